From an optimization exercise on the open Yosys and OpenROAD flow, aimed at small area; shortcuts taken in it are not production practice. The RTL was checked by simulation tests, not by an equivalence proof against the original design. The runs stand in the order in which they began. Some may have run side by side, so a run need not build on the results above it, and the first need not be the original design. The series may have gaps, and a smaller design here may also do less where the tests do not look. No activity file was given, so power comes from the tool's default toggle rates.

==> flow/config.mk <==
export PLATFORM = sky130hd
export DESIGN_NAME = mips_exec_datapath
export DESIGN_NICKNAME = mips_exec_datapath
export VERILOG_FILES = /design/flow/design.v
export SDC_FILE = /design/flow/constraint.sdc
export NUM_CORES = 4
export LEC_CHECK = 0
export CAP_MARGIN = 20
export CORE_MARGIN = 2
export CORE_UTILIZATION = 30
export PLACE_DENSITY = 0.5
export SLEW_MARGIN = 20
==> flow/constraint.sdc <==
create_clock -name core_clock -period 14.0 [get_ports {clk}]
set_input_delay 2.8000 -clock core_clock [delete_from_list [all_inputs] [get_ports {clk}]]
set_output_delay 2.8000 -clock core_clock [all_outputs]
set_load 0.01 [all_outputs]
==> flow/design.v <==
package mips_pkg;
  typedef enum logic [5:0] {
    OP_RTYPE = 6'b000000,
    OP_J     = 6'b000010,
    OP_JAL   = 6'b000011,
    OP_ADDIU = 6'b001001,
    OP_SLTI  = 6'b001010,
    OP_SLTIU = 6'b001011,
    OP_ANDI  = 6'b001100,
    OP_ORI   = 6'b001101,
    OP_XORI  = 6'b001110,
    OP_LW    = 6'b100011,
    OP_SW    = 6'b101011
  } opcode_t;
  typedef enum logic [5:0] {
    FN_SLL  = 6'b000000,
    FN_SRL  = 6'b000010,
    FN_SRA  = 6'b000011,
    FN_SLLV = 6'b000100,
    FN_SRLV = 6'b000110,
    FN_SRAV = 6'b000111,
    FN_JR   = 6'b001000,
    FN_ADDU = 6'b100001,
    FN_SUBU = 6'b100011,
    FN_AND  = 6'b100100,
    FN_OR   = 6'b100101,
    FN_XOR  = 6'b100110,
    FN_NOR  = 6'b100111,
    FN_SLT  = 6'b101010,
    FN_SLTU = 6'b101011
  } fn_t;
endpackage
module alu
(
  input  logic [5:0]  fncode,
  input  logic [31:0] op_a,
  input  logic [31:0] op_b,
  input  logic [4:0]  shamt,
  output logic [31:0] result
);
  always_comb begin
    result = 32'd0;
    case (fncode)
      mips_pkg::FN_ADDU: result = op_a + op_b;
      mips_pkg::FN_SUBU: result = op_a - op_b;
      mips_pkg::FN_AND:  result = op_a & op_b;
      mips_pkg::FN_OR:   result = op_a | op_b;
      mips_pkg::FN_XOR:  result = op_a ^ op_b;
      mips_pkg::FN_NOR:  result = ~(op_a | op_b);
      mips_pkg::FN_SLT:  result = {31'd0, $signed(op_a) < $signed(op_b)};
      mips_pkg::FN_SLTU: result = {31'd0, op_a < op_b};
      mips_pkg::FN_SLL:  result = op_b << shamt;
      mips_pkg::FN_SRL:  result = op_b >> shamt;
      mips_pkg::FN_SRA:  result = $signed(op_b) >>> shamt;
      mips_pkg::FN_SLLV: result = op_b << op_a[4:0];
      mips_pkg::FN_SRLV: result = op_b >> op_a[4:0];
      mips_pkg::FN_SRAV: result = $signed(op_b) >>> op_a[4:0];
      default: result = 32'd0;
    endcase
  end
endmodule
module alu_ctrl
(
  input  logic [5:0] opcode,
  input  logic [5:0] rtype_fncode,
  output logic [5:0] fncode
);
  always_comb begin
    fncode = mips_pkg::FN_ADDU;
    case (opcode)
      mips_pkg::OP_RTYPE: fncode = rtype_fncode;
      mips_pkg::OP_ANDI:  fncode = mips_pkg::FN_AND;
      mips_pkg::OP_ORI:   fncode = mips_pkg::FN_OR;
      mips_pkg::OP_XORI:  fncode = mips_pkg::FN_XOR;
      mips_pkg::OP_SLTI:  fncode = mips_pkg::FN_SLT;
      mips_pkg::OP_SLTIU: fncode = mips_pkg::FN_SLTU;
      default:  fncode = mips_pkg::FN_ADDU;
    endcase
  end
endmodule
module reg_file (
  input  logic        clk,
  input  logic        reset,
  input  logic [4:0]  addr_a,
  input  logic [4:0]  addr_b,
  input  logic [4:0]  write_addr,
  input  logic        write,
  input  logic [31:0] data_in,
  output logic [31:0] a,
  output logic [31:0] b,
  output logic [31:0] register_v0
);
  logic [31:0] regs_q [32];
  always_ff @(posedge clk) begin
    for (int i = 0; i < 32; i++) begin
      if (reset) regs_q[i] <= 32'd0;
      else if (write && write_addr != 5'd0 && write_addr == 5'(i)) regs_q[i] <= data_in;
    end
  end
  assign a = (addr_a == 5'd0) ? 32'd0 : regs_q[addr_a];
  assign b = (addr_b == 5'd0) ? 32'd0 : regs_q[addr_b];
  assign register_v0 = regs_q[2];
endmodule
module mips_exec_datapath
(
  input  logic        clk,
  input  logic        reset,
  input  logic [4:0]  addr_a,
  input  logic [4:0]  addr_b,
  input  logic [4:0]  write_addr,
  input  logic        write,
  input  logic [31:0] data_in,
  input  logic [5:0]  opcode,
  input  logic [5:0]  rtype_fncode,
  input  logic [4:0]  shamt,
  input  logic        alu_b_sel,
  input  logic [31:0] imm,
  output logic [31:0] a,
  output logic [31:0] b,
  output logic [5:0]  fncode,
  output logic [31:0] alu_out,
  output logic [31:0] register_v0
);
  logic [31:0] alu_b;
  reg_file u_reg_file (
    .clk(clk), .reset(reset), .addr_a(addr_a), .addr_b(addr_b),
    .write_addr(write_addr), .write(write), .data_in(data_in),
    .a(a), .b(b), .register_v0(register_v0)
  );
  alu_ctrl u_alu_ctrl (.opcode(opcode), .rtype_fncode(rtype_fncode), .fncode(fncode));
  assign alu_b = alu_b_sel ? imm : b;
  alu u_alu (.fncode(fncode), .op_a(a), .op_b(alu_b), .shamt(shamt), .result(alu_out));
endmodule
==> flow/run.sh <==
#!/bin/bash
# synth_recipe.tcl (not shown) runs the flow's synth.tcl, then flattens the netlist and writes it again
# the make line also repeats each setting of config.mk as NAME=value (left out here)
make -C /OpenROAD-flow-scripts/flow DESIGN_CONFIG=/design/flow/config.mk WORK_HOME=/design/flow/orfs CLKGATE_MAP_FILE= SYNTH_SCRIPT=/design/flow/synth_recipe.tcl finish
==> results of run 1 <==
## worst paths after layout
| kind | startpoint | to | slack (ps) |
|---|---|---|---|
| min reg2reg | u_reg_file.regs_q[7][14] | u_reg_file.regs_q[7][14] | 470 |
| max | addr_a[3] | alu_out[25] | 250 |
| min | u_reg_file.regs_q[7][14] | u_reg_file.regs_q[7][14] | 470 |
| max reg2reg | u_reg_file.regs_q[2][3] | u_reg_file.regs_q[2][3] | 12900 |
## area by class of cell
| class | count | area share, % |
|---|---|---|
| Clock inverter | 40 | 0.8099 |
| Antenna cell | 41 | 0.1479 |
| Tap cell | 2640 | 4.762 |
| Multi-Input combinational cell | 6486 | 53.23 |
| Clock buffer | 157 | 4.612 |
| Sequential cell | 992 | 28.63 |
| Inverter | 106 | 0.5736 |
| Timing Repair Buffer | 594 | 7.237 |
## worst min-delay path, delay by kind of cell (launching register included)
| family | cells | cell delay (ps) |
|---|---|---|
| AO/OA/AOI/OAI | 1 | 50 |
| flip-flops | 1 | 320 |
| AND/OR/NAND/NOR | 1 | 50 |
## cell families (layout without fill, tap and decap cells)
logic type,after synthesis,count (layout)
other,0,41
muxes,202,202
DFF,992,992
xor gates and xnor gates,8,8
buffers and inverters,907,897
and+or+nand+nor,3711,3711
AOI/OAI and AO/OA,2465,2465
adders and majority gates,100,100
## cell usage after synthesis, drive strengths merged (14+ instances only)
| cell type | n |
|---|---|
| a211oi | 39 |
| a21o | 15 |
| a2bb2oi | 17 |
| nor4 | 31 |
| nand2 | 2373 |
| ha | 98 |
| o211ai | 55 |
| nor3b | 14 |
| a22o | 64 |
| a21oi | 1194 |
| nand4 | 126 |
| a221oi | 83 |
| buf | 140 |
| a211o | 15 |
| and3 | 455 |
| a222oi | 24 |
| o21ai | 108 |
| nand2b | 25 |
| mux2 | 35 |
| a31oi | 32 |
| a221o | 30 |
| mux2i | 162 |
| inv | 105 |
| clkbuf | 661 |
| and2 | 32 |
| o2111ai | 16 |
| o21bai | 22 |
| nand3 | 187 |
| nor3 | 95 |
| a22oi | 486 |
| nor2 | 244 |
| dfxtp | 992 |
| o221ai | 15 |
| nand3b | 18 |
| nor2b | 23 |
| and4 | 17 |
| a2111oi | 138 |
## layer usage
layer,global-route usage (%),up-vias
li1,-,29830
met1,51.81,36390
met2,62.30,6947
met3,14.26,2135
met4,33.07,24
met5,0.2131,-
## where the power goes
part | total [mW] | internal [mW] | leakage [nW] | switching (mW)
sequential | 2.87 | 2.84 | 8.00 | 0.0277
clock | 3.14 | 1.77 | 1.84 | 1.37
combinational | 1.03 | 0.261 | 15.4 | 0.771
total | 7.05 | 4.88 | 25.2 | 2.17
## through the flow
step	std cells	worst slack (ps)	power (mW)
final	11060	253.7	7.047
after global routing	11020	206.5	7.142
after CTS	11020	637.3	6.977
after detailed placement	10820	645.3	3.907
after global placement	10820	727.0	3.910
after floorplan	8385	3447	3.405
==> flow_metrics.env, run 1 <==
export IMPL_status="complete, no violations"
export IMPL_synth_edf_count=0
export IMPL_final_antenna_net_count=0
export IMPL_clock_sinks=992
export IMPL_grt_max_degree=167
export IMPL_drv_slew=0
export IMPL_die_y_um=450.1
export IMPL_yosysUniqueCellTypes=108
export IMPL_cpMostUsedCell="o31ai_1"
export IMPL_wl_per_cell_um=41.32
export IMPL_synth_area_mm2=0.05969
export IMPL_antenna_found_initial=48
export IMPL_wl_met3_mm=60.09
export IMPL_syn_inst=8385
export IMPL_firstDrtPassIters=13
export IMPL_portBuffers=233
export IMPL_crit_buf_inv=5
export IMPL_holdBufCountCts=0
export IMPL_grt_pass1_wl_mm=604.2
export IMPL_hpwlAfterDp_mm=296.3
export IMPL_synth_xor_area_share_pct=0.1174
export IMPL_cp_slowest_stage_delay_ps=760
export IMPL_cts_inserted_buffers=109
export IMPL_cp_start_kind="input pin"
export IMPL_crit_type="in -> out"
export IMPL_end_kind="output pin"
export IMPL_core_area_mm2=0.1976
export IMPL_nets=8489
export IMPL_maxCapViolations=0
export IMPL_wl_mm=456.8
export IMPL_post_cts_buffers=0
export IMPL_cts_root_buf="clkbuf_16"
export IMPL_crit_family="compound AO/OA/AOI/OAI gates"
export IMPL_cts_tree="built"
export IMPL_mostFrequentLayoutCells="nand2_1 (2,354), a21oi_1 (1,193), dfxtp_1 (992), a22oi_1 (481), and3_1 (452)"
export IMPL_worstPathArrival_ps=10950
export IMPL_hold_ws_ps=471.5
export IMPL_num_rows=163
export IMPL_seq_area_mm2=0.01986
export IMPL_ys_flop_type="dfxtp_1"
export IMPL_synth_adder_area_share_pct=2.121
export IMPL_skew_ps=0
export IMPL_crit_chain="clkdlybuf4s50_1 -> buf_4 -> nor3b_1 -> and2_2 -> a22oi_1 -> nand4b_1 -> o31a_1 -> inv_1 -> ha_1 -> a211oi_1 -> o21bai_1 -> a221oi_1 -> o31ai_1 -> buf_4 -> a31oi_1 -> o31ai_1 -> a31oi_1 -> o31ai_1 -> xnor2_1 -> nor2_1 -> or4_1 -> clkdlybuf4s50_1"
export IMPL_htreeDepth=3
export IMPL_maxUsedRoutingLayer="met5"
export IMPL_finalCritPeriodShare_pct=98.19
export IMPL_final_area_mm2=0.06937
export IMPL_worst_pin_slew_ps=1335
export IMPL_worstHoldPathType="reg -> reg"
export IMPL_relSlewSlack_pct=10.28
export IMPL_synth_nets=8585
export IMPL_top_regs="u_reg_file.regs_q: 992 flops"
export IMPL_synth_compound_area_share_pct=26.83
export IMPL_crit_fanout=23
export IMPL_gp_congestion=1.041
export IMPL_synth_warnings=4
export IMPL_clock_latency_ps=780
export IMPL_powerDensity_mw_per_mm2=101.6
export IMPL_multi_input_area_mm2=0.03692
export IMPL_final_util_pct=35.10
export IMPL_place_area_mm2=0.06553
export IMPL_reg2reg_depth=2
export IMPL_ys_seq_area_share_pct=33.27
export IMPL_synth_top_cell_area_share_pct=33.27
export IMPL_die_w_um=450.1
export IMPL_synth_area_leaders="dfxtp_1 (33%), nand2_1 (15%), a21oi_1 (10%)"
export IMPL_start_util_pct=30.20
export IMPL_synthSimpleGateAreaFrac_pct=27.82
export IMPL_setup_violations=0
export IMPL_num_io_pins=234
export IMPL_max_freq_ghz=0.07275
export IMPL_largest_reg_flops=992
export IMPL_synthArstFlopShare_pct=0
export IMPL_rsz0062_at_grt="no"
export IMPL_wl_met1_mm=166.3
export IMPL_cp_depth=22
export IMPL_clkTransAtPathRegs_ps=60
export IMPL_synthMuxAreaShare_pct=3.714
export IMPL_grt_pass1_vias=67210
export IMPL_avgSynthCellArea_um2=7.119
export IMPL_min_path_cells=2
export IMPL_vdd_ir_drop_max_uv=105.1
export IMPL_drcViolationCount=0
export IMPL_synth_comb_area_leader="simple AND/OR/NAND/NOR gates"
export IMPL_vias=75320
export IMPL_nFillCells=20970
export IMPL_final_common_cell="nand2_1"
export IMPL_die_area_mm2=0.2026
export IMPL_drtIter0Drc=14620
export IMPL_synth_seq_cells=992
export IMPL_hold_viol=0
export IMPL_gr_total_overflow=0
export IMPL_synth_top_area_cell="dfxtp_1"
export IMPL_vias_per_cell=6.812
export IMPL_drive_above_1_share_pct=9.719
export IMPL_routed_wl_met2_mm=187.4
export IMPL_critPathRequiredTime_ps=11200
export IMPL_area_growth_pct=16.21
export IMPL_p_leak_nw=25.19
export IMPL_crit_slowest_cell="clkdlybuf4s50_1"
export IMPL_regMostFlops="u_reg_file.regs_q"
export IMPL_grtUsageTotal_pct=42.83
export IMPL_post_route_min_period_ps=13750
export IMPL_clockBufferDepth=3
export IMPL_tns_ps=0
export IMPL_cts_resized=0
==> run 2, diff against run 1 <==
--- a/flow/design.v
+++ b/flow/design.v
@@ -34,30 +34,102 @@
 (
   input  logic [5:0]  fncode,
   input  logic [31:0] op_a,
-  input  logic [31:0] op_b,
+  input  logic [31:0] reg_b,
+  input  logic [31:0] imm,
+  input  logic        b_sel,
   input  logic [4:0]  shamt,
   output logic [31:0] result
 );
-  always_comb begin
-    result = 32'd0;
-    case (fncode)
-      mips_pkg::FN_ADDU: result = op_a + op_b;
-      mips_pkg::FN_SUBU: result = op_a - op_b;
-      mips_pkg::FN_AND:  result = op_a & op_b;
-      mips_pkg::FN_OR:   result = op_a | op_b;
-      mips_pkg::FN_XOR:  result = op_a ^ op_b;
-      mips_pkg::FN_NOR:  result = ~(op_a | op_b);
-      mips_pkg::FN_SLT:  result = {31'd0, $signed(op_a) < $signed(op_b)};
-      mips_pkg::FN_SLTU: result = {31'd0, op_a < op_b};
-      mips_pkg::FN_SLL:  result = op_b << shamt;
-      mips_pkg::FN_SRL:  result = op_b >> shamt;
-      mips_pkg::FN_SRA:  result = $signed(op_b) >>> shamt;
-      mips_pkg::FN_SLLV: result = op_b << op_a[4:0];
-      mips_pkg::FN_SRLV: result = op_b >> op_a[4:0];
-      mips_pkg::FN_SRAV: result = $signed(op_b) >>> op_a[4:0];
-      default: result = 32'd0;
-    endcase
-  end
+  logic        is_arith, is_and, is_or, is_xor, is_nor, is_slt, is_sltu;
+  logic        is_shr, is_shl, sh_arith, sh_var, do_sub;
+  logic [31:0] op_b, bx, p, g, sum;
+  logic        c31, c32, lt_s, lt_u;
+  logic [4:0]  sa;
+  logic [31:0] sh_in, sh_out;
+  logic        fill;
+  always_comb begin
+    is_arith = fncode == mips_pkg::FN_ADDU || fncode == mips_pkg::FN_SUBU;
+    is_and  = fncode == mips_pkg::FN_AND;
+    is_or   = fncode == mips_pkg::FN_OR;
+    is_xor  = fncode == mips_pkg::FN_XOR;
+    is_nor  = fncode == mips_pkg::FN_NOR;
+    is_slt  = fncode == mips_pkg::FN_SLT;
+    is_sltu = fncode == mips_pkg::FN_SLTU;
+    is_shl  = fncode[5:3] == 3'b000 && fncode[1:0] == 2'b00;
+    is_shr  = fncode[5:3] == 3'b000 && fncode[1] == 1'b1;
+    sh_arith = fncode[0];
+    sh_var   = fncode[2];
+    do_sub   = fncode == mips_pkg::FN_SUBU || is_slt || is_sltu;
+  end
+  assign op_b = b_sel ? imm : reg_b;
+  assign bx = op_b ^ {32{do_sub}};
+  assign p = op_a ^ bx;
+  assign g = op_a & bx;
+  alu_adder u_add (.p(p), .g(g), .cin(do_sub), .sum(sum), .c31(c31), .c32(c32));
+  assign lt_u = ~c32;
+  assign lt_s = sum[31] ^ c31 ^ c32;
+  assign sa = sh_var ? op_a[4:0] : shamt;
+  for (genvar i = 0; i < 32; i++) begin : g_rev_in
+    assign sh_in[i] = is_shl ? op_b[31 - i] : op_b[i];
+  end
+  assign fill = sh_arith & op_b[31];
+  assign sh_out = 32'($signed({fill, sh_in}) >>> sa);
+  always_comb begin
+    for (int i = 0; i < 32; i++) begin
+      result[i] = (is_arith & sum[i])
+                | (is_and & g[i])
+                | (is_or & (p[i] | g[i]))
+                | (is_xor & p[i])
+                | (is_nor & ~(p[i] | g[i]))
+                | (is_shr & sh_out[i])
+                | (is_shl & sh_out[31 - i]);
+    end
+    result[0] = result[0] | (is_slt & lt_s) | (is_sltu & lt_u);
+  end
+endmodule
+module alu_adder
+(
+  input  logic [31:0] p,
+  input  logic [31:0] g,
+  input  logic        cin,
+  output logic [31:0] sum,
+  output logic        c31,
+  output logic        c32
+);
+  logic [31:0] gg [6];
+  logic [31:0] pp [6];
+  logic [31:0] gd [5];
+  logic [31:0] pd [5];
+  logic [32:0] c;
+  always_comb begin
+    gg[0] = g;
+    pp[0] = p;
+    gg[0][0] = g[0] | (p[0] & cin);
+    for (int l = 0; l < 5; l++) begin
+      gg[l+1] = gg[l];
+      pp[l+1] = pp[l];
+      for (int i = (2 << l) - 1; i < 32; i += (2 << l)) begin
+        gg[l+1][i] = gg[l][i] | (pp[l][i] & gg[l][i - (1 << l)]);
+        pp[l+1][i] = pp[l][i] & pp[l][i - (1 << l)];
+      end
+    end
+  end
+  always_comb begin
+    gd[0] = gg[5];
+    pd[0] = pp[5];
+    for (int l = 0; l < 4; l++) begin
+      gd[l+1] = gd[l];
+      pd[l+1] = pd[l];
+      for (int i = 3 * (8 >> l) - 1; i < 32; i += 2 * (8 >> l)) begin
+        gd[l+1][i] = gd[l][i] | (pd[l][i] & gd[l][i - (8 >> l)]);
+        pd[l+1][i] = pd[l][i] & pd[l][i - (8 >> l)];
+      end
+    end
+  end
+  assign c = {gd[4], cin};
+  assign sum = p ^ c[31:0];
+  assign c31 = c[31];
+  assign c32 = c[32];
 endmodule
 module alu_ctrl
 (
@@ -90,16 +162,76 @@
   output logic [31:0] b,
   output logic [31:0] register_v0
 );
-  logic [31:0] regs_q [32];
-  always_ff @(posedge clk) begin
-    for (int i = 0; i < 32; i++) begin
-      if (reset) regs_q[i] <= 32'd0;
-      else if (write && write_addr != 5'd0 && write_addr == 5'(i)) regs_q[i] <= data_in;
-    end
-  end
-  assign a = (addr_a == 5'd0) ? 32'd0 : regs_q[addr_a];
-  assign b = (addr_b == 5'd0) ? 32'd0 : regs_q[addr_b];
-  assign register_v0 = regs_q[2];
+  logic        ph_q;
+  logic [31:0] regs_q [1:31];
+  logic [31:0] dp;
+  logic [31:0] ma, mb;
+  always_ff @(posedge clk) ph_q <= ~reset & ~ph_q;
+  assign dp = data_in ^ {32{ph_q}};
+  for (genvar i = 1; i < 32; i++) begin : g_reg
+    logic we, en, enb;
+    assign we  = write && write_addr == 5'(i);
+    assign en  = reset | we;
+    assign enb = reset | ~we;
+    rf_row u_row (.clk(clk), .en(en), .enb(enb), .dp(dp), .q(regs_q[i]));
+  end
+  logic [31:1] sel_a, sel_b;
+  logic [32*31-1:0] flat;
+  for (genvar i = 1; i < 32; i++) begin : g_flat
+    assign sel_a[i] = addr_a == 5'(i);
+    assign sel_b[i] = addr_b == 5'(i);
+    assign flat[32*(i-1) +: 32] = regs_q[i];
+  end
+  rf_read_mux u_mux_a (.sel(sel_a), .d(flat), .m(ma));
+  rf_read_mux u_mux_b (.sel(sel_b), .d(flat), .m(mb));
+  assign a = ma ^ {32{ph_q & (addr_a != 5'd0)}};
+  assign b = mb ^ {32{ph_q & (addr_b != 5'd0)}};
+  assign register_v0 = regs_q[2] ^ {32{ph_q}};
+endmodule
+module rf_read_mux (
+  input  logic [31:1]       sel,
+  input  logic [32*31-1:0]  d,
+  output logic [31:0]       m
+);
+  logic [32*11-1:0] y;
+  for (genvar k = 0; k < 9; k++) begin : g_aoi3
+    rf_aoi3 u_aoi (.s(sel[3*k+1 +: 3]), .d0(d[32*(3*k) +: 32]), .d1(d[32*(3*k+1) +: 32]),
+                   .d2(d[32*(3*k+2) +: 32]), .y(y[32*k +: 32]));
+  end
+  for (genvar k = 0; k < 2; k++) begin : g_aoi2
+    rf_aoi2 u_aoi (.s(sel[28+2*k +: 2]), .d0(d[32*(27+2*k) +: 32]), .d1(d[32*(28+2*k) +: 32]),
+                   .y(y[32*(9+k) +: 32]));
+  end
+  always_comb begin
+    m = 32'd0;
+    for (int k = 0; k < 11; k++) m = m | ~y[32*k +: 32];
+  end
+endmodule
+module rf_aoi3 (
+  input  logic [2:0]  s,
+  input  logic [31:0] d0,
+  input  logic [31:0] d1,
+  input  logic [31:0] d2,
+  output logic [31:0] y
+);
+  assign y = ~((d0 & {32{s[0]}}) | (d1 & {32{s[1]}}) | (d2 & {32{s[2]}}));
+endmodule
+module rf_aoi2 (
+  input  logic [1:0]  s,
+  input  logic [31:0] d0,
+  input  logic [31:0] d1,
+  output logic [31:0] y
+);
+  assign y = ~((d0 & {32{s[0]}}) | (d1 & {32{s[1]}}));
+endmodule
+module rf_row (
+  input  logic        clk,
+  input  logic        en,
+  input  logic        enb,
+  input  logic [31:0] dp,
+  output logic [31:0] q
+);
+  always_ff @(posedge clk) q <= ~(({32{en}} | q) & ({32{enb}} | dp));
 endmodule
 module mips_exec_datapath
 (
@@ -121,13 +253,12 @@
   output logic [31:0] alu_out,
   output logic [31:0] register_v0
 );
-  logic [31:0] alu_b;
   reg_file u_reg_file (
     .clk(clk), .reset(reset), .addr_a(addr_a), .addr_b(addr_b),
     .write_addr(write_addr), .write(write), .data_in(data_in),
     .a(a), .b(b), .register_v0(register_v0)
   );
   alu_ctrl u_alu_ctrl (.opcode(opcode), .rtype_fncode(rtype_fncode), .fncode(fncode));
-  assign alu_b = alu_b_sel ? imm : b;
-  alu u_alu (.fncode(fncode), .op_a(a), .op_b(alu_b), .shamt(shamt), .result(alu_out));
-endmodule
+  alu u_alu (.fncode(fncode), .op_a(a), .reg_b(b), .imm(imm), .b_sel(alu_b_sel), .shamt(shamt),
+             .result(alu_out));
+endmodule
--- a/flow/config.mk
+++ b/flow/config.mk
@@ -10,3 +10,4 @@
 export CORE_UTILIZATION = 30
 export PLACE_DENSITY = 0.5
 export SLEW_MARGIN = 20
+export SYNTH_HIERARCHICAL = 1
==> run 2 against run 1 <==
Compared with the run above:
- largest cell class unchanged
- maximum frequency is 0.16% lower
- count of clock-buffer cells in the layout is 6 lower
- clock power is 8.0% lower
- design area is 20% lower
- cell count is 37% lower
- critical path depth is 8 higher
- sequential cell count is 1 higher
- highest routed layer unchanged
- sequential power is 14% higher
- worst hold slack worse by 2.9 ps
- non-clock buffer count is 114 lower
- via count is 34% lower
- critical path type unchanged
==> flow_metrics.env, run 2 <==
export IMPL_synth_seq_cells=993
export IMPL_avgSynthCellArea_um2=10.02
export IMPL_die_area_mm2=0.1617
export IMPL_clkPwrFrac_pct=34.3
export IMPL_firstDrtPassIters=14
export IMPL_cp_start_kind="input pin"
export IMPL_ys_flop_type="dfxtp_1"
export IMPL_area_growth_pct=16.32
export IMPL_skew_ps=26.93
export IMPL_mostFrequentLayoutCells="o22ai_1 (1,006), dfxtp_1 (992), a222oi_1 (578), buf_4 (243), clkdlybuf4s50_1 (232)"
export IMPL_largest_reg_flops=992
export IMPL_stdcell_count=7013
export IMPL_post_cts_buffers=0
export IMPL_holdBufCountCts=0
export IMPL_num_rows=146
export IMPL_final_antenna_net_count=0
export IMPL_synth_area_leaders="dfxtp_1 (42%), o22ai_1 (13%), a222oi_1 (12%)"
export IMPL_nFillCells=15990
export IMPL_synth_nets=4925
export IMPL_drcViolationCount=0
export IMPL_wl_mm=254.4
export IMPL_maxCapViolations=0
export IMPL_clock_sinks=993
export IMPL_end_kind="output pin"
export IMPL_crit_buf_inv=4
export IMPL_num_io_pins=234
export IMPL_synth_area_mm2=0.04754
export IMPL_gp_congestion=1.044
export IMPL_drv_slew=0
export IMPL_intPower_mw=5.626
export IMPL_status="complete, no violations"
export IMPL_grt_pass1_wl_mm=353.7
export IMPL_crit_type="in -> out"
export IMPL_nets=5034
export IMPL_vias=49450
export IMPL_powerDensity_mw_per_mm2=152.0
export IMPL_regToRegSetupSlack_ps=11130
export IMPL_post_route_min_period_ps=13770
export IMPL_synthArstFlopShare_pct=0
export IMPL_hp_start="u_reg_file.g_reg[15].u_row.q[19]"
export IMPL_portBuffers=233
export IMPL_die_w_um=402.1
export IMPL_final_common_cell="o22ai_1"
export IMPL_drtIter0Drc=11260
export IMPL_relSlewSlack_pct=13.46
export IMPL_core_area_mm2=0.1578
export IMPL_hpwlAfterDp_mm=165.3
export IMPL_regMostFlops="u_reg_file.g.u_row.q"
export IMPL_clockBufferDepth=3
export IMPL_vdd_ir_drop_max_uv=105.1
export IMPL_clock_latency_ps=730
export IMPL_dp_cells=6820
export IMPL_htreeDepth=3
export IMPL_syn_inst=4745
export IMPL_power_frac_seq_pct=38.8
export IMPL_final_util_pct=35.04
export IMPL_yosys_top_cells_count="o22ai_1 (1,006), dfxtp_1 (993), a222oi_1 (578)"
export IMPL_yosysUniqueCellTypes=89
export IMPL_start_util_pct=30.12
export IMPL_p_switching_mw=2.779
export IMPL_min_path_cells=1
export IMPL_synth_most_common_cell="o22ai_1"
export IMPL_reg2reg_depth=3
export IMPL_rr_endpoint="u_reg_file.g_reg[7].u_row.q[21]"
export IMPL_hold_end="u_reg_file.g_reg[15].u_row.q[19]"
export IMPL_crit_slowest_cell="clkdlybuf4s50_1"
export IMPL_synth_top_cell_area_share_pct=41.82
export IMPL_grt_pass1_vias=45850
export IMPL_crit_fanout=15
export IMPL_ys_seq_area_share_pct=41.82
export IMPL_die_y_um=402.1
export IMPL_worst_pin_slew_ps=1295
export IMPL_cp_slowest_stage_delay_ps=700
export IMPL_drive_above_1_share_pct=12.34
export IMPL_grtUsageTotal_pct=29.74
export IMPL_cts_inserted_buffers=102
export IMPL_critPathRequiredTime_ps=11200
export IMPL_setup_violations=0
export IMPL_grt_max_degree=57
export IMPL_synth_edf_count=0
export IMPL_cts_tree="built"
export IMPL_worstPathArrival_ps=10970
export IMPL_p_leak_nw=19.78
export IMPL_gr_total_overflow=0
export IMPL_wl_per_cell_um=36.27
export IMPL_r2r_start="u_reg_file.ph_q"
export IMPL_swShare_pct=33.06
export IMPL_crit_family="simple AND/OR/NAND/NOR gates"
export IMPL_finalCritPeriodShare_pct=98.34
export IMPL_vias_per_cell=7.052
export IMPL_synth_warnings=17
export IMPL_rsz0062_at_grt="no"
export IMPL_top_regs="u_reg_file.g.u_row.q: 992 flops, u_reg_file.ph_q: 1 flops"
export IMPL_worstHoldPathType="reg -> reg"
export IMPL_cts_resized=0
export IMPL_max_freq_ghz=0.07263
export IMPL_tns_ps=0
export IMPL_antenna_found_initial=12
export IMPL_cts_root_buf="clkbuf_16"
export IMPL_synth_top_area_cell="dfxtp_1"
export IMPL_hold_viol=0
export IMPL_clkTransAtPathRegs_ps=60
export IMPL_pwr_share_comb_pct=26.9
-- run 2: how the worst max path moves through the flow --
stage | from | end | slack [ps] | cells past startpoint
floorplan | opcode[1] | alu_out[0] | 2550 | 29
global placement | addr_b[3] | alu_out[0] | 490 | 30
global route | addr_b[3] | alu_out[0] | 80 | 30
detailed placement | addr_b[3] | alu_out[0] | 440 | 30
finish | addr_b[3] | alu_out[0] | 230 | 30
CTS | addr_b[3] | alu_out[0] | 440 | 30
-- run 2: logic make-up (layout without fill, tap and decap cells) --
kind of cell	Yosys count	in the layout	synth area share, %
fa+ha+maj	80	80	2.106
xor+xnor	181	181	3.335
mux	143	143	3.469
flops	993	993	41.82
buf+inv	558	747	8.488
other cells	0	7	0
simple gates	695	695	7.501
compound gates	2095	2095	33.28
-- run 2: layer usage --
metal	up-vias	track usage (%)	wire length [µm]
li1	20250	-	-
met1	24430	38.98	99090
met2	4011	42.30	103300
met3	756	9.427	33480
met4	10	17.97	18350
met5	-	0.2081	111
-- run 2: per-stage QoR --
step | area, µm² | power [mW] | hold slack, ps | worst slack, ps
floorplan | 47540 | 4.438 | 442.9 | 2554
global placement | 51660 | 5.484 | 450.6 | 485.9
global route | 55290 | 8.638 | 480.5 | 78.33
CTS | 55220 | 8.349 | 469.2 | 439.6
detailed placement | 51720 | 5.496 | 459.6 | 441.9
finish | 55300 | 8.406 | 468.6 | 231.8
-- run 2: layout make-up --
class / count / area (µm²) / share of cell area, %
diodes: 7 / 17.52 / 0.03168
clock buffers: 151 / 3019 / 5.460
clock inverters: 33 / 479.2 / 0.8666
inverters: 83 / 311.5 / 0.5634
multi-input cells: 3194 / 24730 / 44.73
flip-flops and latches: 993 / 19880 / 35.96
well taps: 2072 / 2592 / 4.688
repair buffers: 480 / 4262 / 7.707
-- run 2: power groups by stage --
stage	Combinational (mW)	Sequential [mW]	Clock [mW]
6_report	2.26	3.26	2.89
5_1_grt	2.34	3.28	3.02
4_1_cts	2.20	3.25	2.91
3_5_place_dp	2.19	3.31	0
3_3_place_gp	2.18	3.30	0
2_1_floorplan	1.19	3.25	0
-- run 2: worst register-to-register path, cell delays in order, from the launching register on --
cell,delay [ps]
dfxtp_4,680
buf_4,750
xor2_4,1020
o22ai_1,240
-- run 2: modules after synthesis (local to each module, per instance), a selection --
module       flops+latches  cell area [µm²]  cells inside  times used
alu_ctrl                 0            123.9            18           1
alu                      0             6775           943           1
rf_aoi3                  0            402.9            41          18
rf_aoi2                  0            289.0            38           4
reg_file                 1             2272           341           1
rf_row                  32            889.6            70          31
rf_read_mux              0            760.7           128           2
alu_adder                0            858.3           127           1
==> run 3, diff against run 2 <==
--- a/flow/design.v
+++ b/flow/design.v
@@ -42,10 +42,11 @@
 );
   logic        is_arith, is_and, is_or, is_xor, is_nor, is_slt, is_sltu;
   logic        is_shr, is_shl, sh_arith, sh_var, do_sub;
-  logic [31:0] op_b, bx, p, g, sum;
+  logic        en_g, en_p, en_n;
+  logic [31:0] op_b, p, g, sum, res;
   logic        c31, c32, lt_s, lt_u;
   logic [4:0]  sa;
-  logic [31:0] sh_in, sh_out;
+  logic [31:0] sh_in_n, sh_out;
   logic        fill;
   always_comb begin
     is_arith = fncode == mips_pkg::FN_ADDU || fncode == mips_pkg::FN_SUBU;
@@ -60,31 +61,97 @@
     sh_arith = fncode[0];
     sh_var   = fncode[2];
     do_sub   = fncode == mips_pkg::FN_SUBU || is_slt || is_sltu;
-  end
-  assign op_b = b_sel ? imm : reg_b;
-  assign bx = op_b ^ {32{do_sub}};
-  assign p = op_a ^ bx;
-  assign g = op_a & bx;
+    en_g = is_and | is_or;
+    en_p = is_xor | is_or;
+    en_n = is_nor;
+  end
+  alu_pre u_pre (.a(op_a), .rb(reg_b), .imm(imm), .bsel(b_sel), .sub(do_sub),
+                 .ob(op_b), .p(p), .g(g));
   alu_adder u_add (.p(p), .g(g), .cin(do_sub), .sum(sum), .c31(c31), .c32(c32));
   assign lt_u = ~c32;
   assign lt_s = sum[31] ^ c31 ^ c32;
   assign sa = sh_var ? op_a[4:0] : shamt;
-  for (genvar i = 0; i < 32; i++) begin : g_rev_in
-    assign sh_in[i] = is_shl ? op_b[31 - i] : op_b[i];
-  end
   assign fill = sh_arith & op_b[31];
-  assign sh_out = 32'($signed({fill, sh_in}) >>> sa);
-  always_comb begin
-    for (int i = 0; i < 32; i++) begin
-      result[i] = (is_arith & sum[i])
-                | (is_and & g[i])
-                | (is_or & (p[i] | g[i]))
-                | (is_xor & p[i])
-                | (is_nor & ~(p[i] | g[i]))
-                | (is_shr & sh_out[i])
-                | (is_shl & sh_out[31 - i]);
+  alu_rev u_rev (.d(op_b), .rev(is_shl), .qn(sh_in_n));
+  alu_shr u_shr (.dn(sh_in_n), .fill(fill), .sa(sa), .q(sh_out));
+  alu_post u_post (.p(p), .g(g), .sum(sum), .sh(sh_out), .arith(is_arith), .en_g(en_g),
+                   .en_p(en_p), .en_n(en_n), .shr(is_shr), .shl(is_shl), .r(res));
+  assign result = {res[31:1], res[0] | (is_slt & lt_s) | (is_sltu & lt_u)};
+endmodule
+module alu_pre
+(
+  input  logic [31:0] a,
+  input  logic [31:0] rb,
+  input  logic [31:0] imm,
+  input  logic        bsel,
+  input  logic        sub,
+  output logic [31:0] ob,
+  output logic [31:0] p,
+  output logic [31:0] g
+);
+  logic [31:0] bx;
+  assign ob = bsel ? imm : rb;
+  assign bx = ob ^ {32{sub}};
+  assign p = a ^ bx;
+  assign g = a & bx;
+endmodule
+module alu_post
+(
+  input  logic [31:0] p,
+  input  logic [31:0] g,
+  input  logic [31:0] sum,
+  input  logic [31:0] sh,
+  input  logic        arith,
+  input  logic        en_g,
+  input  logic        en_p,
+  input  logic        en_n,
+  input  logic        shr,
+  input  logic        shl,
+  output logic [31:0] r
+);
+  always_comb begin
+    for (int i = 0; i < 32; i++)
+      r[i] = (arith & sum[i]) | (en_g & g[i]) | (en_p & p[i]) | (en_n & ~(p[i] | g[i]))
+           | (shr & sh[i]) | (shl & sh[31 - i]);
+  end
+endmodule
+module alu_rev
+(
+  input  logic [31:0] d,
+  input  logic        rev,
+  output logic [31:0] qn
+);
+  for (genvar i = 0; i < 32; i++) begin : g_bit
+    assign qn[i] = ~(rev ? d[31 - i] : d[i]);
+  end
+endmodule
+module alu_shr
+(
+  input  logic [31:0] dn,
+  input  logic        fill,
+  input  logic [4:0]  sa,
+  output logic [31:0] q
+);
+  logic [31:0] s1, s2, s3, s4;
+  alu_shr_stage #(.K(1))  u_s0 (.d(dn), .fill(~fill), .s(sa[0]), .qn(s1));
+  alu_shr_stage #(.K(2))  u_s1 (.d(s1), .fill(fill),  .s(sa[1]), .qn(s2));
+  alu_shr_stage #(.K(4))  u_s2 (.d(s2), .fill(~fill), .s(sa[2]), .qn(s3));
+  alu_shr_stage #(.K(8))  u_s3 (.d(s3), .fill(fill),  .s(sa[3]), .qn(s4));
+  alu_shr_stage #(.K(16)) u_s4 (.d(s4), .fill(~fill), .s(sa[4]), .qn(q));
+endmodule
+module alu_shr_stage #(parameter int K = 1)
+(
+  input  logic [31:0] d,
+  input  logic        fill,
+  input  logic        s,
+  output logic [31:0] qn
+);
+  for (genvar i = 0; i < 32; i++) begin : g_bit
+    if (i + K < 32) begin : g_in
+      assign qn[i] = ~(s ? d[i + K] : d[i]);
+    end else begin : g_fill
+      assign qn[i] = ~(s ? fill : d[i]);
     end
-    result[0] = result[0] | (is_slt & lt_s) | (is_sltu & lt_u);
   end
 endmodule
 module alu_adder
--- a/flow/config.mk
+++ b/flow/config.mk
@@ -7,7 +7,10 @@
 export LEC_CHECK = 0
 export CAP_MARGIN = 20
 export CORE_MARGIN = 2
-export CORE_UTILIZATION = 30
-export PLACE_DENSITY = 0.5
+export CORE_UTILIZATION = 60
+export CTS_BUF_LIST = sky130_fd_sc_hd__clkbuf_16
+export CTS_CLUSTER_DIAMETER = 60
+export CTS_CLUSTER_SIZE = 30
+export PLACE_DENSITY = 0.75
 export SLEW_MARGIN = 20
 export SYNTH_HIERARCHICAL = 1
==> run 3 against run 2 <==
Compared with the run above:
- synthesized cell count down 8.9%
- die area down 52%
- critical path type unchanged
- largest power group unchanged
- clock power down 27%
- sequential share of layout area up 4.2 points
- sequential power is essentially flat
- count of clock-buffer cells in the layout shrank 91
- largest cell class unchanged
- highest routed layer unchanged
==> flow_metrics.env, run 3 <==
export IMPL_hold_viol=0
export IMPL_die_y_um=279.7
export IMPL_cpMostUsedCell="ha_1"
export IMPL_clock_latency_ps=760
export IMPL_wl_mm=194.4
export IMPL_worstHoldPathType="reg -> reg"
export IMPL_power_mw=7.266
export IMPL_final_area_mm2=0.04957
export IMPL_holdBufCountCts=0
export IMPL_max_freq_ghz=0.07572
export IMPL_dp_cells=5244
export IMPL_final_antenna_net_count=0
export IMPL_stdcell_count=5374
export IMPL_drive_above_1_share_pct=10.63
export IMPL_num_rows=101
export IMPL_rsz0062_at_grt="no"
export IMPL_synth_comb_area_leader="compound AO/OA/AOI/OAI gates"
export IMPL_finalCritPeriodShare_pct=94.34
export IMPL_tns_ps=0
export IMPL_hpwlAfterDp_mm=123.3
export IMPL_place_area_mm2=0.04712
export IMPL_crit_family="simple AND/OR/NAND/NOR gates"
export IMPL_synth_area_mm2=0.04562
export IMPL_drcViolationCount=0
export IMPL_largest_reg_flops=992
export IMPL_nets=4481
export IMPL_core_area_mm2=0.07557
export IMPL_avgSynthCellArea_um2=10.55
export IMPL_portBuffers=233
export IMPL_die_area_mm2=0.07825
export IMPL_synth_nets=4472
export IMPL_cp_slowest_stage_delay_ps=510
export IMPL_synthArstFlopShare_pct=0
export IMPL_cts_tree="built"
export IMPL_crit_fanout=32
export IMPL_relSlewSlack_pct=21.71
export IMPL_synth_area_leaders="dfxtp_1 (44%), o22ai_1 (14%), a222oi_1 (13%)"
export IMPL_gr_total_overflow=0
export IMPL_vias_per_cell=8.398
export IMPL_crit_slowest_cell="clkdlybuf4s50_1"
export IMPL_post_route_min_period_ps=13210
export IMPL_syn_inst=4323
export IMPL_powerDensity_mw_per_mm2=146.6
export IMPL_ys_seq_area_share_pct=43.58
export IMPL_min_path_cells=1
export IMPL_crit_buf_inv=3
export IMPL_setup_violations=0
export IMPL_synth_xor_area_share_pct=3.398
export IMPL_cp_depth=27
export IMPL_cp_start_kind="input pin"
export IMPL_drv_slew=0
export IMPL_end_kind="output pin"
export IMPL_drtIter0Drc=13110
export IMPL_die_w_um=279.7
export IMPL_clock_sinks=993
export IMPL_synth_edf_count=0
export IMPL_crit_type="in -> out"
export IMPL_gp_congestion=1.025
export IMPL_clockBufferDepth=3
export IMPL_yosys_top_cells_count="dfxtp_1 (993), o22ai_1 (993), a222oi_1 (580)"
export IMPL_synth_adder_area_share_pct=1.344
export IMPL_synthSimpleGateAreaFrac_pct=6.607
export IMPL_firstDrtPassIters=21
export IMPL_start_util_pct=60.37
export IMPL_synth_seq_cells=993
export IMPL_ys_flop_type="dfxtp_1"
export IMPL_status="complete, no violations"
export IMPL_grt_pass1_wl_mm=277.5
export IMPL_cts_inserted_buffers=60
export IMPL_grt_max_degree=65
export IMPL_final_util_pct=65.59
export IMPL_regMostFlops="u_reg_file.g.u_row.q"
export IMPL_grtUsageTotal_pct=47.06
export IMPL_mostFrequentLayoutCells="o22ai_1 (993), dfxtp_1 (992), a222oi_1 (580), clkdlybuf4s50_1 (232), mux2i_1 (192)"
export IMPL_htreeDepth=2
export IMPL_maxCapViolations=0
export IMPL_top_regs="u_reg_file.g.u_row.q: 992 flops, u_reg_file.ph_q: 1 flops"
export IMPL_worstPathArrival_ps=10410
export IMPL_synth_warnings=18
export IMPL_cts_root_buf="clkbuf_16"
export IMPL_post_cts_buffers=0
export IMPL_synthMuxAreaShare_pct=5.373
export IMPL_cts_resized=0
export IMPL_critPathRequiredTime_ps=11200
export IMPL_vias=45130
export IMPL_synth_top_cell_area_share_pct=43.58
export IMPL_area_growth_pct=8.659
export IMPL_yosysUniqueCellTypes=62
export IMPL_synth_compound_area_share_pct=31.06
export IMPL_grt_pass1_vias=40800
export IMPL_wl_per_cell_um=36.17
export IMPL_p_leak_nw=18.05
export IMPL_num_io_pins=234
export IMPL_synth_top_area_cell="dfxtp_1"
export IMPL_final_common_cell="o22ai_1"
export IMPL_reg2reg_depth=4
export IMPL_clkTransAtPathRegs_ps=80
export IMPL_antenna_found_initial=29
export IMPL_worst_pin_slew_ps=1173
export IMPL_vdd_ir_drop_max_uv=117.3
export IMPL_skew_ps=68.29
[run 3: cell types whose count changed in the layout (fill, tap and decap cells not counted), moves of 37 or more]
cell       before  now
mux2i_1       101  192
buf_4         243  162
nand2_1       137   59
inv_1          82    5
nor2_1        105   39
nor2_2         10   61
nor2_4         53    3
a221oi_1       50    3
clkbuf_16     104   60
a22oi_1       143  185
a21oi_1        79   42
o21ai_0        45    8
[run 3: metrics by stage]
stage	hold slack [ps]	setup WS (ps)
6_report	474.2	792.9
5_1_grt	485.3	630.0
4_1_cts	473.7	1016
3_5_place_dp	459.4	1020
3_3_place_gp	451.2	1067
2_1_floorplan	442.9	3154
[run 3: logic make-up (layout without fill, tap and decap cells)]
group,after synthesis,count (layout)
AND/OR/NAND/NOR,547,547
flip-flops,993,993
other,0,13
AO/OA/AOI/OAI,1870,1870
XOR/XNOR,177,177
buffers and inverters,458,518
adder cells (fa/ha/maj),49,49
multiplexers,229,229
[run 3: final timing paths]
| kind | from | endpoint | slack, ps |
|---|---|---|---|
| max reg2reg | u_reg_file.ph_q | u_reg_file.g_reg[27].u_row.q[1] | 10390 |
| min | u_reg_file.g_reg[20].u_row.q[0] | u_reg_file.g_reg[20].u_row.q[0] | 470 |
| max | addr_b[0] | alu_out[0] | 790 |
| min reg2reg | u_reg_file.g_reg[20].u_row.q[0] | u_reg_file.g_reg[20].u_row.q[0] | 470 |
[run 3: layout make-up]
| type | instances | area [µm²] |
|---|---|---|
| timing repair buffer | 400 | 3681 |
| antenna | 13 | 32.53 |
| clock buffer | 60 | 1501 |
| fill | 6096 | 26000 |
| inverter | 5 | 18.77 |
| clock inverter | 53 | 802.0 |
| sequential | 993 | 19880 |
| multi-input combinational | 2872 | 22430 |
| tap | 978 | 1224 |
[run 3: per-module statistics from Yosys (local to each module, per instance), excerpt]
module       cell area [µm²]  copies in the design  flip-flops and latches  cells inside
alu_post                1150                     1                       0           174
rf_row                 889.6                    31                      32            70
alu_adder              858.3                     1                       0           127
rf_read_mux            760.7                     2                       0           128
rf_aoi3                402.9                    18                       0            41
alu_shr                3.754                     1                       0             1
[run 3: report_power, final]
group	switching [mW]	total (mW)	internal (mW)
logic	1.11	1.90	0.781
clock network	1.19	2.11	0.921
registers	0.200	3.26	3.06
total	2.51	7.27	4.76
[run 3: layer usage]
metal / share of wire [%] / vias to the layer above / routed length [µm] / global-route usage (%)
met5: 0.083 / - / 161 / 0.1876
met4: 7.3 / 24 / 14210 / 27.35
met3: 17 / 844 / 32660 / 17.81
met2: 41 / 4299 / 79420 / 68.52
met1: 35 / 21580 / 67940 / 59.42
li1: - / 18390 / - / -
==> run 4, diff against run 3 <==
==> flow/flow/run.sh (new file) <==
#!/bin/bash
# Own layout flow: the standard flow (standard synthesis unchanged), except that the
# port buffers that global placement inserts on every input and output use the smallest
# buffer cell instead of the default; repair may still resize them where timing needs it.
set -euo pipefail
bash standard.sh "BUFFER_PORTS_ARGS=-buffer_cell sky130_fd_sc_hd__buf_1" finish > standard_flow.log 2>&1
==> flow/standard.sh (new file) <==
#!/bin/bash
# synth_recipe.tcl (not shown) runs the flow's synth.tcl, then flattens the netlist and writes it again
# the make line also repeats each setting of config.mk as NAME=value (left out here)
make -C /OpenROAD-flow-scripts/flow DESIGN_CONFIG=/design/flow/config.mk WORK_HOME=/design/flow/orfs CLKGATE_MAP_FILE= SYNTH_SCRIPT=/design/flow/synth_recipe.tcl "${@:-finish}"
removed: flow/run.sh
==> run 4 against run 3 <==
Compared with the run above:
- routed wire length decreased by 2.0%
- area after synthesis unchanged
- sequential power about the same
- design area decreased by 3.3%
- non-clock buffer count decreased by 7
- worst hold slack got worse by 1.6 ps
- register-to-register slack improved by 260 ps
- maximum frequency increased by 5.5%
- critical path type unchanged
- largest cell class unchanged
- largest power group unchanged
==> flow_metrics.env, run 4 <==
export IMPL_clkTransAtPathRegs_ps=90
export IMPL_max_freq_ghz=0.07991
export IMPL_final_antenna_net_count=0
export IMPL_skew_ps=37.79
export IMPL_worstPathArrival_ps=9710
export IMPL_cts_root_buf="clkbuf_16"
export IMPL_die_w_um=279.7
export IMPL_start_util_pct=60.37
export IMPL_synth_area_mm2=0.04562
export IMPL_multi_input_area_mm2=0.02249
export IMPL_mostFrequentLayoutCells="o22ai_1 (993), dfxtp_1 (992), a222oi_1 (580), buf_1 (232), mux2i_1 (192)"
export IMPL_gr_total_overflow=0
export IMPL_p_leak_nw=17.32
export IMPL_num_rows=101
export IMPL_gp_congestion=1.039
export IMPL_synth_top_area_cell="dfxtp_1"
export IMPL_firstDrtPassIters=15
export IMPL_dp_slack_ps=1715
export IMPL_powerDensity_mw_per_mm2=145.4
export IMPL_post_cts_buffers=0
export IMPL_hold_viol=0
export IMPL_crit_fanout=32
export IMPL_fin_ws_ps=1486
export IMPL_stdcell_count=5355
export IMPL_cts_inserted_buffers=57
export IMPL_final_common_cell="o22ai_1"
export IMPL_hpwlAfterDp_mm=120.5
export IMPL_top_regs="u_reg_file.g.u_row.q: 992 flops, u_reg_file.ph_q: 1 flops"
export IMPL_clock_sinks=993
export IMPL_setup_violations=0
export IMPL_drive_above_1_share_pct=10.26
export IMPL_grt_max_degree=57
export IMPL_ys_flop_type="dfxtp_1"
export IMPL_nFillCells=6331
export IMPL_area_growth_pct=5.047
export IMPL_grtUsageTotal_pct=46.20
export IMPL_htreeDepth=2
export IMPL_end_kind="output pin"
export IMPL_drv_slew=0
export IMPL_synth_nets=4472
export IMPL_crit_type="in -> out"
export IMPL_nets=4471
export IMPL_status="complete, no violations"
export IMPL_yosysUniqueCellTypes=62
export IMPL_wl_mm=190.5
export IMPL_cts_resized=0
export IMPL_clockBufferDepth=3
export IMPL_core_area_mm2=0.07557
export IMPL_syn_inst=4323
export IMPL_synth_edf_count=0
export IMPL_dp_cells=5236
export IMPL_relSlewSlack_pct=18.54
export IMPL_ys_seq_area_share_pct=43.58
export IMPL_wl_per_cell_um=35.57
export IMPL_vias=44520
export IMPL_worstHoldPathType="reg -> reg"
export IMPL_drtIter0Drc=12560
export IMPL_cts_tree="built"
export IMPL_finalCritPeriodShare_pct=89.39
export IMPL_synthArstFlopShare_pct=0
export IMPL_synth_area_leaders="dfxtp_1 (44%), o22ai_1 (14%), a222oi_1 (13%)"
export IMPL_worst_pin_slew_ps=1219
export IMPL_rsz0062_at_grt="no"
export IMPL_synth_seq_cells=993
export IMPL_holdBufCountCts=0
export IMPL_clock_latency_ps=730
export IMPL_die_y_um=279.7
export IMPL_synth_warnings=18
export IMPL_num_io_pins=234
export IMPL_tns_ps=0
export IMPL_yosys_top_cells_count="dfxtp_1 (993), o22ai_1 (993), a222oi_1 (580)"
export IMPL_post_route_min_period_ps=12510
export IMPL_synth_top_cell_area_share_pct=43.58
export IMPL_drcViolationCount=0
export IMPL_maxCapViolations=0
export IMPL_grt_pass1_vias=40100
export IMPL_vias_per_cell=8.313
export IMPL_avgSynthCellArea_um2=10.55
export IMPL_largest_reg_flops=992
export IMPL_critPathRequiredTime_ps=11200
export IMPL_regMostFlops="u_reg_file.g.u_row.q"
export IMPL_vdd_ir_drop_max_uv=149.2
export IMPL_cp_start_kind="input pin"
export IMPL_portBuffers=233
export IMPL_grt_pass1_wl_mm=272.7
export IMPL_seq_area_mm2=0.01988
export IMPL_antenna_found_initial=28
export IMPL_die_area_mm2=0.07825
## run 4: worst max-delay path, stage by stage
cell and delay, ps:
buf_1 140, nand2b_1 540, nor2_4 340, a222oi_1 480, nand4_1 240, or3_1 520, xnor2_1 200, mux2_2 330
xor2_1 150, ha_1 310, ha_1 200, or2_2 300, ha_1 190, o211ai_1 240, a21oi_1 130, o21ai_1 460
a211oi_2 130, nor2_1 360, a31oi_1 160, ha_1 190, or2_2 300, xor2_1 170, xor2_1 150, or3_1 310
a41o_1 230, buf_1 120
## run 4: kinds of logic (layout without fill, tap and decap cells)
logic type,Yosys count,after routing,share of synthesized area (%)
XOR/XNOR,177,177,3.398
adder cells (fa/ha/maj),49,49,1.344
AO/OA/AOI/OAI,1870,1870,31.06
AND/OR/NAND/NOR,547,547,6.607
flip-flops,993,993,43.58
buffers and inverters,458,503,8.642
multiplexers,229,229,5.373
other,0,9,0
## run 4: where the power goes
group          switching (mW)  internal, mW  leakage (nW)
clock                    1.14         0.863         0.996
combinational            1.11         0.597          7.99
sequential              0.203          3.06          8.33
## run 4: Yosys stat by module, one instance, submodules excluded, a selection
module / cell area, µm² / cells
rf_aoi3: 402.9 / 41
rf_read_mux: 760.7 / 128
reg_file: 2272 / 341
alu_adder: 858.3 / 127
alu_shr: 3.754 / 1
alu_post: 1150 / 174
alu_pre: 1245 / 104
alu: 190.2 / 24
alu_ctrl: 123.9 / 18
rf_row: 889.6 / 70
rf_aoi2: 289.0 / 38
alu_rev: 376.6 / 36
## run 4: worst paths after layout
path                                           to  slack (ps)  cells after the start                            from
setup / recovery                       alu_out[0]        1490                     26                       addr_b[0]
hold / removal     u_reg_file.g_reg[9].u_row.q[9]         470                      1  u_reg_file.g_reg[9].u_row.q[9]
setup reg to reg  u_reg_file.g_reg[28].u_row.q[3]       10650                      5                 u_reg_file.ph_q
hold reg to reg    u_reg_file.g_reg[9].u_row.q[9]         470                      1  u_reg_file.g_reg[9].u_row.q[9]
## run 4: final cells by class
cell class                      count  share of cell area [%]
Multi-Input combinational cell   2872                   46.94
Clock buffer                       57                   2.977
Tap cell                          978                   2.554
Clock inverter                     48                   1.371
Inverter                            5                 0.03916
Antenna cell                        9                 0.04700
Timing Repair Buffer              393                   4.585
Sequential cell                   993                   41.49
## run 4: routing by layer
layer	global-route usage, %	vias to the layer above	wire length, µm
met3	16.46	835	30320
met2	66.25	4064	77270
li1	-	18360	-
met5	0.3127	-	222
met4	28.47	30	14910
met1	59.20	21220	67770
## run 4: per-stage QoR
| stage | hold slack [ps] | cell area [µm²] | power, mW | utilization (%) |
|---|---|---|---|---|
| 2_1_floorplan | 442.9 | 45620 | 4.331 | - |
| 3_3_place_gp | 451.6 | 45650 | 4.892 | 60.41 |
| 3_5_place_dp | 459.5 | 45680 | 4.920 | 60.44 |
| 4_1_cts | 473.3 | 47760 | 6.847 | 63.20 |
| 5_1_grt | 485.9 | 47910 | 7.151 | 63.40 |
| 6_report | 472.6 | 47920 | 6.967 | 63.41 |
==> run 5, diff against run 4 <==
--- a/flow/design.v
+++ b/flow/design.v
@@ -89,11 +89,9 @@
   output logic [31:0] p,
   output logic [31:0] g
 );
-  logic [31:0] bx;
-  assign ob = bsel ? imm : rb;
-  assign bx = ob ^ {32{sub}};
-  assign p = a ^ bx;
-  assign g = a & bx;
+  assign ob = (bsel ? imm : rb) ^ {32{sub}};
+  assign p = a ^ ob;
+  assign g = a & ob;
 endmodule
 module alu_post
 (
@@ -109,11 +107,14 @@
   input  logic        shl,
   output logic [31:0] r
 );
-  always_comb begin
-    for (int i = 0; i < 32; i++)
-      r[i] = (arith & sum[i]) | (en_g & g[i]) | (en_p & p[i]) | (en_n & ~(p[i] | g[i]))
-           | (shr & sh[i]) | (shl & sh[31 - i]);
+  logic [31:0] n, sh_rev, y_as, y_lg;
+  assign n = ~(p | g);
+  for (genvar i = 0; i < 32; i++) begin : g_rev
+    assign sh_rev[i] = sh[31 - i];
   end
+  rf_aoi3 u_as (.s({shl, shr, arith}), .d0(sum), .d1(sh), .d2(sh_rev), .y(y_as));
+  rf_aoi3 u_lg (.s({en_n, en_p, en_g}), .d0(g), .d1(p), .d2(n), .y(y_lg));
+  assign r = ~(y_as & y_lg);
 endmodule
 module alu_rev
 (
@@ -121,9 +122,11 @@
   input  logic        rev,
   output logic [31:0] qn
 );
+  logic [31:0] dr;
   for (genvar i = 0; i < 32; i++) begin : g_bit
-    assign qn[i] = ~(rev ? d[31 - i] : d[i]);
+    assign dr[i] = d[31 - i];
   end
+  alu_mux2n u_mux (.d0(d), .d1(dr), .s(rev), .qn(qn));
 endmodule
 module alu_shr
 (
@@ -133,26 +136,23 @@
   output logic [31:0] q
 );
   logic [31:0] s1, s2, s3, s4;
-  alu_shr_stage #(.K(1))  u_s0 (.d(dn), .fill(~fill), .s(sa[0]), .qn(s1));
-  alu_shr_stage #(.K(2))  u_s1 (.d(s1), .fill(fill),  .s(sa[1]), .qn(s2));
-  alu_shr_stage #(.K(4))  u_s2 (.d(s2), .fill(~fill), .s(sa[2]), .qn(s3));
-  alu_shr_stage #(.K(8))  u_s3 (.d(s3), .fill(fill),  .s(sa[3]), .qn(s4));
-  alu_shr_stage #(.K(16)) u_s4 (.d(s4), .fill(~fill), .s(sa[4]), .qn(q));
+  logic        f0, f1;
+  assign f0 = ~fill;
+  assign f1 = fill;
+  alu_mux2n u_s0 (.d0(dn), .d1({f0, dn[31:1]}),         .s(sa[0]), .qn(s1));
+  alu_mux2n u_s1 (.d0(s1), .d1({{2{f1}}, s1[31:2]}),    .s(sa[1]), .qn(s2));
+  alu_mux2n u_s2 (.d0(s2), .d1({{4{f0}}, s2[31:4]}),    .s(sa[2]), .qn(s3));
+  alu_mux2n u_s3 (.d0(s3), .d1({{8{f1}}, s3[31:8]}),    .s(sa[3]), .qn(s4));
+  alu_mux2n u_s4 (.d0(s4), .d1({{16{f0}}, s4[31:16]}),  .s(sa[4]), .qn(q));
 endmodule
-module alu_shr_stage #(parameter int K = 1)
+module alu_mux2n
 (
-  input  logic [31:0] d,
-  input  logic        fill,
+  input  logic [31:0] d0,
+  input  logic [31:0] d1,
   input  logic        s,
   output logic [31:0] qn
 );
-  for (genvar i = 0; i < 32; i++) begin : g_bit
-    if (i + K < 32) begin : g_in
-      assign qn[i] = ~(s ? d[i + K] : d[i]);
-    end else begin : g_fill
-      assign qn[i] = ~(s ? fill : d[i]);
-    end
-  end
+  assign qn = ~(s ? d1 : d0);
 endmodule
 module alu_adder
 (
--- a/flow/config.mk
+++ b/flow/config.mk
@@ -9,7 +9,7 @@
 export CORE_MARGIN = 2
 export CORE_UTILIZATION = 60
 export CTS_BUF_LIST = sky130_fd_sc_hd__clkbuf_16
-export CTS_CLUSTER_DIAMETER = 60
+export CTS_CLUSTER_DIAMETER = 100
 export CTS_CLUSTER_SIZE = 30
 export PLACE_DENSITY = 0.75
 export SLEW_MARGIN = 20
==> run 5 against run 4 <==
Compared with the run above:
- register-to-register slack improved by 30 ps
- combinational power increased by 4%
- area after synthesis decreased by 0.61%
- clock power decreased by 28%
- highest routed layer unchanged
==> flow_metrics.env, run 5 <==
export IMPL_rr_endpoint="u_reg_file.g_reg[29].u_row.q[9]"
export IMPL_vdd_ir_drop_max_uv=134.8
export IMPL_relSlewSlack_pct=15.93
export IMPL_min_path_cells=1
export IMPL_wl_mm=191.3
export IMPL_critPathRequiredTime_ps=11200
export IMPL_synth_area_mm2=0.04534
export IMPL_num_rows=100
export IMPL_setup_violations=0
export IMPL_max_freq_ghz=0.07853
export IMPL_vias=45000
export IMPL_num_io_pins=234
export IMPL_mostFrequentLayoutCells="o22ai_1 (993), dfxtp_1 (992), a222oi_1 (640), buf_1 (232), mux2i_1 (224)"
export IMPL_powerDensity_mw_per_mm2=138.7
export IMPL_nets=4424
export IMPL_clkTransAtPathRegs_ps=110
export IMPL_worstHoldPathType="reg -> reg"
export IMPL_synth_area_leaders="dfxtp_1 (44%), a222oi_1 (14%), o22ai_1 (14%)"
export IMPL_crit_slowest_cell="nor2_2"
export IMPL_crit_fanout=20
export IMPL_hold_viol=0
export IMPL_crit_type="in -> out"
export IMPL_yosysUniqueCellTypes=57
export IMPL_regMostFlops="u_reg_file.g.u_row.q"
export IMPL_skew_ps=29.93
export IMPL_die_area_mm2=0.07778
export IMPL_drcViolationCount=0
export IMPL_reg2reg_depth=5
export IMPL_regToRegSetupSlack_ps=10680
export IMPL_gp_congestion=1.046
export IMPL_status="complete, no violations"
export IMPL_top_regs="u_reg_file.g.u_row.q: 992 flops, u_reg_file.ph_q: 1 flops"
export IMPL_syn_inst=4293
export IMPL_end_kind="output pin"
export IMPL_hold_end="u_reg_file.g_reg[6].u_row.q[16]"
export IMPL_finalCritPeriodShare_pct=90.96
export IMPL_crit_family="simple AND/OR/NAND/NOR gates"
export IMPL_holdBufCountCts=0
export IMPL_nFillCells=6290
export IMPL_clock_sinks=993
export IMPL_clock_latency_ps=640
export IMPL_portBuffers=233
export IMPL_firstDrtPassIters=14
export IMPL_start_util_pct=60.80
export IMPL_drtIter0Drc=13260
export IMPL_cts_resized=0
export IMPL_grt_max_degree=65
export IMPL_grtUsageTotal_pct=46.70
export IMPL_die_y_um=278.9
export IMPL_ys_seq_area_share_pct=43.85
export IMPL_synth_warnings=17
export IMPL_yosys_top_cells_count="dfxtp_1 (993), o22ai_1 (993), a222oi_1 (640)"
export IMPL_grt_pass1_wl_mm=275.2
export IMPL_ys_flop_type="dfxtp_1"
export IMPL_cts_tree="built"
export IMPL_gr_total_overflow=0
export IMPL_hpwlAfterDp_mm=119.5
export IMPL_power_mw=6.460
export IMPL_final_antenna_net_count=0
export IMPL_core_area_mm2=0.07457
export IMPL_hp_start="u_reg_file.g_reg[6].u_row.q[16]"
export IMPL_cpMostUsedCell="ha_1"
export IMPL_avgSynthCellArea_um2=10.56
export IMPL_synth_top_area_cell="dfxtp_1"
export IMPL_final_common_cell="o22ai_1"
export IMPL_drv_slew=0
export IMPL_vias_per_cell=8.559
export IMPL_die_w_um=278.9
export IMPL_largest_reg_flops=992
export IMPL_tns_ps=0
export IMPL_grt_pass1_vias=40920
export IMPL_clockBufferDepth=3
export IMPL_cp_start_kind="input pin"
export IMPL_post_route_min_period_ps=12730
export IMPL_post_cts_buffers=0
export IMPL_synthArstFlopShare_pct=0
export IMPL_worst_pin_slew_ps=1258
export IMPL_wl_per_cell_um=36.39
export IMPL_cts_inserted_buffers=39
export IMPL_synth_nets=4442
export IMPL_cp_slowest_stage_delay_ps=710
export IMPL_drive_above_1_share_pct=8.271
export IMPL_antenna_found_initial=21
export IMPL_crit_buf_inv=3
export IMPL_p_leak_nw=16.63
export IMPL_htreeDepth=2
export IMPL_synth_edf_count=0
export IMPL_synth_top_cell_area_share_pct=43.85
export IMPL_worstPathArrival_ps=9930
export IMPL_maxCapViolations=0
export IMPL_synth_seq_cells=993
export IMPL_r2r_start="u_reg_file.ph_q"
export IMPL_area_growth_pct=2.713
export IMPL_cts_root_buf="clkbuf_16"
export IMPL_rsz0062_at_grt="no"
-- run 5: cell count changes in the layout (fill, tap and decap cells not counted), moves of 10 or more --
cell / before / now
a222oi_1: 580 / 640
a22oi_1: 185 / 128
mux2i_1: 192 / 224
xnor2_1: 79 / 111
xor2_1: 66 / 34
mux2_4: 30 / 0
nor2_1: 39 / 69
nor3b_1: 30 / 1
nand2_1: 59 / 87
nand3_1: 98 / 70
a21oi_1: 42 / 15
clkbuf_16: 57 / 40
o21bai_2: 14 / 4
o21bai_4: 2 / 12
-- run 5: logic make-up (layout without fill, tap and decap cells) --
group,count (synthesis),in the layout,synth area share (%)
compound gates,1842,1842,31.23
xor+xnor,177,177,3.419
fa+ha+maj,49,49,1.352
buf+inv,456,443,8.792
flops,993,993,43.85
mux,229,229,5.070
other cells,0,8,0
simple gates,547,547,6.292
-- run 5: final cells by class --
type,instances,area (µm²),share of cell area (%)
diodes,8,20.02,0.04299
clock buffers,40,1001,2.149
clock inverters,6,85.08,0.1827
inverters,5,18.77,0.04030
multi-input cells,2844,22160,47.58
flip-flops and latches,993,19880,42.70
well taps,969,1212,2.604
repair buffers,392,2190,4.702
-- run 5: stage by stage --
stage          setup slack [ps]  hold WS (ps)  util [%]  instance area (µm²)  cells
6_report                   1265         475.9     62.45                46570   5257
2_1_floorplan              3170         442.9         -                45340   4293
4_1_cts                    1690         475.5     62.20                46380   5243
3_3_place_gp               1811         450.5     60.74                45300   5197
5_1_grt                   945.8         489.5     62.43                46560   5252
3_5_place_dp               1722         459.8     60.74                45300   5197
-- run 5: layer usage --
layer  track usage, %  vias to the layer above  wire, µm
met5                0                        -       145
met4            30.42                       22     16440
met3            17.85                      971     31820
met2            66.83                     4371     76390
met1            58.60                    21450     66500
li1                 -                    18180         -
-- run 5: worst max-delay path by stage --
stage	start	end	cells past startpoint
6_report	addr_b[1]	alu_out[0]	27
2_1_floorplan	addr_b[4]	alu_out[0]	26
3_5_place_dp	addr_b[4]	alu_out[0]	27
5_1_grt	addr_b[4]	alu_out[0]	27
4_1_cts	addr_b[4]	alu_out[0]	27
3_3_place_gp	addr_b[4]	alu_out[0]	27
-- run 5: where the power goes --
group          internal [mW]  total [mW]  switching [mW]
clock network          0.531        1.44           0.907
registers               3.06        3.25           0.198
logic                  0.620        1.77            1.15
total                   4.21        6.46            2.25
-- run 5: Yosys stat by module, one instance, submodules excluded, excerpt --
module | cell area (µm²) | cells inside | flops+latches | copies in the design
rf_read_mux | 760.7 | 128 | 0 | 2
rf_aoi2 | 289.0 | 38 | 0 | 4
alu_pre | 1077 | 104 | 0 | 1
alu_ctrl | 123.9 | 18 | 0 | 1
alu_mux2n | 376.6 | 36 | 0 | 6
reg_file | 2272 | 341 | 1 | 1
rf_aoi3 | 402.9 | 41 | 0 | 20
alu_post | 240.2 | 64 | 0 | 1
alu_adder | 858.3 | 127 | 0 | 1
alu_shr | 3.754 | 1 | 0 | 1
rf_row | 889.6 | 70 | 32 | 31
alu | 190.2 | 24 | 0 | 1
==> run 6, diff against run 5 <==
--- a/flow/design.v
+++ b/flow/design.v
@@ -238,9 +238,14 @@
   for (genvar i = 1; i < 32; i++) begin : g_reg
     logic we, en, enb;
     assign we  = write && write_addr == 5'(i);
-    assign en  = reset | we;
-    assign enb = reset | ~we;
-    rf_row u_row (.clk(clk), .en(en), .enb(enb), .dp(dp), .q(regs_q[i]));
+    if (i == 2) begin : g_plain
+      rf_row_plain u_row (.clk(clk), .h(~reset & ~we), .w(~reset & we), .d(data_in),
+                          .q(regs_q[i]));
+    end else begin : g_phase
+      assign en  = reset | we;
+      assign enb = reset | ~we;
+      rf_row u_row (.clk(clk), .en(en), .enb(enb), .dp(dp), .q(regs_q[i]));
+    end
   end
   logic [31:1] sel_a, sel_b;
   logic [32*31-1:0] flat;
@@ -251,9 +256,9 @@
   end
   rf_read_mux u_mux_a (.sel(sel_a), .d(flat), .m(ma));
   rf_read_mux u_mux_b (.sel(sel_b), .d(flat), .m(mb));
-  assign a = ma ^ {32{ph_q & (addr_a != 5'd0)}};
-  assign b = mb ^ {32{ph_q & (addr_b != 5'd0)}};
-  assign register_v0 = regs_q[2] ^ {32{ph_q}};
+  assign a = ma ^ {32{ph_q & (addr_a != 5'd0) & (addr_a != 5'd2)}};
+  assign b = mb ^ {32{ph_q & (addr_b != 5'd0) & (addr_b != 5'd2)}};
+  assign register_v0 = regs_q[2];
 endmodule
 module rf_read_mux (
   input  logic [31:1]       sel,
@@ -300,6 +305,15 @@
 );
   always_ff @(posedge clk) q <= ~(({32{en}} | q) & ({32{enb}} | dp));
 endmodule
+module rf_row_plain (
+  input  logic        clk,
+  input  logic        h,
+  input  logic        w,
+  input  logic [31:0] d,
+  output logic [31:0] q
+);
+  always_ff @(posedge clk) q <= (q & {32{h}}) | (d & {32{w}});
+endmodule
 module mips_exec_datapath
 (
   input  logic        clk,
--- a/flow/config.mk
+++ b/flow/config.mk
@@ -10,7 +10,7 @@
 export CORE_UTILIZATION = 60
 export CTS_BUF_LIST = sky130_fd_sc_hd__clkbuf_16
 export CTS_CLUSTER_DIAMETER = 100
-export CTS_CLUSTER_SIZE = 30
+export CTS_CLUSTER_SIZE = 26
 export PLACE_DENSITY = 0.75
 export SLEW_MARGIN = 20
 export SYNTH_HIERARCHICAL = 1
==> run 6 against run 5 <==
Compared with the run above:
- combinational power is 3% lower
- area after synthesis is 0.28% lower
- non-clock buffer count is 2 lower
- worst hold slack worse by 2.4 ps
- maximum frequency is 0.29% higher
- die area is 0.28% lower
- critical path type unchanged
==> flow_metrics.env, run 6 <==
export IMPL_status="complete, no violations"
export IMPL_r2r_start="u_reg_file.ph_q"
export IMPL_cpMostUsedCell="ha_1"
export IMPL_clkTransAtPathRegs_ps=100
export IMPL_start_util_pct=60.63
export IMPL_worstPathArrival_ps=9900
export IMPL_hpwlAfterDp_mm=122.1
export IMPL_core_area_mm2=0.07457
export IMPL_wl_per_cell_um=37.38
export IMPL_largest_reg_flops=960
export IMPL_reg2reg_depth=4
export IMPL_synth_top_cell_area_share_pct=43.97
export IMPL_post_route_min_period_ps=12700
export IMPL_rsz0062_at_grt="no"
export IMPL_synth_top_area_cell="dfxtp_1"
export IMPL_gr_total_overflow=0
export IMPL_final_common_cell="dfxtp_1"
export IMPL_drv_slew=0
export IMPL_critPathRequiredTime_ps=11200
export IMPL_crit_path_end="alu_out[0]"
export IMPL_cts_tree="built"
export IMPL_rr_endpoint="u_reg_file.g_reg[19].g_phase.u_row.q[8]"
export IMPL_synthArstFlopShare_pct=0
export IMPL_grt_pass1_wl_mm=278.2
export IMPL_finalCritPeriodShare_pct=90.70
export IMPL_drtIter0Drc=12450
export IMPL_cts_resized=0
export IMPL_portBuffers=233
export IMPL_grtUsageTotal_pct=47.65
export IMPL_crit_type="in -> out"
export IMPL_drcViolationCount=0
export IMPL_worstHoldPathType="reg -> reg"
export IMPL_num_io_pins=234
export IMPL_max_freq_ghz=0.07876
export IMPL_syn_inst=4258
export IMPL_p_leak_nw=16.51
export IMPL_top_regs="u_reg_file.g.g_phase.u_row.q: 960 flops, u_reg_file.g.g_plain.u_row.q: 32 flops, u_reg_file.ph_q: 1 flops"
export IMPL_gp_congestion=1.035
export IMPL_startpoint="addr_b[0]"
export IMPL_wl_mm=195.1
export IMPL_hold_viol=0
export IMPL_synth_area_mm2=0.04521
export IMPL_die_w_um=278.5
export IMPL_vdd_ir_drop_max_uv=135.8
export IMPL_ys_seq_area_share_pct=43.97
export IMPL_cts_root_buf="clkbuf_16"
export IMPL_cp_slowest_stage_delay_ps=580
export IMPL_final_area_mm2=0.04649
export IMPL_final_antenna_net_count=0
export IMPL_regToRegSetupSlack_ps=11120
export IMPL_clock_latency_ps=630
export IMPL_post_cts_buffers=0
export IMPL_nets=4383
export IMPL_cts_inserted_buffers=44
export IMPL_die_area_mm2=0.07756
export IMPL_synth_most_common_cell="dfxtp_1"
export IMPL_firstDrtPassIters=21
export IMPL_synth_edf_count=0
export IMPL_place_area_mm2=0.04518
export IMPL_grt_pass1_vias=40540
export IMPL_avgSynthCellArea_um2=10.62
export IMPL_drive_above_1_share_pct=8.449
export IMPL_vias=44930
export IMPL_setup_violations=0
export IMPL_tns_ps=0
export IMPL_cp_start_kind="input pin"
export IMPL_ys_flop_type="dfxtp_1"
export IMPL_synth_nets=4407
export IMPL_vias_per_cell=8.608
export IMPL_worst_pin_slew_ps=1283
export IMPL_die_y_um=278.5
export IMPL_clock_sinks=993
export IMPL_num_rows=100
export IMPL_mostFrequentLayoutCells="dfxtp_1 (992), o22ai_1 (961), a222oi_1 (640), buf_1 (232), mux2i_1 (224)"
export IMPL_synth_area_leaders="dfxtp_1 (44%), a222oi_1 (14%), o22ai_1 (13%)"
export IMPL_antenna_found_initial=34
export IMPL_skew_ps=12.69
export IMPL_area_growth_pct=2.826
export IMPL_yosysUniqueCellTypes=65
export IMPL_relSlewSlack_pct=14.27
export IMPL_synth_warnings=18
export IMPL_grt_max_degree=65
export IMPL_htreeDepth=2
export IMPL_crit_fanout=19
export IMPL_holdBufCountCts=0
export IMPL_regMostFlops="u_reg_file.g.g_phase.u_row.q"
export IMPL_clockBufferDepth=3
export IMPL_synth_seq_cells=993
export IMPL_crit_slowest_cell="or3b_2"
export IMPL_maxCapViolations=0
export IMPL_powerDensity_mw_per_mm2=138.3
export IMPL_end_kind="output pin"
export IMPL_yosys_top_cells_count="dfxtp_1 (993), o22ai_1 (961), a222oi_1 (640)"
-- run 6: cell count changes after synthesis, sizes merged, moves of 4 or more --
cell / previous run / this run
a22o: 0 / 32
xor2: 66 / 34
nor2: 134 / 124
o22ai: 993 / 961
nor3: 6 / 2
nand2: 89 / 53
clkbuf: 15 / 21
nand3: 70 / 100
-- run 6: routing by layer --
layer	GRT usage, %	vias up	part of all wire (%)
li1	-	18110	-
met1	57.61	21150	33
met2	68.65	4539	40
met3	19.99	1093	17
met4	32.78	30	9.4
met5	0	-	0.11
-- run 6: worst min-delay path by stage --
stage | start | end | depth (start not counted)
global route | u_reg_file.g_reg[27].g_phase.u_row.q[21] | u_reg_file.g_reg[27].g_phase.u_row.q[21] | 1
detailed placement | u_reg_file.g_reg[18].g_phase.u_row.q[16] | u_reg_file.g_reg[18].g_phase.u_row.q[16] | 1
finish | u_reg_file.g_reg[3].g_phase.u_row.q[11] | u_reg_file.g_reg[3].g_phase.u_row.q[11] | 1
CTS | u_reg_file.g_reg[18].g_phase.u_row.q[16] | u_reg_file.g_reg[18].g_phase.u_row.q[16] | 1
floorplan | u_reg_file.g_reg[11].g_phase.u_row.q[0] | u_reg_file.g_reg[11].g_phase.u_row.q[0] | 1
global placement | u_reg_file.g_reg[16].g_phase.u_row.q[7] | u_reg_file.g_reg[16].g_phase.u_row.q[7] | 1
-- run 6: report_power, final --
group / leakage, nW / internal (mW) / switching, mW
sequential: 8.32 / 3.05 / 0.185
clock: 0.577 / 0.583 / 0.900
combinational: 7.61 / 0.597 / 1.11
total: 16.5 / 4.23 / 2.20
-- run 6: layout make-up --
class	count	area (µm²)
Antenna cell	13	32.53
Clock buffer	45	1126
Fill cell	6257	28080
Tap cell	969	1212
Clock inverter	4	32.53
Timing Repair Buffer	390	2132
Sequential cell	993	19880
Multi-Input combinational cell	2800	22050
Inverter	5	18.77
-- run 6: through the flow --
stage / setup WS, ps / power (mW) / utilization (%) / hold WS (ps) / cells
floorplan: 3119 / 4.322 / - / 442.9 / 4258
global placement: 1677 / 4.866 / 60.59 / 451.6 / 5152
detailed placement: 1577 / 4.892 / 60.59 / 460.3 / 5152
CTS: 1555 / 6.294 / 62.14 / 473.8 / 5201
global route: 973.7 / 6.590 / 62.33 / 485.2 / 5215
finish: 1303 / 6.429 / 62.34 / 473.4 / 5219
-- run 6: worst max-delay path: cells and delay by family --
| kind | cells | cell delay (ps) |
|---|---|---|
| adder cells (fa/ha/maj) | 4 | 890 |
| multiplexers | 1 | 120 |
| XOR/XNOR | 4 | 770 |
| AND/OR/NAND/NOR | 8 | 2890 |
| buffers and inverters | 3 | 830 |
| AO/OA/AOI/OAI | 7 | 1540 |
-- run 6: cell families (layout without fill, tap and decap cells) --
kind of cell | Yosys count | in the layout | share of synthesized area [%]
AOI/OAI and AO/OA | 1842 | 1842 | 31.54
DFF | 993 | 993 | 43.97
and+or+nand+nor | 535 | 535 | 6.374
buffers and inverters | 465 | 444 | 8.862
muxes | 229 | 229 | 5.084
xor gates and xnor gates | 145 | 145 | 2.809
adders and majority gates | 49 | 49 | 1.356
other | 0 | 13 | 0
-- run 6: modules after synthesis, one instance, submodules excluded, a selection --
module	cells inside	cell area (µm²)	flip-flops and latches	times used
reg_file	306	2042	1	1
alu_pre	104	1077	0	1
rf_row_plain	70	991.0	32	1
rf_row	70	889.6	32	30
alu_adder	127	858.3	0	1
rf_read_mux	128	760.7	0	2
rf_aoi3	41	402.9	0	20
alu_mux2n	36	376.6	0	6
rf_aoi2	38	289.0	0	4
alu_post	64	240.2	0	1
alu	24	190.2	0	1
alu_ctrl	18	123.9	0	1
alu_shr	1	3.754	0	1
==> run 7, diff against run 6 <==
==> flow/flow/run.sh (replaced) <==
#!/bin/bash
# Own layout flow: the standard flow (standard synthesis unchanged), except that
#  - the port buffers that global placement inserts on every input and output use the
#    smallest buffer cell instead of the default (repair may still resize them), and
#  - after global routing, gates on paths with positive slack are downsized
#    (ORFS's power recovery step, which is off by default).
set -euo pipefail
bash standard.sh "BUFFER_PORTS_ARGS=-buffer_cell sky130_fd_sc_hd__buf_1" RECOVER_POWER=100 finish \
  > standard_flow.log 2>&1
--- a/flow/config.mk
+++ b/flow/config.mk
@@ -7,10 +7,10 @@
 export LEC_CHECK = 0
 export CAP_MARGIN = 20
 export CORE_MARGIN = 2
-export CORE_UTILIZATION = 60
+export CORE_UTILIZATION = 70
 export CTS_BUF_LIST = sky130_fd_sc_hd__clkbuf_16
 export CTS_CLUSTER_DIAMETER = 100
-export CTS_CLUSTER_SIZE = 26
-export PLACE_DENSITY = 0.75
+export CTS_CLUSTER_SIZE = 30
+export PLACE_DENSITY = 0.85
 export SLEW_MARGIN = 20
 export SYNTH_HIERARCHICAL = 1
==> run 7 against run 6 <==
Compared with the run above:
- the layout now fails its checks (max-capacitance violations, max-slew violations)
- global-route usage up 6.5 points
- utilization up 9.4 points
- sequential power about the same
- critical endpoint unchanged
- maximum frequency down 6.1%
- first-iteration DRC count up 19%
- largest cell class unchanged
- routed wire length down 1.9%
- via count up 1.8%
- critical path type unchanged
- clock skew up 38 ps
- clock power about the same
- count of clock-buffer cells in the layout down 5
==> flow_metrics.env, run 7 <==
export IMPL_synth_most_common_cell="dfxtp_1"
export IMPL_regMostFlops="u_reg_file.g.g_phase.u_row.q"
export IMPL_skew_ps=50.63
export IMPL_powerDensity_mw_per_mm2=139.6
export IMPL_max_freq_ghz=0.07393
export IMPL_wl_met3_mm=34.82
export IMPL_cts_inserted_buffers=40
export IMPL_clock_latency_ps=660
export IMPL_wl_mm=191.3
export IMPL_synth_top_area_cell="dfxtp_1"
export IMPL_post_route_min_period_ps=13530
export IMPL_synth_edf_count=0
export IMPL_synth_nets=4407
export IMPL_final_antenna_net_count=0
export IMPL_die_area_mm2=0.06663
export IMPL_ys_seq_area_share_pct=43.97
export IMPL_rsz0062_at_grt="no"
export IMPL_clkTransAtPathRegs_ps=110
export IMPL_grt_pass1_vias=41290
export IMPL_post_cts_buffers=0
export IMPL_drv_slew=1007
export IMPL_cts_tree="built"
export IMPL_drtIter0Drc=14830
export IMPL_hold_viol=0
export IMPL_setup_violations=0
export IMPL_firstDrtPassIters=31
export IMPL_clockBufferDepth=3
export IMPL_worstHoldPathType="reg -> reg"
export IMPL_vdd_ir_drop_max_uv=143.4
export IMPL_relSlewSlack_pct=-63.99
export IMPL_avgSynthCellArea_um2=10.62
export IMPL_hpwlAfterDp_mm=120.9
export IMPL_nets=4388
export IMPL_final_common_cell="dfxtp_1"
export IMPL_finalCritPeriodShare_pct=96.61
export IMPL_clock_sinks=993
export IMPL_syn_inst=4258
export IMPL_yosys_top_cells_count="dfxtp_1 (993), o22ai_1 (961), a222oi_1 (640)"
export IMPL_place_area_mm2=0.04497
export IMPL_end_kind="output pin"
export IMPL_min_path_cells=1
export IMPL_antenna_found_initial=30
export IMPL_wl_per_cell_um=37.39
export IMPL_critPathRequiredTime_ps=11200
export IMPL_wl_met1_mm=61.94
export IMPL_final_area_mm2=0.04598
export IMPL_drcViolationCount=0
export IMPL_grt_pass1_wl_mm=273.6
export IMPL_ys_flop_type="dfxtp_1"
export IMPL_crit_fanout=32
export IMPL_grt_max_degree=65
export IMPL_dp_cells=5052
export IMPL_worstPathArrival_ps=10730
export IMPL_failed_checks="max-capacitance violations, max-slew violations"
export IMPL_yosysUniqueCellTypes=65
export IMPL_tns_ps=0
export IMPL_status="failed layout checks"
export IMPL_mostFrequentLayoutCells="dfxtp_1 (992), o22ai_1 (961), a222oi_1 (640), buf_1 (226), mux2i_1 (224)"
export IMPL_grtUsageTotal_pct=54.19
export IMPL_routed_wl_met2_mm=74.73
export IMPL_crit_type="in -> out"
export IMPL_power_mw=6.419
export IMPL_worst_pin_slew_ps=2460
export IMPL_die_y_um=258.1
export IMPL_num_io_pins=234
export IMPL_final_util_pct=71.72
export IMPL_die_w_um=258.1
export IMPL_maxCapViolations=31
export IMPL_synth_top_cell_area_share_pct=43.97
export IMPL_largest_reg_flops=960
export IMPL_top_regs="u_reg_file.g.g_phase.u_row.q: 960 flops, u_reg_file.g.g_plain.u_row.q: 32 flops, u_reg_file.ph_q: 1 flops"
export IMPL_vias=45750
export IMPL_cp_start_kind="input pin"
export IMPL_synth_area_leaders="dfxtp_1 (44%), a222oi_1 (14%), o22ai_1 (13%)"
export IMPL_gp_congestion=1.053
export IMPL_synth_warnings=18
export IMPL_reg2reg_depth=4
export IMPL_synth_area_mm2=0.04521
export IMPL_drive_above_1_share_pct=7.747
export IMPL_gr_total_overflow=0
export IMPL_vias_per_cell=8.942
export IMPL_htreeDepth=2
export IMPL_maxUsedRoutingLayer="met5"
export IMPL_cts_resized=0
export IMPL_core_area_mm2=0.06412
export IMPL_synthArstFlopShare_pct=0
export IMPL_stdcell_count=5116
export IMPL_holdBufCountCts=0
export IMPL_cts_root_buf="clkbuf_16"
export IMPL_synth_seq_cells=993
export IMPL_portBuffers=233
export IMPL_start_util_pct=70.51
export IMPL_area_growth_pct=1.713
export IMPL_p_leak_nw=16.38
export IMPL_num_rows=93
==> run 7: changes by cell type in the layout (fill, tap and decap cells not counted), sizes merged <==
cell and delta:
diode +1, buf -32, inv +2, clkbuf +36
clkinv +4
==> run 7: power breakdown <==
group          switching, mW  internal (mW)  total [mW]
clock                  0.918          0.537        1.46
combinational           1.13          0.593        1.72
sequential             0.188           3.05        3.24
==> run 7: metrics by stage <==
stage | hold WS (ps) | setup slack (ps)
2_1_floorplan | 442.9 | 3119
3_3_place_gp | 450.9 | 1692
3_5_place_dp | 459.4 | 1598
4_1_cts | 476.1 | 1585
5_1_grt | 491.3 | 631.1
6_report | 477.9 | 474.5
==> run 7: cell type report <==
cell class,count,area [µm²]
antenna,14,35.03
clock buffer,40,1001
clock inverter,10,125.1
fill,4803,18130
inverter,5,18.77
multi-input combinational,2800,21860
sequential,993,19880
tap,855,1070
timing repair buffer,399,1991
==> run 7: path summary, 6_finish.rpt <==
check                                          start  slack [ps]                                  endpoint
min reg2reg  u_reg_file.g_reg[14].g_phase.u_row.q[4]         480   u_reg_file.g_reg[14].g_phase.u_row.q[4]
min          u_reg_file.g_reg[14].g_phase.u_row.q[4]         480   u_reg_file.g_reg[14].g_phase.u_row.q[4]
max                                        addr_b[4]         470                                alu_out[0]
max reg2reg                          u_reg_file.ph_q       10970  u_reg_file.g_reg[25].g_phase.u_row.q[20]
==> run 7: kinds of logic (layout without fill, tap and decap cells) <==
group / after synthesis / in the layout / share of synthesized area (%)
mux: 229 / 229 / 5.084
fa+ha+maj: 49 / 49 / 1.356
buf+inv: 465 / 454 / 8.862
other cells: 0 / 14 / 0
flops: 993 / 993 / 43.97
simple gates: 535 / 535 / 6.374
xor+xnor: 145 / 145 / 2.809
compound gates: 1842 / 1842 / 31.54
==> run 7: per-layer routing <==
metal | global-route usage (%) | up-vias
li1 | - | 18130
met1 | 65.99 | 21260
met2 | 76.55 | 4985
met3 | 23.23 | 1338
met4 | 38.52 | 34
met5 | 2.066 | -
==> run 7: worst max-delay path: stages <==
cell      delay, ps
buf_1           340
or3b_2          560
nor2_2          100
clkbuf_1       1580
a222oi_1        370
nand4_1         360
or3_1           280
xnor2_1         170
mux2i_1         120
xnor2_1         530
ha_1            420
a21oi_1         330
o21ai_0         250
a32oi_1         450
o22ai_1         180
nor2_1          260
a31oi_1         130
ha_1            190
or2_2           300
xor2_1          230
xor2_1          100
or3_1           310
a41o_1          230
buf_1           120
==> run 7: modules after synthesis, one instance, submodules excluded, excerpt <==
module / copies in the design / cells
alu_adder: 1 / 127
reg_file: 1 / 306
rf_row_plain: 1 / 70
alu_pre: 1 / 104
alu: 1 / 24
rf_row: 30 / 70
alu_shr: 1 / 1
alu_post: 1 / 64
rf_aoi3: 20 / 41
==> run 8, diff against run 7 <==
==> flow/flow/run.sh (replaced) <==
#!/bin/bash
# Own layout flow: the standard flow (standard synthesis unchanged), except that the
# port buffers that global placement inserts on every input and output use the smallest
# buffer cell instead of the default; repair may still resize them where timing needs it.
set -euo pipefail
bash standard.sh "BUFFER_PORTS_ARGS=-buffer_cell sky130_fd_sc_hd__buf_1" finish > standard_flow.log 2>&1
--- a/flow/config.mk
+++ b/flow/config.mk
@@ -7,10 +7,10 @@
 export LEC_CHECK = 0
 export CAP_MARGIN = 20
 export CORE_MARGIN = 2
-export CORE_UTILIZATION = 70
+export CORE_UTILIZATION = 65
 export CTS_BUF_LIST = sky130_fd_sc_hd__clkbuf_16
 export CTS_CLUSTER_DIAMETER = 100
 export CTS_CLUSTER_SIZE = 30
-export PLACE_DENSITY = 0.85
+export PLACE_DENSITY = 0.8
 export SLEW_MARGIN = 20
 export SYNTH_HIERARCHICAL = 1
==> run 8 against run 7 <==
Compared with the run above:
- maximum frequency up 6.2%
- worst hold slack about the same
- critical path depth up 3
- now clean on timing, DRC and antenna
- sequential cell count unchanged
==> flow_metrics.env, run 8 <==
export IMPL_cts_root_buf="clkbuf_16"
export IMPL_cpMostUsedCell="ha_1"
export IMPL_antenna_found_initial=25
export IMPL_maxCapViolations=0
export IMPL_cts_inserted_buffers=39
export IMPL_drv_slew=0
export IMPL_cp_start_kind="input pin"
export IMPL_reg2reg_depth=4
export IMPL_clkTransAtPathRegs_ps=110
export IMPL_largest_reg_flops=960
export IMPL_ys_flop_type="dfxtp_1"
export IMPL_cp_slowest_stage_delay_ps=800
export IMPL_rsz0062_at_grt="no"
export IMPL_gr_total_overflow=0
export IMPL_synth_top_cell_area_share_pct=43.97
export IMPL_grtUsageTotal_pct=50.13
export IMPL_yosysUniqueCellTypes=65
export IMPL_start_util_pct=65.80
export IMPL_die_area_mm2=0.07168
export IMPL_cts_resized=0
export IMPL_relSlewSlack_pct=14.16
export IMPL_worst_pin_slew_ps=1284
export IMPL_post_cts_buffers=0
export IMPL_core_area_mm2=0.06871
export IMPL_grt_pass1_wl_mm=270.8
export IMPL_final_common_cell="dfxtp_1"
export IMPL_clockBufferDepth=3
export IMPL_nFillCells=5467
export IMPL_num_rows=96
export IMPL_min_path_cells=1
export IMPL_worstHoldPathType="reg -> reg"
export IMPL_crit_type="in -> out"
export IMPL_nets=4379
export IMPL_ys_seq_area_share_pct=43.97
export IMPL_worstPathArrival_ps=9940
export IMPL_htreeDepth=2
export IMPL_post_route_min_period_ps=12740
export IMPL_final_antenna_net_count=0
export IMPL_critPathRequiredTime_ps=11200
export IMPL_wl_per_cell_um=36.44
export IMPL_regMostFlops="u_reg_file.g.g_phase.u_row.q"
export IMPL_tns_ps=0
export IMPL_vias_per_cell=8.749
export IMPL_crit_slowest_cell="nor2_2"
export IMPL_area_growth_pct=2.128
export IMPL_powerDensity_mw_per_mm2=137.9
export IMPL_syn_inst=4258
export IMPL_end_kind="output pin"
export IMPL_synth_nets=4407
export IMPL_cp_depth=27
export IMPL_finalCritPeriodShare_pct=90.99
export IMPL_p_leak_nw=16.45
export IMPL_vias=45290
export IMPL_clock_sinks=993
export IMPL_clock_latency_ps=640
export IMPL_vdd_ir_drop_max_uv=131.0
export IMPL_status="complete, no violations"
export IMPL_synth_area_leaders="dfxtp_1 (44%), a222oi_1 (14%), o22ai_1 (13%)"
export IMPL_grt_pass1_vias=41030
export IMPL_synth_seq_cells=993
export IMPL_synth_most_common_cell="dfxtp_1"
export IMPL_cts_tree="built"
export IMPL_firstDrtPassIters=17
export IMPL_grt_max_degree=65
export IMPL_die_y_um=267.7
export IMPL_setup_violations=0
export IMPL_die_w_um=267.7
export IMPL_drcViolationCount=0
export IMPL_wl_mm=188.7
export IMPL_synthArstFlopShare_pct=0
export IMPL_portBuffers=233
export IMPL_holdBufCountCts=0
export IMPL_skew_ps=29.84
export IMPL_crit_fanout=18
export IMPL_mostFrequentLayoutCells="dfxtp_1 (992), o22ai_1 (961), a222oi_1 (640), buf_1 (232), mux2i_1 (224)"
export IMPL_hold_viol=0
export IMPL_gp_congestion=1.018
export IMPL_crit_buf_inv=3
export IMPL_synth_edf_count=0
export IMPL_synth_top_area_cell="dfxtp_1"
export IMPL_yosys_top_cells_count="dfxtp_1 (993), o22ai_1 (961), a222oi_1 (640)"
export IMPL_max_freq_ghz=0.07850
export IMPL_synth_warnings=18
export IMPL_crit_family="simple AND/OR/NAND/NOR gates"
export IMPL_num_io_pins=234
export IMPL_drive_above_1_share_pct=8.357
export IMPL_final_util_pct=67.20
export IMPL_hpwlAfterDp_mm=118.0
export IMPL_top_regs="u_reg_file.g.g_phase.u_row.q: 960 flops, u_reg_file.g.g_plain.u_row.q: 32 flops, u_reg_file.ph_q: 1 flops"
export IMPL_avgSynthCellArea_um2=10.62
export IMPL_synth_area_mm2=0.04521
export IMPL_drtIter0Drc=14040
-- run 8: cell count changes in the layout (fill, tap and decap cells not counted), sizes merged --
cell / before / now
inv: 10 / 11
clkbuf: 82 / 41
clkinv: 5 / 1
buf: 357 / 390
diode: 14 / 10
-- run 8: Yosys stat by module, one instance, submodules excluded, excerpt --
module        cells inside  cell area (µm²)
alu_mux2n               36            376.6
reg_file               306             2042
rf_aoi2                 38            289.0
rf_row                  70            889.6
rf_aoi3                 41            402.9
alu_shr                  1            3.754
alu_ctrl                18            123.9
alu_pre                104             1077
rf_read_mux            128            760.7
alu                     24            190.2
alu_adder              127            858.3
alu_post                64            240.2
rf_row_plain            70            991.0
-- run 8: cell type report --
cell class | instances | area (µm²) | area share (%)
multi-input combinational | 2800 | 21910 | 47.46
sequential | 993 | 19880 | 43.06
timing repair buffer | 391 | 2102 | 4.553
tap | 931 | 1165 | 2.523
clock buffer | 40 | 1001 | 2.168
clock inverter | 7 | 65.06 | 0.1409
antenna | 10 | 25.02 | 0.05420
inverter | 5 | 18.77 | 0.04065
-- run 8: cell families (layout without fill, tap and decap cells) --
kind of cell	Yosys count	count (layout)	share of synthesized area, %
multiplexers	229	229	5.084
AO/OA/AOI/OAI	1842	1842	31.54
AND/OR/NAND/NOR	535	535	6.374
XOR/XNOR	145	145	2.809
flip-flops	993	993	43.97
other	0	10	0
buffers and inverters	465	443	8.862
adder cells (fa/ha/maj)	49	49	1.356
-- run 8: per-stage QoR --
step / instance area, µm² / total power [mW] / std cells / hold WS (ps) / worst slack [ps]
3_5_place_dp: 45030 / 4.876 / 5118 / 459.4 / 1574
5_1_grt: 46160 / 6.516 / 5174 / 489.5 / 1054
3_3_place_gp: 45030 / 4.841 / 5118 / 451.0 / 1710
2_1_floorplan: 45210 / 4.322 / 4258 / 442.9 / 3119
6_report: 46170 / 6.366 / 5177 / 477.8 / 1261
4_1_cts: 46090 / 6.219 / 5165 / 475.6 / 1543
-- run 8: path summary, 6_finish.rpt --
path | startpoint | to | slack, ps
worst max-delay path | addr_b[4] | alu_out[0] | 1260
worst max register to register | u_reg_file.ph_q | u_reg_file.g_reg[29].g_phase.u_row.q[16] | 11530
worst min register to register | u_reg_file.g_reg[15].g_phase.u_row.q[1] | u_reg_file.g_reg[15].g_phase.u_row.q[1] | 480
worst min-delay path | u_reg_file.g_reg[15].g_phase.u_row.q[1] | u_reg_file.g_reg[15].g_phase.u_row.q[1] | 480
-- run 8: metal layers --
layer / global-route usage (%) / up-vias / part of all wire (%)
li1: - / 18120 / -
met1: 62.12 / 21330 / 33
met2: 70.45 / 4700 / 39
met3: 20.20 / 1129 / 18
met4: 35.74 / 22 / 9.3
met5: 1.959 / - / 0.14
-- run 8: where the power goes --
group / switching (mW) / total, mW / leakage [nW] / internal (mW)
combinational: 1.10 / 1.70 / 7.59 / 0.594
sequential: 0.184 / 3.24 / 8.32 / 3.05
clock: 0.904 / 1.43 / 0.535 / 0.528
total: 2.19 / 6.37 / 16.4 / 4.17
==> run 9, diff against run 8 <==
--- a/flow/config.mk
+++ b/flow/config.mk
@@ -7,10 +7,10 @@
 export LEC_CHECK = 0
 export CAP_MARGIN = 20
 export CORE_MARGIN = 2
-export CORE_UTILIZATION = 65
+export CORE_UTILIZATION = 60
 export CTS_BUF_LIST = sky130_fd_sc_hd__clkbuf_16
 export CTS_CLUSTER_DIAMETER = 100
 export CTS_CLUSTER_SIZE = 30
-export PLACE_DENSITY = 0.8
+export PLACE_DENSITY = 0.75
 export SLEW_MARGIN = 20
 export SYNTH_HIERARCHICAL = 1
==> run 9 against run 8 <==
Compared with the run above:
- still clean on timing, DRC and antenna
- clock skew is 6.8 ps lower
- synthesized cell count stayed put
- area after synthesis stayed put
- cell count is 0.87% higher
- sequential power hardly changed
==> flow_metrics.env, run 9 <==
export IMPL_nFillCells=6271
export IMPL_vdd_ir_drop_max_uv=105.3
export IMPL_synthArstFlopShare_pct=0
export IMPL_drcViolationCount=0
export IMPL_hold_end="u_reg_file.g_reg[9].g_phase.u_row.q[25]"
export IMPL_critPathRequiredTime_ps=11200
export IMPL_max_freq_ghz=0.07849
export IMPL_maxUsedRoutingLayer="met5"
export IMPL_crit_type="in -> out"
export IMPL_min_path_cells=1
export IMPL_cp_start_kind="input pin"
export IMPL_end_kind="output pin"
export IMPL_cts_resized=0
export IMPL_setup_violations=0
export IMPL_final_common_cell="dfxtp_1"
export IMPL_start_util_pct=60.63
export IMPL_drive_above_1_share_pct=8.386
export IMPL_synth_edf_count=0
export IMPL_crit_slowest_cell="nor2_2"
export IMPL_post_cts_buffers=0
export IMPL_regToRegSetupSlack_ps=11150
export IMPL_synth_nets=4407
export IMPL_largest_reg_flops=960
export IMPL_gp_congestion=1.035
export IMPL_hpwlAfterDp_mm=122.1
export IMPL_core_area_mm2=0.07457
export IMPL_cts_root_buf="clkbuf_16"
export IMPL_grt_max_degree=65
export IMPL_grtUsageTotal_pct=47.61
export IMPL_regMostFlops="u_reg_file.g.g_phase.u_row.q"
export IMPL_final_antenna_net_count=0
export IMPL_portBuffers=233
export IMPL_finalCritPeriodShare_pct=91.01
export IMPL_gr_total_overflow=0
export IMPL_area_growth_pct=2.696
export IMPL_yosysUniqueCellTypes=65
export IMPL_powerDensity_mw_per_mm2=137.3
export IMPL_synth_most_common_cell="dfxtp_1"
export IMPL_yosys_top_cells_count="dfxtp_1 (993), o22ai_1 (961), a222oi_1 (640)"
export IMPL_post_route_min_period_ps=12740
export IMPL_r2r_start="u_reg_file.ph_q"
export IMPL_hold_viol=0
export IMPL_status="complete, no violations"
export IMPL_wl_mm=194.6
export IMPL_reg2reg_depth=4
export IMPL_grt_pass1_vias=40460
export IMPL_ys_flop_type="dfxtp_1"
export IMPL_avgSynthCellArea_um2=10.62
export IMPL_cp_slowest_stage_delay_ps=620
export IMPL_power_mw=6.374
export IMPL_synth_warnings=18
export IMPL_wl_per_cell_um=37.27
export IMPL_clock_latency_ps=640
export IMPL_htreeDepth=2
export IMPL_cts_inserted_buffers=39
export IMPL_crit_family="simple AND/OR/NAND/NOR gates"
export IMPL_vias_per_cell=8.633
export IMPL_p_leak_nw=16.47
export IMPL_dp_slack_ps=1577
export IMPL_holdBufCountCts=0
export IMPL_mostFrequentLayoutCells="dfxtp_1 (992), o22ai_1 (961), a222oi_1 (640), buf_1 (232), mux2i_1 (224)"
export IMPL_cts_tree="built"
export IMPL_crit_buf_inv=3
export IMPL_drv_slew=0
export IMPL_nets=4378
export IMPL_clock_sinks=993
export IMPL_firstDrtPassIters=17
export IMPL_fin_ws_ps=1259
export IMPL_drtIter0Drc=13360
export IMPL_maxCapViolations=0
export IMPL_routed_wl_met2_mm=77.79
export IMPL_tns_ps=0
export IMPL_worst_pin_slew_ps=1263
export IMPL_synth_top_cell_area_share_pct=43.97
export IMPL_wl_met3_mm=33.59
export IMPL_worstHoldPathType="reg -> reg"
export IMPL_num_io_pins=234
export IMPL_hp_start="u_reg_file.g_reg[9].g_phase.u_row.q[25]"
export IMPL_synth_area_leaders="dfxtp_1 (44%), a222oi_1 (14%), o22ai_1 (13%)"
export IMPL_num_rows=100
export IMPL_rsz0062_at_grt="no"
export IMPL_skew_ps=23.06
export IMPL_grt_pass1_wl_mm=278.0
export IMPL_relSlewSlack_pct=15.59
export IMPL_cpMostUsedCell="ha_1"
export IMPL_wl_met1_mm=64.41
export IMPL_synth_area_mm2=0.04521
export IMPL_antenna_found_initial=34
export IMPL_crit_fanout=19
export IMPL_synth_top_area_cell="dfxtp_1"
export IMPL_ys_seq_area_share_pct=43.97
export IMPL_synth_seq_cells=993
export IMPL_top_regs="u_reg_file.g.g_phase.u_row.q: 960 flops, u_reg_file.g.g_plain.u_row.q: 32 flops, u_reg_file.ph_q: 1 flops"
export IMPL_clkTransAtPathRegs_ps=110
export IMPL_syn_inst=4258
export IMPL_die_area_mm2=0.07756
export IMPL_worstPathArrival_ps=9940
export IMPL_clockBufferDepth=3
export IMPL_rr_endpoint="u_reg_file.g_reg[23].g_phase.u_row.q[8]"
export IMPL_vias=45080
export IMPL_die_w_um=278.5
export IMPL_die_y_um=278.5
-- run 9: cell counts after synthesis --
No cell type changed its count.
-- run 9: layer usage --
layer	GRT usage (%)	up-vias
li1	-	18130
met5	0	-
met2	68.46	4575
met3	19.75	1107
met1	57.62	21260
met4	33.28	16
-- run 9: worst max path at each step --
stage                    from          to  depth (start not counted)
floorplan           addr_b[4]  alu_out[0]                         26
global placement    addr_b[3]  alu_out[0]                         27
detailed placement  addr_b[3]  alu_out[0]                         27
CTS                 addr_b[3]  alu_out[0]                         27
global route        addr_b[0]  alu_out[0]                         27
finish              addr_b[0]  alu_out[0]                         27
-- run 9: final cells by class --
type                       count  area [µm²]  area share (%)
antenna                       20       50.05          0.1078
clock buffer                  41        1026           2.210
clock inverter                 4       41.29         0.08893
inverter                       5       18.77         0.04042
multi-input combinational   2800       22050           47.49
sequential                   993       19880           42.82
tap                          969        1212           2.611
timing repair buffer         390        2147           4.624
-- run 9: kinds of logic after synthesis --
| group | Yosys count | synth area share [%] |
|---|---|---|
| xor gates and xnor gates | 145 | 2.809 |
| DFF | 993 | 43.97 |
| muxes | 229 | 5.084 |
| AOI/OAI and AO/OA | 1842 | 31.54 |
| and+or+nand+nor | 535 | 6.374 |
| adders and majority gates | 49 | 1.356 |
| buffers and inverters | 465 | 8.862 |
-- run 9: per-stage QoR --
| step | std cells | hold WS [ps] | utilization (%) | area (µm²) |
|---|---|---|---|---|
| global route | 5215 | 487.1 | 62.24 | 46410 |
| global placement | 5152 | 451.6 | 60.59 | 45180 |
| finish | 5222 | 476.6 | 62.26 | 46430 |
| CTS | 5197 | 475.6 | 62.02 | 46250 |
| floorplan | 4258 | 442.9 | - | 45210 |
| detailed placement | 5152 | 460.3 | 60.59 | 45180 |
-- run 9: power breakdown --
part / internal, mW / switching [mW]
logic: 0.598 / 1.11
registers: 3.05 / 0.184
clock network: 0.536 / 0.894
-- run 9: modules after synthesis (local to each module, per instance), excerpt --
module | area [µm²] | flops+latches
alu_post | 240.2 | 0
rf_aoi2 | 289.0 | 0
rf_read_mux | 760.7 | 0
alu | 190.2 | 0
alu_adder | 858.3 | 0
rf_row | 889.6 | 32
alu_mux2n | 376.6 | 0
reg_file | 2042 | 1
alu_pre | 1077 | 0
-- run 9: worst register-to-register path, delay by kind of cell (launching register included) --
family / cells / cell delay [ps]
xor gates and xnor gates: 1 / 660
DFF: 1 / 760
buffers and inverters: 2 / 1120
AOI/OAI and AO/OA: 1 / 150

afterwards: timing with drivers on the ports:
The results above use ideal ports. As a check the final layouts listed here were re-extracted and re-timed, cells and wires unchanged.
Step 1 assumes that a clkbuf_16 drives the clock port and a buf_2 every other input.
Step 2 times the ports against the registers' clock, not the clock port: input delays grow and output delays shrink by t, the midpoint of the rising clock arrivals with the driver on.
a / b / c = ideal / step 1 / step 2; a / b = the first two.
| run | t, ns | setup slack, ns | hold slack, ns | worst slew at a driven data input, ns |
|---|---|---|---|---|
| run 1 | 0.863 | 0.254 / 0.170 / 0.170 | 0.472 / 0.472 / 0.472 | 0.14 |
| run 2 | 0.782 | 0.232 / 0.202 / 0.202 | 0.469 / 0.469 / 0.469 | 0.16 |
| run 3 | 0.758 | 0.793 / 0.693 / 0.693 | 0.474 / 0.474 / 0.474 | 0.11 |
| run 4 | 0.774 | 1.486 / 1.402 / 1.402 | 0.473 / 0.473 / 0.473 | 0.11 |
| run 5 | 0.710 | 1.265 / 1.182 / 1.182 | 0.476 / 0.476 / 0.476 | 0.09 |
| run 6 | 0.692 | 1.303 / 1.194 / 1.194 | 0.473 / 0.473 / 0.473 | 0.13 |
| run 7 | 0.709 | 0.475 / 0.401 / 0.401 | 0.478 / 0.478 / 0.478 | 0.08 |
| run 8 | 0.703 | 1.261 / 1.157 / 1.157 | 0.478 / 0.478 / 0.478 | 0.18 |
| run 9 | 0.696 | 1.259 / 1.157 / 1.157 | 0.477 / 0.477 / 0.477 | 0.11 |
For run 6, which loses most, drivers alone change the setup slack by -0.109 ns; drivers and shift together by -0.109 ns.
